What follows belongs to an exercise in optimizing a design on an open flow for a short achievable clock period and few clock cycles; a production flow would make more cautious choices.
Only simulation tests tie the RTL to the original design; equivalence was not proved.
Runs are listed by start time; runs that overlapped did not see each other's results, and the first one shown may already differ from the original design.
Not every run is shown, and edits may drop behaviour that the tests do not exercise.
No activity file was given, so power comes from the tool's default toggle rates.

===== run.sh =====
#!/bin/bash
# synth_recipe.tcl (not shown) runs the flow's synth.tcl, then flattens the netlist and writes it again
# the make line also repeats each setting of config.mk as NAME=value (left out here)
make -C /OpenROAD-flow-scripts/flow DESIGN_CONFIG=/design/flow/config.mk WORK_HOME=/design/flow/orfs CLKGATE_MAP_FILE= SYNTH_SCRIPT=/design/flow/synth_recipe.tcl finish

===== config.mk =====
export PLATFORM = sky130hd
export DESIGN_NAME = mips_cpu
export DESIGN_NICKNAME = mips_cpu
export VERILOG_FILES = /design/flow/design.v
export SDC_FILE = /design/flow/constraint.sdc
export NUM_CORES = 4
export LEC_CHECK = 0
export CAP_MARGIN = 20
export CORE_MARGIN = 2
export CORE_UTILIZATION = 40
export SLEW_MARGIN = 20

===== constraint.sdc =====
create_clock -name core_clock -period 10.0 [get_ports {clk}]
set_input_delay 2.0000 -clock core_clock [delete_from_list [all_inputs] [get_ports {clk}]]
set_output_delay 2.0000 -clock core_clock [all_outputs]
set_load 0.01 [all_outputs]

===== design.v =====
`timescale 1ns/100ps
`default_nettype none
package mips_pkg;
    typedef enum logic [3:0] {
        st_fetch         = 4'd0,
        st_decode        = 4'd1,
        st_mem_addr      = 4'd2,
        st_mem_read      = 4'd3,
        st_mem_writeback = 4'd4,
        st_mem_write     = 4'd5,
        st_r_execute     = 4'd6,
        st_r_writeback   = 4'd7,
        st_branch        = 4'd8,
        st_imm_execute   = 4'd9,
        st_imm_writeback = 4'd10,
        st_jump          = 4'd11
    } state_t;
    typedef enum logic [2:0] {
        alu_add = 3'd0,
        alu_sub = 3'd1,
        alu_and = 3'd2,
        alu_or  = 3'd3,
        alu_slt = 3'd4
    } alu_op_t;
    typedef enum logic [5:0] {
        op_rtype = 6'h00,
        op_j     = 6'h02,
        op_beq   = 6'h04,
        op_bne   = 6'h05,
        op_addi  = 6'h08,
        op_lw    = 6'h23,
        op_sw    = 6'h2b
    } opcode_t;
    typedef enum logic [5:0] {
        fn_add = 6'h20,
        fn_sub = 6'h22,
        fn_and = 6'h24,
        fn_or  = 6'h25,
        fn_slt = 6'h2a
    } funct_t;
    typedef enum logic [1:0] {
        pc_alu_result  = 2'd0,  
        pc_alu_out     = 2'd1,  
        pc_jump_target = 2'd2
    } pc_src_t;
    typedef enum logic [1:0] {
        src_b_reg_b       = 2'd0,
        src_b_four        = 2'd1,
        src_b_imm         = 2'd2,
        src_b_imm_shifted = 2'd3
    } src_b_t;
endpackage
`default_nettype wire
`timescale 1ns/100ps
`timescale 1ns/100ps
`timescale 1ns/100ps
`timescale 1ns/100ps
`timescale 1ns/100ps
`default_nettype none
module mips_cpu (
    input  wire logic        clk,
    input  wire logic        clk_en,
    input  wire logic        reset,
    input  wire logic [31:0] r_data,
    output logic             wr_en,
    output logic [31:0]      mem_addr,
    output logic [31:0]      w_data
);
    localparam int IB = 5;               
    localparam int CN = 1 << IB;         
    localparam int TB = 9 - IB;          
    localparam int PW = CN / 2;          
    localparam logic [5:0] OP_R    = 6'h00;
    localparam logic [5:0] OP_J    = 6'h02;
    localparam logic [5:0] OP_BEQ  = 6'h04;
    localparam logic [5:0] OP_BNE  = 6'h05;
    localparam logic [5:0] OP_ADDI = 6'h08;
    localparam logic [5:0] OP_LW   = 6'h23;
    localparam logic [5:0] OP_SW   = 6'h2b;
    logic [31:0] pc_f;       
    logic        fport_q;    
    logic [31:0] pf_q;       
    logic        e_v;
    logic [31:0] e_a;        
    logic [31:0] e_b;        
    logic [31:0] e_y;        
    logic        e_y_imm;
    logic [4:0]  e_rs;
    logic [4:0]  e_rt;
    logic [4:0]  e_wa;       
    logic [2:0]  e_op;       
    logic        e_lw;
    logic        e_sw;
    logic        e_br;
    logic        e_bne;
    logic        e_pred;     
    logic [31:0] e_alt;      
    logic        m_v;
    logic        m_st;
    logic [31:0] m_addr;
    logic [31:0] m_wd;
    logic [4:0]  m_wa;       
    logic [31:0] rf [32];
    logic [31:0] c_data [CN];
    logic [TB-1:0] c_tag [CN];
    logic [CN-1:0] c_val;
    function automatic logic cacheable(input logic [31:0] a);
        cacheable = (a[31:11] == 21'd0);
    endfunction
    function automatic logic [IB-1:0] cidx(input logic [31:0] a);
        cidx = a[IB+1:2];
    endfunction
    function automatic logic [TB-1:0] ctag(input logic [31:0] a);
        ctag = a[10:IB+2];
    endfunction
    logic        hit_f;
    logic [31:0] c_out;
    logic [31:0] seq_f;
    logic        hit_seq;
    logic        hit_pf;
    assign seq_f   = pc_f + 32'd4;
    assign c_out   = c_data[cidx(pc_f)];
    assign hit_f   = cacheable(pc_f) && c_val[cidx(pc_f)] && (c_tag[cidx(pc_f)] == ctag(pc_f));
    assign hit_seq = cacheable(seq_f) && c_val[cidx(seq_f)] && (c_tag[cidx(seq_f)] == ctag(seq_f));
    assign hit_pf  = cacheable(pf_q) && c_val[cidx(pf_q)] && (c_tag[cidx(pf_q)] == ctag(pf_q));
    logic port_fetch;    
    logic port_pf;       
    assign port_fetch = !m_v && fport_q;
    assign port_pf    = !m_v && !fport_q;
    assign mem_addr = m_v ? m_addr : (fport_q ? pc_f : pf_q);
    assign w_data   = m_wd;
    assign wr_en    = m_v && m_st && clk_en;
    logic [31:0] sum;
    logic [31:0] diff;
    logic        less;
    logic [31:0] alu_res;
    logic        eq;
    logic        taken;
    logic        mispred;
    logic        load_use;
    logic        e_go;       
    logic        e_wr;       
    assign sum  = e_a + e_y;
    assign diff = e_a - e_y;
    assign less = (e_a[31] != e_y[31]) ? e_a[31] : diff[31];
    always_comb begin
        case (e_op)
            3'd1:    alu_res = diff;
            3'd2:    alu_res = e_a & e_y;
            3'd3:    alu_res = e_a | e_y;
            3'd4:    alu_res = {31'd0, less};
            default: alu_res = sum;
        endcase
    end
    assign eq       = (e_a == e_b);
    assign taken    = e_bne ? !eq : eq;
    assign load_use = e_v && m_v && !m_st && (m_wa != 5'd0) &&
                      ((e_rs == m_wa) || (e_rt == m_wa));
    assign e_go     = e_v && !load_use;
    assign mispred  = e_go && e_br && (taken != e_pred);
    assign e_wr     = e_go && (e_wa != 5'd0);
    logic m_ld;          
    assign m_ld = m_v && !m_st && (m_wa != 5'd0);
    logic [31:0] ins;
    logic        f_ok;
    logic        f_go;
    logic [5:0]  f_op;
    logic [5:0]  f_fn;
    logic [4:0]  f_rs;
    logic [4:0]  f_rt;
    logic [4:0]  f_rd;
    logic [31:0] f_imm;
    logic [31:0] f_tgt;
    logic [31:0] f_jt;
    logic        f_is_r;
    logic        f_is_j;
    logic        f_is_br;
    logic        f_pred;
    logic [31:0] f_npc;
    logic [31:0] f_alt;
    logic [31:0] f_a;
    logic [31:0] f_b;
    logic [4:0]  f_wa;
    logic [2:0]  f_aluop;
    assign ins   = hit_f ? c_out : r_data;
    assign f_ok  = hit_f || port_fetch;
    assign f_go  = f_ok && !load_use && !mispred;
    assign f_op  = ins[31:26];
    assign f_fn  = ins[5:0];
    assign f_rs  = ins[25:21];
    assign f_rt  = ins[20:16];
    assign f_rd  = ins[15:11];
    assign f_imm = {{16{ins[15]}}, ins[15:0]};
    assign f_tgt = seq_f + {f_imm[29:0], 2'b00};
    assign f_jt  = {seq_f[31:28], ins[25:0], 2'b00};
    assign f_is_r  = (f_op == OP_R);
    assign f_is_j  = (f_op == OP_J);
    assign f_is_br = (f_op == OP_BEQ) || (f_op == OP_BNE);
    assign f_pred  = f_is_br && ((f_rs == f_rt) ? (f_op == OP_BEQ) : ins[15]);
    assign f_npc   = f_is_j ? f_jt : (f_pred ? f_tgt : seq_f);
    assign f_alt   = f_pred ? seq_f : f_tgt;
    always_comb begin
        if (f_is_r)                                  f_wa = f_rd;
        else if ((f_op == OP_ADDI) || (f_op == OP_LW)) f_wa = f_rt;
        else                                         f_wa = 5'd0;
    end
    always_comb begin
        f_aluop = 3'd0;
        if (f_is_r) begin
            case (f_fn)
                6'h22:   f_aluop = 3'd1;
                6'h24:   f_aluop = 3'd2;
                6'h25:   f_aluop = 3'd3;
                6'h2a:   f_aluop = 3'd4;
                default: f_aluop = 3'd0;
            endcase
        end
    end
    function automatic logic [31:0] rd_fwd(input logic [4:0] r);
        if (r == 5'd0)                 rd_fwd = 32'd0;
        else if (e_wr && (e_wa == r))  rd_fwd = alu_res;
        else if (m_ld && (m_wa == r))  rd_fwd = r_data;
        else                           rd_fwd = rf[r];
    endfunction
    assign f_a = rd_fwd(f_rs);
    assign f_b = rd_fwd(f_rt);
    always_ff @(posedge clk) begin
        if (reset) begin
            pc_f    <= 32'h0000_0000;
            fport_q <= 1'b1;
            pf_q    <= 32'h0000_0000;
            e_v     <= 1'b0;
            m_v     <= 1'b0;
            c_val   <= '0;
        end else if (clk_en) begin
            if (mispred) begin
                pc_f    <= e_alt;
                fport_q <= 1'b1;
            end else if (f_go) begin
                pc_f    <= f_npc;
                fport_q <= f_is_j || f_pred || !hit_seq;
            end else begin
                fport_q <= 1'b1;
            end
            if (!((pf_q[31:2] > pc_f[31:2]) && (pf_q[31:2] <= pc_f[31:2] + 30'(PW))))
                pf_q <= seq_f;
            else if (port_pf || hit_pf)
                pf_q <= pf_q + 32'd4;
            if (f_go) begin
                e_v     <= 1'b1;
                e_a     <= f_a;
                e_b     <= f_b;
                e_y     <= (f_is_r || f_is_br) ? f_b : f_imm;
                e_y_imm <= !(f_is_r || f_is_br);
                e_rs    <= f_rs;
                e_rt    <= f_rt;
                e_wa    <= f_wa;
                e_op    <= f_aluop;
                e_lw    <= (f_op == OP_LW);
                e_sw    <= (f_op == OP_SW);
                e_br    <= f_is_br;
                e_bne   <= (f_op == OP_BNE);
                e_pred  <= f_pred;
                e_alt   <= f_alt;
            end else if (load_use) begin
                if (e_rs == m_wa) e_a <= r_data;
                if (e_rt == m_wa) begin
                    e_b <= r_data;
                    if (!e_y_imm) e_y <= r_data;
                end
            end else begin
                e_v <= 1'b0;
            end
            m_v <= e_go && (e_lw || e_sw);
            if (e_go) begin
                m_st   <= e_sw;
                m_addr <= sum;
                m_wd   <= e_b;
                m_wa   <= e_lw ? e_rt : 5'd0;
            end
            if (port_fetch && cacheable(pc_f)) begin
                c_val[cidx(pc_f)] <= 1'b1;
            end else if (port_pf && cacheable(pf_q)) begin
                c_val[cidx(pf_q)] <= 1'b1;
            end else if (m_v && m_st && cacheable(m_addr) && (c_tag[cidx(m_addr)] == ctag(m_addr))) begin
                c_val[cidx(m_addr)] <= 1'b0;
            end
        end
    end
    always_ff @(posedge clk) begin
        if (clk_en && !reset) begin
            if (port_fetch && cacheable(pc_f)) begin
                c_data[cidx(pc_f)] <= r_data;
                c_tag[cidx(pc_f)]  <= ctag(pc_f);
            end else if (port_pf && cacheable(pf_q)) begin
                c_data[cidx(pf_q)] <= r_data;
                c_tag[cidx(pf_q)]  <= ctag(pf_q);
            end
        end
    end
    always_ff @(posedge clk) begin
        if (clk_en) begin
            if (m_ld && !(e_wr && (e_wa == m_wa))) rf[m_wa] <= r_data;
            if (e_wr) rf[e_wa] <= alu_res;
        end
    end
endmodule
`default_nettype wire

==> results.sh, run 1 <==
export IMPL_synth_common_cells="nand2_1 (2468), edfxtp_1 (2398), o21ai_0 (1316), clkbuf_1 (822), mux2i_1 (655)"
export IMPL_tns_ns=0
export IMPL_cts_tree="built"
export IMPL_ys_ff_latch=2512
export IMPL_drive_gt1_frac=0.130
export IMPL_synth_edf_count=2398
export IMPL_synth_cell_types=104
export IMPL_syn_cell_area_um2=136000
export IMPL_antenna_found_initial=34
export IMPL_postCtsSetupRepairBufs=0
export IMPL_nets=12000
export IMPL_place_hpwl_um=322000
export IMPL_timing_rr_end="e_y[0]"
export IMPL_synth_main_ff_cell="edfxtp_1"
export IMPL_startpoint_type="register"
export IMPL_worstPathCellList="mux2i_1 -> a22oi_1 -> a21oi_1 -> nor4_1 -> xnor2_1 -> nand3_2 -> nor2_4 -> mux2i_4 -> buf_4 -> nand2_1 -> buf_4 -> nor2_1 -> buf_4 -> a32oi_1 -> o211ai_1 -> o32a_1 -> a211oi_1 -> o21ai_0 -> nand2b_1 -> o311ai_0"
export IMPL_drc=0
export IMPL_whs_path_depth=2
export IMPL_avgViaCountPerCell=6.47
export IMPL_synth_top_area_share=0.528
export IMPL_worst_path_most_repeated_cell="buf_4"
export IMPL_cts_path_max_buffers=4
export IMPL_dpl_cell_area_um2=142000
export IMPL_hp_start="pf_q[0]"
export IMPL_max_vdd_ir_drop_mv=0.184
export IMPL_grt_pass1_vias=100000
export IMPL_critical_path_top_delay_family="simple AND/OR/NAND/NOR gates"
export IMPL_grt_max_degree=143
export IMPL_crit_path_top_delay_cell="dfxtp_4"
export IMPL_grt_setup_unrepaired="false"
export IMPL_initial_core_util=0.402
export IMPL_cts_buffers=284
export IMPL_ctsResizeCount=0
export IMPL_seq_area_frac_synth=0.545
export IMPL_setup_violations=0
export IMPL_postSynthCellCount=12200
export IMPL_pwr_density_cell_nw_per_um2=172
export IMPL_synth_area_leaders="edfxtp_1 (53%), mux4_2 (8.0%), nand2_1 (6.8%), o21ai_0 (4.8%), mux2i_1 (4.8%)"
export IMPL_dr_first_iter_drc_count=16800
export IMPL_wl_per_cell_um=32.5
export IMPL_clk_pin_slew_ns=0.06
export IMPL_ff2ff_path_depth=20
export IMPL_rows=214
export IMPL_fillers=31000
export IMPL_die_h_um=588
export IMPL_maxSlewViolCount=0
export IMPL_yosysMostFrequentCell="nand2_1"
export IMPL_status="timing/DRC/antenna clean"
export IMPL_fin_area_um2=151000
export IMPL_hold_violations=0
export IMPL_critPathMaxFanout=61
export IMPL_slew_headroom=0.123
export IMPL_p_leak_uw=0.0531
export IMPL_max_freq_mhz=112
export IMPL_syn2layout_area_growth_pct=10.9
export IMPL_drt_pre_antenna_iters=12
export IMPL_antenna_left=0
export IMPL_crit_buf_inv=3
export IMPL_crit_arrival_ns=9.51
export IMPL_p_total_uw=26000
export IMPL_vias=107000
export IMPL_synth_largest_area_cell="edfxtp_1"
export IMPL_hold_buffers=0
export IMPL_skew_ns=0.0595
export IMPL_drv_cap=0
export IMPL_routed_wl_um=538000
export IMPL_cts_sinks=2512
export IMPL_htreeDepth=5
export IMPL_whs_endpoint="pf_q[0]"
export IMPL_async_reset_ff_frac=0
export IMPL_fin_util=0.446
export IMPL_clock_latency_ns=0.94
export IMPL_place_gp_congestion=0.986
export IMPL_grt_pass1_wl_um=749000
export IMPL_crit_type="register to register"
export IMPL_finalCritPeriodShare=0.890
export IMPL_slowest_delay_ns=1.03
export IMPL_syn_avg_cell_area_um2=11.2
export IMPL_end_kind="register"
export IMPL_period_needed_ns=8.90
export IMPL_ys_warn_count=1
export IMPL_regToRegSetupSlack_ns=1.10
export IMPL_die_x_um=588
export IMPL_die_area_um2=346000
export IMPL_core_um2=340000
export IMPL_worst_pin_slew_ns=1.31
export IMPL_grt_usage=0.300
export IMPL_io_pins=100
export IMPL_grt_overflow_total=0
export IMPL_holdCritPathClass="register to register"
export IMPL_cts_root_buf="clkbuf_16"
export IMPL_crit_required_ns=10.61
export IMPL_io_buffers=99
[power by group]
part           total (uW)  switching (uW)  internal [uW]
clock network       10300            4450           5850
logic                3820            2560           1260
registers           11900             217          11600
total               26000            7220          18800
[sequential cells by signal, summed over array words and instances (netlist names), 3 cells and up, named ones only]
signal and cells:
c_data 1024, rf 1024, c_tag 128, c_val 32, e_a 32, e_alt 32, e_b 32, e_y 32
m_addr 32, m_wd 32, pc_f 32, pf_q 32, e_rs 5, e_rt 5, e_wa 5, m_wa 5
e_op 3
[worst max path at each step]
stage | from | to | slack (ns) | cells past startpoint
final | register | e_y[0] | 1.10 | 20
after global routing | register | e_y[0] | 1.16 | 18
after CTS | register | e_y[0] | 1.54 | 21
after detailed placement | register | e_y[0] | 1.60 | 21
after global placement | register | e_y[0] | 1.53 | 21
after floorplan | register | e_y[0] | 2.06 | 17
[cell type report]
cell class	instances	area (um^2)	share of cell area
Sequential cell	2512	74300	0.491
Multi-Input combinational cell	8304	57900	0.383
Clock buffer	367	7670	0.0507
Tap cell	4536	5680	0.0375
Timing Repair Buffer	458	3780	0.0250
Clock inverter	144	1210	0.00800
Inverter	189	738	0.00488
Antenna cell	18	45.0	0.000298
[cells in the final DEF, fill, tap and decap left out, drive strengths merged, types with 197 or more instances in the layout]
| cell type | count |
|---|---|
| nand2 | 2469 |
| mux2i | 661 |
| nand3 | 249 |
| clkbuf | 367 |
| a211oi | 344 |
| o21ai | 1342 |
| nor2 | 358 |
| inv | 197 |
| edfxtp | 2398 |
| mux4 | 483 |
| buf | 392 |
| a21oi | 410 |
[worst min-delay path, stage by stage, from the launching register on]
cell and delay [ns]:
dfxtp_1 0.30, nand2_1 0.05, a21oi_1 0.05
[cell families (layout without fill, tap and decap cells)]
group,after synthesis,in the layout,share of synthesized area
AO/OA/AOI/OAI,2922,2922,0.131
XOR/XNOR,259,259,0.0167
adder cells (fa/ha/maj),188,188,0.0173
buffers and inverters,1377,1158,0.0412
flip-flops,2512,2512,0.545
multiplexers,1213,1213,0.134
other,1,50,0.0000275
AND/OR/NAND/NOR,3690,3690,0.115
[metrics by stage]
step                      setup WS [ns]  std cells  hold WS (ns)
after floorplan                    2.06      12200         0.427
after global placement             1.53      16000         0.442
after detailed placement           1.60      16000         0.449
after CTS                          1.54      16500         0.456
after global routing               1.16      16500         0.502
final                              1.10      16500         0.458
[layer usage]
metal | up-vias | part of all wire | track usage
met5 | - | 0.00042 | 0
met4 | 30 | 0.064 | 0.161
met3 | 1708 | 0.13 | 0.0765
met2 | 7622 | 0.43 | 0.451
met1 | 53000 | 0.37 | 0.398
li1 | 44500 | - | -
Testbench counts, summed over its fixed seeds: cycles 58,639.
==> run 2: changes to the inputs <==
--- a/design.v
+++ b/design.v
@@ -66,10 +66,10 @@
     output logic [31:0]      mem_addr,
     output logic [31:0]      w_data
 );
-    localparam int IB = 5;               
+    localparam int IB = 6;               
     localparam int CN = 1 << IB;         
     localparam int TB = 9 - IB;          
-    localparam int PW = CN / 2;          
+    localparam int PW = CN - 4;         
     localparam logic [5:0] OP_R    = 6'h00;
     localparam logic [5:0] OP_J    = 6'h02;
     localparam logic [5:0] OP_BEQ  = 6'h04;
@@ -101,6 +101,7 @@
     logic [31:0] m_wd;
     logic [4:0]  m_wa;       
     logic [31:0] rf [32];
+    logic [31:0] zf;         
     logic [31:0] c_data [CN];
     logic [TB-1:0] c_tag [CN];
     logic [CN-1:0] c_val;
@@ -182,7 +183,7 @@
     logic [31:0] f_b;
     logic [4:0]  f_wa;
     logic [2:0]  f_aluop;
-    assign ins   = hit_f ? c_out : r_data;
+    assign ins   = port_fetch ? r_data : c_out;  
     assign f_ok  = hit_f || port_fetch;
     assign f_go  = f_ok && !load_use && !mispred;
     assign f_op  = ins[31:26];
@@ -196,7 +197,20 @@
     assign f_is_r  = (f_op == OP_R);
     assign f_is_j  = (f_op == OP_J);
     assign f_is_br = (f_op == OP_BEQ) || (f_op == OP_BNE);
-    assign f_pred  = f_is_br && ((f_rs == f_rt) ? (f_op == OP_BEQ) : ins[15]);
+    logic [4:0] f_rx;
+    logic       f_xz;
+    logic       f_exact;
+    logic       f_texact;
+    assign f_rx     = (f_rs == 5'd0) ? f_rt : f_rs;
+    always_comb begin
+        if (f_rx == 5'd0)                    f_xz = 1'b1;
+        else if (e_wr && (e_wa == f_rx))     f_xz = (alu_res == 32'd0);
+        else if (m_ld && (m_wa == f_rx))     f_xz = (r_data == 32'd0);
+        else                                 f_xz = zf[f_rx];
+    end
+    assign f_exact  = (f_rs == f_rt) || (f_rs == 5'd0) || (f_rt == 5'd0);
+    assign f_texact = (f_rs == f_rt) ? (f_op == OP_BEQ) : ((f_op == OP_BEQ) ? f_xz : !f_xz);
+    assign f_pred   = f_is_br && (f_exact ? f_texact : ins[15]);
     assign f_npc   = f_is_j ? f_jt : (f_pred ? f_tgt : seq_f);
     assign f_alt   = f_pred ? seq_f : f_tgt;
     always_comb begin
@@ -300,8 +314,14 @@
     end
     always_ff @(posedge clk) begin
         if (clk_en) begin
-            if (m_ld && !(e_wr && (e_wa == m_wa))) rf[m_wa] <= r_data;
-            if (e_wr) rf[e_wa] <= alu_res;
+            if (m_ld && !(e_wr && (e_wa == m_wa))) begin
+                rf[m_wa] <= r_data;
+                zf[m_wa] <= (r_data == 32'd0);
+            end
+            if (e_wr) begin
+                rf[e_wa] <= alu_res;
+                zf[e_wa] <= (alu_res == 32'd0);
+            end
         end
     end
 endmodule
--- a/config.mk
+++ b/config.mk
@@ -5,7 +5,10 @@
 export SDC_FILE = /design/flow/constraint.sdc
 export NUM_CORES = 4
 export LEC_CHECK = 0
+export ABC_CLOCK_PERIOD_IN_PS = 4500
 export CAP_MARGIN = 20
 export CORE_MARGIN = 2
 export CORE_UTILIZATION = 40
+export SETUP_SLACK_MARGIN = 5
 export SLEW_MARGIN = 20
+export TNS_END_PERCENT = 100
==> run 2 against run 1 <==
Still clean. Maximum frequency rose by 36%. Final cell count rose by 32%. Clock-buffer cell count rose by 103. Sequential power rose by 45%. Via count rose by 34%. Critical endpoint is now e_alt[21].
==> results.sh, run 2 <==
export IMPL_async_reset_ff_frac=0
export IMPL_end_kind="register"
export IMPL_yosys_area_share_simple=0.118
export IMPL_finalCritPeriodShare=0.656
export IMPL_wl_per_cell_um=34.6
export IMPL_io_buffers=99
export IMPL_htreeDepth=5
export IMPL_p_int_uw=27600
export IMPL_fin_cells=21700
export IMPL_synth_xor_area_share=0.0110
export IMPL_synth_largest_area_cell="edfxtp_1"
export IMPL_antenna_left=0
export IMPL_final_common_cell="edfxtp_1"
export IMPL_grt_pass1_wl_um=1030000
export IMPL_final_cell_mix="edfxtp_1 (3518), nand2_1 (3036), o21ai_0 (1204), mux4_2 (919), buf_4 (642)"
export IMPL_period_needed_ns=6.56
export IMPL_crit_path_top_delay_cell="edfxtp_1"
export IMPL_synth_top_area_share=0.574
export IMPL_largest_registers="c_data: 2048 flops, rf: 1024 flops, c_tag: 192 flops"
export IMPL_setup_violations=0
export IMPL_hold_violations=0
export IMPL_synth_compound_area_frac=0.100
export IMPL_die_area_um2=465000
export IMPL_p_total_uw=38600
export IMPL_whs_ns=0.463
export IMPL_cts_sinks=3667
export IMPL_avgViaCountPerCell=6.58
export IMPL_synth_main_ff_cell="edfxtp_1"
export IMPL_worst_pin_slew_ns=1.37
export IMPL_crit_type="register to register"
export IMPL_switching_share=0.285
export IMPL_crit_buf_inv=4
export IMPL_synth_cell_types=102
export IMPL_pwr_density_cell_nw_per_um2=176
export IMPL_ys_warn_count=1
export IMPL_grt_setup_unrepaired="true"
export IMPL_p_sw_uw=11000
export IMPL_drive_gt1_frac=0.235
export IMPL_syn_avg_cell_area_um2=12.2
export IMPL_status="timing/DRC/antenna clean"
export IMPL_tns_ns=0
export IMPL_cts_root_buf="clkbuf_16"
export IMPL_grt_max_degree=82
export IMPL_synth_edf_count=3518
export IMPL_yosys_area_share_adder=0.0147
export IMPL_place_gp_congestion=0.938
export IMPL_grt_pass1_vias=131000
export IMPL_clk_pin_slew_ns=0.06
export IMPL_skew_ns=0.0632
export IMPL_antenna_found_initial=57
export IMPL_synthMuxAreaShare=0.133
export IMPL_rows=249
export IMPL_crit_arrival_ns=7.29
export IMPL_drc=0
export IMPL_vias=143000
export IMPL_clock_latency_ns=1.04
export IMPL_synth_common_cells="edfxtp_1 (3518), nand2_1 (3106), o21ai_0 (1339), clkbuf_1 (1072), mux4_2 (919)"
export IMPL_nets=15500
export IMPL_top_register="c_data"
export IMPL_pwr_share_clk=0.368
export IMPL_slowest_delay_ns=0.52
export IMPL_drv_cap=0
export IMPL_dr_first_iter_drc_count=25200
export IMPL_startpoint_type="register"
export IMPL_core_um2=459000
export IMPL_place_hpwl_um=411000
export IMPL_routed_wl_um=754000
export IMPL_synth_area_leaders="edfxtp_1 (57%), mux4_2 (11%), nand2_1 (6.3%), o21ai_0 (3.6%), clkbuf_1 (2.2%)"
export IMPL_grt_overflow_total=0
export IMPL_slew_headroom=0.0776
export IMPL_max_vdd_ir_drop_mv=0.169
export IMPL_syn2layout_area_growth_pct=19.5
export IMPL_postSynthCellCount=15100
export IMPL_initial_core_util=0.401
export IMPL_largest_reg_flops=2048
export IMPL_grt_usage=0.312
export IMPL_dp_cells=20500
export IMPL_p_leak_uw=0.0751
export IMPL_seq_power_share=0.446
export IMPL_cts_tree="built"
export IMPL_cts_path_max_buffers=4
export IMPL_syn_cell_area_um2=184000
export IMPL_cts_buffers=380
export IMPL_die_x_um=682
export IMPL_hold_buffers=0
export IMPL_holdCritPathClass="register to register"
export IMPL_io_pins=100
export IMPL_critical_path_top_delay_family="simple AND/OR/NAND/NOR gates"
export IMPL_seq_area_frac_synth=0.590
export IMPL_critPathMaxFanout=8
export IMPL_pwr_share_comb=0.186
export IMPL_crit_required_ns=10.73
export IMPL_maxSlewViolCount=0
export IMPL_max_freq_mhz=152
export IMPL_ys_ff_latch=3667
export IMPL_yosysMostFrequentCell="edfxtp_1"
export IMPL_drt_pre_antenna_iters=9
export IMPL_synth_comb_area_leader="multiplexers"
export IMPL_die_h_um=682
==> run 2: cell count changes in the layout (fill, tap and decap cells not counted), moves of 248 or more <==
cell      change
nand2_1     +602
edfxtp_1   +1120
mux2i_1     -427
a211oi_1    -248
mux4_2      +436
buf_4       +300
==> run 2: through the flow <==
stage	util	setup WS (ns)	instance area, um^2
after floorplan	-	3.54	185000
after global placement	0.421	2.41	193000
after detailed placement	0.421	2.35	193000
after CTS	0.470	3.57	216000
after global routing	0.479	3.24	220000
final	0.479	3.44	220000
==> run 2: final timing paths <==
path / from / end / slack, ns / cells past startpoint
worst max-delay path: e_y[6] / e_alt[21] / 3.44 / 31
worst min-delay path: pf_q[1] / pf_q[1] / 0.46 / 2
worst max register to register: e_y[6] / e_alt[21] / 3.44 / 31
worst min register to register: pf_q[1] / pf_q[1] / 0.46 / 2
==> run 2: cells by family after synthesis <==
family / Yosys count
flip-flops: 3667
buffers and inverters: 1512
multiplexers: 1280
XOR/XNOR: 231
AND/OR/NAND/NOR: 5106
AO/OA/AOI/OAI: 3053
adder cells (fa/ha/maj): 214
==> run 2: layout make-up <==
type	count	area, um^2
Antenna cell	18	45.0
Fill cell	39500	239000
Inverter	194	862
Clock inverter	212	2050
Timing Repair Buffer	1135	14300
Clock buffer	470	9980
Sequential cell	3667	109000
Multi-Input combinational cell	9898	76100
Tap cell	6149	7690
Timing Repair inverter	6	65.1
==> run 2: power groups by stage <==
stage          sequential, uW  clock, uW  combinational, uW
6_report                17200      14200               7170
2_1_floorplan           17400          0               3610
3_5_place_dp            17500          0               5600
5_1_grt                 17200      14800               7350
4_1_cts                 17200      14200               6560
3_3_place_gp            17500          0               5560
==> run 2: tightest hold or removal path: cells and delay by family, from the launching register on <==
family	cells	cell delay [ns]
flops	1	0.31
compound gates	1	0.06
simple gates	1	0.05
==> run 2: what timing repair did <==
action / CTS / global route
setup endpoints to repair: 4787 / 1507
gates resized for setup: 1090 / 498
pin swaps: 296 / 243
setup buffers: 308 / 146
cloned: 107 / 19
==> run 2: metal layers <==
metal / GRT usage / routed length, um / part of all wire
met5: 0 / 156 / 0.00021
met1: 0.409 / 267000 / 0.35
met2: 0.455 / 320000 / 0.42
met3: 0.0971 / 112000 / 0.15
met4: 0.182 / 54600 / 0.072
Testbench counts for the RTL of run 2, summed over its fixed seeds: cycles 54,123.
==> run 3: changes to the inputs <==
==> design.v (replaced) <==
`timescale 1ns/100ps
`default_nettype none
package mips_pkg;
    typedef enum logic [3:0] {
        st_fetch         = 4'd0,
        st_decode        = 4'd1,
        st_mem_addr      = 4'd2,
        st_mem_read      = 4'd3,
        st_mem_writeback = 4'd4,
        st_mem_write     = 4'd5,
        st_r_execute     = 4'd6,
        st_r_writeback   = 4'd7,
        st_branch        = 4'd8,
        st_imm_execute   = 4'd9,
        st_imm_writeback = 4'd10,
        st_jump          = 4'd11
    } state_t;
    typedef enum logic [2:0] {
        alu_add = 3'd0,
        alu_sub = 3'd1,
        alu_and = 3'd2,
        alu_or  = 3'd3,
        alu_slt = 3'd4
    } alu_op_t;
    typedef enum logic [5:0] {
        op_rtype = 6'h00,
        op_j     = 6'h02,
        op_beq   = 6'h04,
        op_bne   = 6'h05,
        op_addi  = 6'h08,
        op_lw    = 6'h23,
        op_sw    = 6'h2b
    } opcode_t;
    typedef enum logic [5:0] {
        fn_add = 6'h20,
        fn_sub = 6'h22,
        fn_and = 6'h24,
        fn_or  = 6'h25,
        fn_slt = 6'h2a
    } funct_t;
    typedef enum logic [1:0] {
        pc_alu_result  = 2'd0,  
        pc_alu_out     = 2'd1,  
        pc_jump_target = 2'd2
    } pc_src_t;
    typedef enum logic [1:0] {
        src_b_reg_b       = 2'd0,
        src_b_four        = 2'd1,
        src_b_imm         = 2'd2,
        src_b_imm_shifted = 2'd3
    } src_b_t;
endpackage
`default_nettype wire
`timescale 1ns/100ps
`default_nettype none
module ks_add #(
    parameter int W = 32,
    parameter int L = 5              
) (
    input  wire logic [W-1:0] a,
    input  wire logic [W-1:0] b,
    input  wire logic         cin,
    output logic [W-1:0]      s
);
    logic [W-1:0] g [L+1];
    logic [W-1:0] p [L+1];
    logic [W-1:0] hp;
    assign hp   = a ^ b;
    assign g[0] = (a & b) | {{(W-1){1'b0}}, hp[0] & cin};
    assign p[0] = hp;
    genvar l, i;
    generate
        for (l = 0; l < L; l++) begin : lvl
            for (i = 0; i < W; i++) begin : bit_
                if (i >= (1 << l)) begin : comb
                    assign g[l+1][i] = g[l][i] | (p[l][i] & g[l][i-(1<<l)]);
                    assign p[l+1][i] = p[l][i] & p[l][i-(1<<l)];
                end else begin : pass
                    assign g[l+1][i] = g[l][i];
                    assign p[l+1][i] = p[l][i];
                end
            end
        end
    endgenerate
    assign s = hp ^ {g[L][W-2:0], cin};
endmodule
`default_nettype wire
`default_nettype none
module alu_ex (
    input  wire logic [31:0] a,
    input  wire logic [31:0] y,
    input  wire logic        op_sub,
    input  wire logic        op_and,
    input  wire logic        op_or,
    input  wire logic        op_slt,
    output logic [31:0]      res,
    output logic [31:0]      sum,      
    output logic             less,     
    output logic             zv,       
    output logic             ov        
);
    logic [31:0] diff;
    ks_add #(.W(32)) add_i (.a(a), .b(y), .cin(1'b0), .s(sum));
    ks_add #(.W(32)) sub_i (.a(a), .b(~y), .cin(1'b1), .s(diff));
    assign less = (a[31] != y[31]) ? a[31] : diff[31];
    always_comb begin
        if (op_sub)      res = diff;
        else if (op_and) res = a & y;
        else if (op_or)  res = a | y;
        else if (op_slt) res = {31'd0, less};
        else             res = sum;
    end
    function automatic logic eq_zero(input logic [31:0] p, input logic [31:0] q);
        eq_zero = ((p ^ q) == {p[30:0] | q[30:0], 1'b0});
    endfunction
    function automatic logic eq_one(input logic [31:0] p, input logic [31:0] q, input logic cin);
        eq_one = ((p ^ q ^ 32'd1) == {p[30:1] | q[30:1], p[0] & q[0], cin});
    endfunction
    always_comb begin
        if (op_sub)      zv = (a == y);
        else if (op_and) zv = ((a & y) == 32'd0);
        else if (op_or)  zv = ((a | y) == 32'd0);
        else             zv = eq_zero(a, y);
    end
    always_comb begin
        if (op_sub)      ov = eq_one(a, ~y, 1'b1);
        else if (op_and) ov = ((a & y) == 32'd1);
        else if (op_or)  ov = ((a | y) == 32'd1);
        else             ov = eq_one(a, y, 1'b0);
    end
endmodule
module oh_read #(
    parameter int N = 64,
    parameter int W = 32
) (
    input  wire logic [N*W-1:0] d,
    input  wire logic [N-1:0]   sel,
    output logic [W-1:0]        q
);
    always_comb begin
        q = '0;
        for (int k = 0; k < N; k++) q = q | (d[k*W +: W] & {W{sel[k]}});
    end
endmodule
module rf_read (
    input  wire logic [32*32-1:0] regs,
    input  wire logic [11:0]      d,
    output logic [31:0]           q
);
    always_comb begin
        q = '0;
        for (int k = 1; k < 32; k++) q = q | (regs[k*32 +: 32] & {32{d[4 + k / 4] & d[k % 4]}});
    end
endmodule
`default_nettype wire
`timescale 1ns/100ps
`timescale 1ns/100ps
`timescale 1ns/100ps
`timescale 1ns/100ps
`default_nettype none
module mips_cpu (
    input  wire logic        clk,
    input  wire logic        clk_en,
    input  wire logic        reset,
    input  wire logic [31:0] r_data,
    output logic             wr_en,
    output logic [31:0]      mem_addr,
    output logic [31:0]      w_data
);
    localparam int IB = 5;               
    localparam int CN = 1 << IB;         
    localparam int TB = 9 - IB;          
    localparam int PW = CN - 4;          
    localparam logic [5:0] OP_R    = 6'h00;
    localparam logic [5:0] OP_J    = 6'h02;
    localparam logic [5:0] OP_BEQ  = 6'h04;
    localparam logic [5:0] OP_BNE  = 6'h05;
    localparam logic [5:0] OP_ADDI = 6'h08;
    localparam logic [5:0] OP_LW   = 6'h23;
    localparam logic [5:0] OP_SW   = 6'h2b;
    localparam logic [2:0] A_ADD = 3'd0;
    localparam logic [2:0] A_SUB = 3'd1;
    localparam logic [2:0] A_AND = 3'd2;
    localparam logic [2:0] A_OR  = 3'd3;
    localparam logic [2:0] A_SLT = 3'd4;
    logic [31:0]   pc_f;     
    logic [CN-1:0] f_oh;     
    logic          fport_q;  
    logic [31:0]   pf_q;     
    logic [31:0]   addr_q;   
    logic        d_v;
    logic [31:0] d_imm;
    logic        d_y_imm;    
    logic [4:0]  d_rs;
    logic [4:0]  d_rt;
    logic [4:0]  d_rs2;      
    logic [4:0]  d_rt2;
    logic [11:0] d_rsd;      
    logic [11:0] d_rtd;
    logic [11:0] d_rsd2;
    logic [11:0] d_rtd2;
    logic [4:0]  d_wa;
    logic        d_sub;
    logic        d_and;
    logic        d_or;
    logic        d_slt;
    logic        d_lw;
    logic        d_sw;
    logic        d_br;
    logic        d_bne;
    logic        d_pred;
    logic [31:0] d_seq;
    logic [31:0] d_tgt;
    logic [CN-1:0] d_seq_oh;
    logic [CN-1:0] d_tgt_oh;
    logic        d_zbr;
    logic        d_two;
    logic        d_lpu;
    logic        d_dyn;
    logic [IB-1:0] d_hidx;
    logic        e_v;
    logic [31:0] e_a;        
    logic [31:0] e_b;        
    logic [31:0] e_y;        
    logic        e_y_imm;    
    logic [4:0]  e_rs;
    logic [4:0]  e_rt;
    logic [4:0]  e_wa;       
    logic        e_sub;      
    logic        e_and;
    logic        e_or;
    logic        e_slt;
    logic        e_lw;
    logic        e_sw;
    logic        e_br;
    logic        e_bne;
    logic        e_pred;     
    logic [31:0] e_seq;      
    logic [31:0] e_tgt;      
    logic [CN-1:0] e_seq_oh;
    logic [CN-1:0] e_tgt_oh;
    logic        e_zbr;      
    logic        e_two;      
    logic [31:0] e_a2;       
    logic [31:0] e_b2;
    logic [4:0]  e_rs2;
    logic [4:0]  e_rt2;
    logic        e_lpu;      
    logic        e_dyn;      
    logic [IB-1:0] e_hidx;   
    logic        m_v;
    logic        m_st;
    logic [31:0] m_addr;
    logic [31:0] m_wd;
    logic [4:0]  m_wa;       
    logic [31:0] rf [32];
    logic [31:0]   c_ins [CN];
    logic [31:2]   c_tgt [CN];   
    logic [TB-1:0] c_tag [CN];
    logic [16:0]   c_pd [CN];    
    logic [11:0]   c_rsd [CN];   
    logic [11:0]   c_rtd [CN];   
    logic [CN-1:0] c_val;
    logic [CN-1:0] bht;      
    logic [CN-1:0] lp_hi;    
    logic [CN-1:0] lp_lo;
    function automatic logic cacheable(input logic [31:0] a);
        cacheable = (a[31:11] == 21'd0);
    endfunction
    function automatic logic [IB-1:0] cidx(input logic [31:0] a);
        cidx = a[IB+1:2];
    endfunction
    function automatic logic [TB-1:0] ctag(input logic [31:0] a);
        ctag = a[10:IB+2];
    endfunction
    function automatic logic [CN-1:0] onehot(input logic [IB-1:0] i);
        onehot = '0;
        onehot[i] = 1'b1;
    endfunction
    function automatic logic [16:0] predec(input logic [31:0] w);
        logic [4:0] rs;
        logic [4:0] rt;
        logic [4:0] wa;
        logic       zk;
        rs = w[25:21];
        rt = w[20:16];
        if (w[31:26] == OP_R)                                wa = w[15:11];
        else if ((w[31:26] == OP_ADDI) || (w[31:26] == OP_LW)) wa = rt;
        else                                                 wa = 5'd0;
        zk = ((w[31:26] == OP_R) && (w[5:0] != 6'h2a)) || (w[31:26] == OP_ADDI);
        predec = {(w[31:26] == OP_ADDI) && (rs == rt) && (w[15:0] == 16'hffff),
                  w[31:26] == OP_J,
                  (w[31:26] == OP_BEQ) || (w[31:26] == OP_BNE),
                  w[31:26] == OP_BEQ,
                  rs == rt,
                  (rs == 5'd0) || (rt == 5'd0),
                  (rs == 5'd0) ? rt : rs,
                  wa,
                  zk};
    endfunction
    function automatic logic [11:0] regdec(input logic [4:0] r);
        logic [7:0] hi;
        logic [3:0] lo;
        hi = '0;
        lo = '0;
        hi[r[4:2]] = 1'b1;
        lo[r[1:0]] = 1'b1;
        regdec = {hi, lo};
    endfunction
    logic [31:0]   c_ins_f;
    logic [31:2]   c_tgt_f;
    logic [TB-1:0] c_tag_f;
    logic [16:0]   c_pd_f;
    logic [16:0]   c_pd_s;       
    logic [31:2]   c_tgt_s;
    logic [TB-1:0] c_tag_s;
    logic [11:0]   c_rsd_f;
    logic [11:0]   c_rtd_f;
    logic [11:0]   c_rsd_s;
    logic [11:0]   c_rtd_s;
    logic [9:0]    c_rr_s;       
    logic          c_val_f;
    logic          bht_f;
    logic [CN-1:0] s_oh;     
    assign s_oh = {f_oh[CN-2:0], f_oh[CN-1]};
    localparam int FW = 32 + 30 + TB + 17 + 12 + 12;
    localparam int HN = CN / 2;
    logic [HN*FW-1:0] c_even;
    logic [HN*FW-1:0] c_odd;
    logic [HN-1:0]    sel_even;
    logic [HN-1:0]    sel_odd;
    logic [FW-1:0]    w_even;
    logic [FW-1:0]    w_odd;
    always_comb begin
        for (int r = 0; r < HN; r++) begin
            c_even[r*FW +: FW] = {c_ins[2*r], c_tgt[2*r], c_tag[2*r], c_pd[2*r], c_rsd[2*r], c_rtd[2*r]};
            c_odd[r*FW +: FW]  = {c_ins[2*r+1], c_tgt[2*r+1], c_tag[2*r+1], c_pd[2*r+1], c_rsd[2*r+1], c_rtd[2*r+1]};
            sel_even[r] = f_oh[2*r] | f_oh[(2*r + CN - 1) % CN];
            sel_odd[r]  = f_oh[2*r] | f_oh[2*r+1];
        end
    end
    oh_read #(.N(HN), .W(FW)) even_read (.d(c_even), .sel(sel_even), .q(w_even));
    oh_read #(.N(HN), .W(FW)) odd_read  (.d(c_odd),  .sel(sel_odd),  .q(w_odd));
    logic [FW-1:0] w_f;
    logic [FW-1:0] w_s;
    logic [31:0]   c_ins_s;
    assign w_f = pc_f[2] ? w_odd : w_even;
    assign w_s = pc_f[2] ? w_even : w_odd;
    assign {c_ins_f, c_tgt_f, c_tag_f, c_pd_f, c_rsd_f, c_rtd_f} = w_f;
    assign {c_ins_s, c_tgt_s, c_tag_s, c_pd_s, c_rsd_s, c_rtd_s} = w_s;
    assign c_rr_s = c_ins_s[25:16];
    assign c_val_f = |(c_val & f_oh);
    assign bht_f   = |(bht & f_oh);
    logic          bht_s;
    assign bht_s   = |(bht & s_oh);
    logic [31:0]   seq_f;
    logic [CN-1:0] seq_oh;
    logic          hit_f;
    logic          hit_seq;
    logic          hit_pf;
    assign seq_f   = pc_f + 32'd4;
    assign seq_oh  = {f_oh[CN-2:0], f_oh[CN-1]};
    assign hit_f   = cacheable(pc_f) && c_val_f && (c_tag_f == ctag(pc_f));
    assign hit_seq = cacheable(seq_f) && |(c_val & s_oh) && (c_tag_s == ctag(seq_f));
    assign hit_pf  = cacheable(pf_q) && c_val[cidx(pf_q)] && (c_tag[cidx(pf_q)] == ctag(pf_q));
    logic port_fetch;    
    logic port_pf;       
    logic m_store;       
    assign port_fetch = !m_v && fport_q;
    assign port_pf    = !m_v && !fport_q;
    assign mem_addr = addr_q;
    assign w_data   = m_wd;
    assign wr_en    = m_store && clk_en;
    logic [31:0] fill_a;
    logic [31:2] fill_bt;
    logic [31:2] fill_tgt;
    logic [31:0] fill_seq;
    assign fill_a   = port_fetch ? pc_f : pf_q;
    assign fill_seq = fill_a + 32'd4;
    ks_add #(.W(30)) fill_add (
        .a(fill_a[31:2]), .b({{14{r_data[15]}}, r_data[15:0]}), .cin(1'b1), .s(fill_bt)
    );
    assign fill_tgt = (r_data[31:26] == OP_J) ? {fill_seq[31:28], r_data[25:0]} : fill_bt;
    logic [31:0] sum;
    logic        less;
    logic [31:0] alu_res;
    logic        eq;
    logic        taken;
    logic        mispred;
    logic        load_use;
    logic        e_go;       
    logic        e_wr;       
    logic        e_zk;       
    logic        e_zv;       
    logic e_one;     
    alu_ex alu (
        .a(e_a), .y(e_y), .op_sub(e_sub), .op_and(e_and), .op_or(e_or), .op_slt(e_slt),
        .res(alu_res), .sum(sum), .less(less), .zv(e_zv), .ov(e_one)
    );
    assign e_zk = !e_slt;
    assign eq       = e_zbr ? e_zv : (e_two ? (e_a2 == e_b2) : (e_a == e_b));
    assign taken    = e_bne ? !eq : eq;
    assign load_use = e_v && m_v && !m_st && (m_wa != 5'd0) &&
                      ((e_rs == m_wa) || (e_rt == m_wa) ||
                       (e_two && ((e_rs2 == m_wa) || (e_rt2 == m_wa))));
    assign e_go     = e_v && !load_use;
    assign mispred  = e_go && e_br && (taken != e_pred);
    assign e_wr     = e_go && (e_wa != 5'd0);
    logic m_ld;          
    assign m_ld = m_v && !m_st && (m_wa != 5'd0);
    logic [31:0] ins;
    logic        f_ok;
    logic        f_go;
    logic [5:0]  f_op;
    logic [5:0]  f_fn;
    logic [4:0]  f_rs;
    logic [4:0]  f_rt;
    logic [4:0]  f_rd;
    logic [31:0] f_imm;
    logic [31:0] f_tgt;
    logic        f_is_r;
    logic        f_is_j;
    logic        f_is_br;
    logic        f_pred;
    logic [31:0] f_npc;
    logic [CN-1:0] f_npc_oh;
    logic [16:0] f_pd;
    logic [11:0] f_rsd;
    logic [11:0] f_rtd;
    logic [CN-1:0] tgt_oh;
    logic [4:0]  f_wa;
    logic [2:0]  f_aluop;
    assign ins   = port_fetch ? r_data : c_ins_f;   
    assign f_tgt = {(port_fetch ? fill_tgt : c_tgt_f), 2'b00};
    assign f_pd  = port_fetch ? predec(r_data) : c_pd_f;
    assign f_rsd = port_fetch ? regdec(r_data[25:21]) : c_rsd_f;
    assign f_rtd = port_fetch ? regdec(r_data[20:16]) : c_rtd_f;
    assign f_ok  = hit_f || port_fetch;
    assign f_go  = f_ok && !load_use && !mispred;
    assign f_op  = ins[31:26];
    assign f_fn  = ins[5:0];
    assign f_rs  = ins[25:21];
    assign f_rt  = ins[20:16];
    assign f_rd  = ins[15:11];
    assign f_imm = {{16{ins[15]}}, ins[15:0]};
    assign f_is_r  = (f_op == OP_R);
    assign f_is_j  = f_pd[15];
    assign f_is_br = f_pd[14];
    logic       f_exact;
    assign f_exact  = f_pd[12];
    assign f_pred   = f_is_br && (f_exact ? f_pd[13] : bht_f);
    logic [4:0]    s_rx;
    logic          s_dep;
    logic          s_taken;
    logic          fold;
    logic [31:0]   seq2_f;
    logic [CN-1:0] seq2_oh;
    logic [31:0]   s_tgt;
    logic [CN-1:0] s_tgt_oh;
    logic          lp_s;
    assign s_rx     = c_pd_s[10:6];
    assign s_dep    = (s_rx != 5'd0) && (s_rx == f_pd[5:1]);
    assign lp_s     = |(lp_hi & s_oh);
    logic s_two;
    logic s_pred2;
    assign s_two    = c_pd_s[14] && !c_pd_s[12] && ((f_pd[5:1] == 5'd0) ||
                      ((f_pd[5:1] != c_rr_s[9:5]) && (f_pd[5:1] != c_rr_s[4:0])));
    assign s_pred2  = s_two ? bht_s : lp_s;
    assign s_taken  = c_pd_s[15] || (c_pd_s[12] ? c_pd_s[13] : s_pred2);
    assign fold     = !f_is_j && !f_is_br && hit_seq &&
                      (c_pd_s[15] || s_two || (c_pd_s[14] && (c_pd_s[12] ||
                       (c_pd_s[11] && s_dep && f_pd[0]))));
    logic [31:0] d_a;
    logic [31:0] d_b;
    logic [31:0] d_a2;
    logic [31:0] d_b2;
    assign seq2_f   = pc_f + 32'd8;
    assign seq2_oh  = {f_oh[CN-3:0], f_oh[CN-1:CN-2]};
    assign s_tgt    = {c_tgt_s, 2'b00};
    assign s_tgt_oh = onehot(c_tgt_s[IB+1:2]);
    assign tgt_oh   = onehot(f_tgt[IB+1:2]);
    logic          f_t;
    logic [31:0]   f_ta;
    logic [31:0]   f_nt;
    logic [CN-1:0] f_ta_oh;
    logic [CN-1:0] f_nt_oh;
    assign f_t      = fold ? s_taken : (f_is_j || f_pred);
    assign f_ta     = fold ? s_tgt : f_tgt;
    assign f_nt     = fold ? seq2_f : seq_f;
    assign f_ta_oh  = fold ? s_tgt_oh : tgt_oh;
    assign f_nt_oh  = fold ? seq2_oh : seq_oh;
    assign f_npc    = f_t ? f_ta : f_nt;
    assign f_npc_oh = f_t ? f_ta_oh : f_nt_oh;
    always_comb begin
        if (f_is_r)                                    f_wa = f_rd;
        else if ((f_op == OP_ADDI) || (f_op == OP_LW)) f_wa = f_rt;
        else                                           f_wa = 5'd0;
    end
    always_comb begin
        f_aluop = A_ADD;
        if (f_is_r) begin
            case (f_fn)
                6'h22:   f_aluop = A_SUB;
                6'h24:   f_aluop = A_AND;
                6'h25:   f_aluop = A_OR;
                6'h2a:   f_aluop = A_SLT;
                default: f_aluop = A_ADD;
            endcase
        end
    end
    logic [32*32-1:0] rf_flat;
    always_comb begin
        rf_flat[31:0] = '0;
        for (int k = 1; k < 32; k++) rf_flat[k*32 +: 32] = rf[k];
    end
    logic [31:0] rf_a;
    logic [31:0] rf_b;
    logic [31:0] rf_a2;
    logic [31:0] rf_b2;
    rf_read rd_a  (.regs(rf_flat), .d(d_rsd),  .q(rf_a));
    rf_read rd_b  (.regs(rf_flat), .d(d_rtd),  .q(rf_b));
    rf_read rd_a2 (.regs(rf_flat), .d(d_rsd2), .q(rf_a2));
    rf_read rd_b2 (.regs(rf_flat), .d(d_rtd2), .q(rf_b2));
    function automatic logic [31:0] rd_fwd(input logic [4:0] r, input logic [31:0] v);
        if (e_wr && (e_wa == r))       rd_fwd = alu_res;
        else if (m_ld && (m_wa == r))  rd_fwd = r_data;
        else                           rd_fwd = v;
    endfunction
    assign d_a  = rd_fwd(d_rs, rf_a);
    assign d_b  = rd_fwd(d_rt, rf_b);
    assign d_a2 = rd_fwd(d_rs2, rf_a2);
    assign d_b2 = rd_fwd(d_rt2, rf_b2);
    logic d_go;          
    assign d_go = d_v && !load_use && !mispred;
    logic          m_v_n;
    logic [31:0]   pc_n;
    logic          fport_n;
    logic [31:0]   pf_n;
    assign m_v_n = e_go && (e_lw || e_sw);
    always_comb begin
        if (mispred) begin
            pc_n    = e_pred ? e_seq : e_tgt;
            fport_n = 1'b1;
        end else if (f_go) begin
            pc_n    = f_npc;
            fport_n = fold || f_is_j || f_pred || !hit_seq;
        end else begin
            pc_n    = pc_f;
            fport_n = 1'b1;
        end
    end
    always_comb begin
        if (!((pf_q[31:2] > pc_f[31:2]) && (pf_q[31:2] <= pc_f[31:2] + 30'(PW))))
            pf_n = seq_f;
        else if (port_pf || hit_pf)
            pf_n = pf_q + 32'd4;
        else
            pf_n = pf_q;
    end
    always_ff @(posedge clk) begin
        if (reset) begin
            pc_f    <= 32'h0000_0000;
            f_oh    <= onehot(cidx(32'h0000_0000));
            fport_q <= 1'b1;
            pf_q    <= 32'h0000_0000;
            addr_q  <= 32'h0000_0000;
            d_v     <= 1'b0;
            e_v     <= 1'b0;
            m_v     <= 1'b0;
            m_store <= 1'b0;
            c_val   <= '0;
            bht     <= '0;
            lp_hi   <= '1;
            lp_lo   <= '0;
        end else if (clk_en) begin
            pc_f    <= pc_n;
            fport_q <= fport_n;
            pf_q    <= pf_n;
            if (mispred)   f_oh <= e_pred ? e_seq_oh : e_tgt_oh;
            else if (f_go) f_oh <= f_npc_oh;
            if (m_v_n)        addr_q <= sum;
            else if (fport_n) addr_q <= pc_n;
            else              addr_q <= pf_n;
            if (mispred) begin
                d_v <= 1'b0;
            end else if (load_use) begin
            end else if (f_go) begin
                d_v      <= 1'b1;
                d_imm    <= f_imm;
                d_y_imm  <= !(f_is_r || f_is_br);
                d_rs     <= f_rs;
                d_rt     <= f_rt;
                d_rsd    <= f_rsd;
                d_rtd    <= f_rtd;
                d_rs2    <= c_rr_s[9:5];
                d_rt2    <= c_rr_s[4:0];
                d_rsd2   <= c_rsd_s;
                d_rtd2   <= c_rtd_s;
                d_wa     <= f_wa;
                d_sub    <= (f_aluop == A_SUB);
                d_and    <= (f_aluop == A_AND);
                d_or     <= (f_aluop == A_OR);
                d_slt    <= (f_aluop == A_SLT);
                d_lw     <= (f_op == OP_LW);
                d_sw     <= (f_op == OP_SW);
                if (fold) begin
                    d_br     <= s_two || (s_dep && !c_pd_s[15] && !c_pd_s[12]);
                    d_zbr    <= !s_two;
                    d_two    <= s_two;
                    d_lpu    <= !s_two && s_dep && !c_pd_s[15] && !c_pd_s[12];
                    d_bne    <= !c_pd_s[13];
                    d_pred   <= s_pred2;
                    d_seq    <= seq2_f;
                    d_tgt    <= s_tgt;
                    d_seq_oh <= seq2_oh;
                    d_tgt_oh <= s_tgt_oh;
                    d_dyn    <= s_two;
                    d_hidx   <= cidx(seq_f);
                end else begin
                    d_br     <= f_is_br;
                    d_zbr    <= 1'b0;
                    d_two    <= 1'b0;
                    d_lpu    <= 1'b0;
                    d_bne    <= (f_op == OP_BNE);
                    d_pred   <= f_pred;
                    d_seq    <= seq_f;
                    d_tgt    <= f_tgt;
                    d_seq_oh <= seq_oh;
                    d_tgt_oh <= tgt_oh;
                    d_dyn    <= f_is_br && !f_exact;
                    d_hidx   <= cidx(pc_f);
                end
            end else begin
                d_v <= 1'b0;
            end
            if (d_go) begin
                e_v      <= 1'b1;
                e_a      <= d_a;
                e_b      <= d_b;
                e_y      <= d_y_imm ? d_imm : d_b;
                e_y_imm  <= d_y_imm;
                e_rs     <= d_rs;
                e_rt     <= d_rt;
                e_a2     <= d_a2;
                e_b2     <= d_b2;
                e_rs2    <= d_rs2;
                e_rt2    <= d_rt2;
                e_wa     <= d_wa;
                e_sub    <= d_sub;
                e_and    <= d_and;
                e_or     <= d_or;
                e_slt    <= d_slt;
                e_lw     <= d_lw;
                e_sw     <= d_sw;
                e_br     <= d_br;
                e_zbr    <= d_zbr;
                e_two    <= d_two;
                e_lpu    <= d_lpu;
                e_bne    <= d_bne;
                e_pred   <= d_pred;
                e_seq    <= d_seq;
                e_tgt    <= d_tgt;
                e_seq_oh <= d_seq_oh;
                e_tgt_oh <= d_tgt_oh;
                e_dyn    <= d_dyn;
                e_hidx   <= d_hidx;
            end else if (load_use) begin
                if (e_rs == m_wa) e_a <= r_data;
                if (e_rs2 == m_wa) e_a2 <= r_data;
                if (e_rt2 == m_wa) e_b2 <= r_data;
                if (e_rt == m_wa) begin
                    e_b <= r_data;
                    if (!e_y_imm) e_y <= r_data;
                end
            end else begin
                e_v <= 1'b0;
            end
            if (e_go && e_dyn) bht[e_hidx] <= taken;
            if (e_go && e_lpu) begin
                if (taken) begin
                    if (!(lp_hi[e_hidx] && lp_lo[e_hidx])) begin
                        lp_hi[e_hidx] <= lp_hi[e_hidx] | lp_lo[e_hidx];
                        lp_lo[e_hidx] <= !lp_lo[e_hidx];
                    end
                end else begin
                    if (lp_hi[e_hidx] || lp_lo[e_hidx]) begin
                        lp_hi[e_hidx] <= lp_hi[e_hidx] & lp_lo[e_hidx];
                        lp_lo[e_hidx] <= !lp_lo[e_hidx];
                    end
                end
            end
            m_v     <= m_v_n;
            m_store <= e_go && e_sw;
            if (e_go) begin
                m_st   <= e_sw;
                m_addr <= sum;
                m_wd   <= e_b;
                m_wa   <= e_lw ? e_rt : 5'd0;
            end
            if (port_fetch && cacheable(pc_f)) begin
                c_val <= c_val | f_oh;
            end else if (port_pf && cacheable(pf_q)) begin
                c_val[cidx(pf_q)] <= 1'b1;
            end else if (m_v && m_st && cacheable(m_addr) && (c_tag[cidx(m_addr)] == ctag(m_addr))) begin
                c_val[cidx(m_addr)] <= 1'b0;
            end
        end
    end
    always_ff @(posedge clk) begin
        if (!reset) begin
            if (port_fetch && cacheable(pc_f)) begin
                for (int k = 0; k < CN; k++) begin
                    if (f_oh[k]) begin
                        c_ins[k] <= r_data;
                        c_tgt[k] <= fill_tgt;
                        c_tag[k] <= ctag(pc_f);
                        c_pd[k]  <= predec(r_data);
                        c_rsd[k] <= regdec(r_data[25:21]);
                        c_rtd[k] <= regdec(r_data[20:16]);
                    end
                end
            end else if (port_pf && cacheable(pf_q)) begin
                c_ins[cidx(pf_q)] <= r_data;
                c_tgt[cidx(pf_q)] <= fill_tgt;
                c_tag[cidx(pf_q)] <= ctag(pf_q);
                c_pd[cidx(pf_q)]  <= predec(r_data);
                c_rsd[cidx(pf_q)] <= regdec(r_data[25:21]);
                c_rtd[cidx(pf_q)] <= regdec(r_data[20:16]);
            end
        end
    end
    always_ff @(posedge clk) begin
        if (clk_en) begin
            if (m_ld && !(e_wr && (e_wa == m_wa))) rf[m_wa] <= r_data;
            if (e_wr) rf[e_wa] <= alu_res;
        end
    end
endmodule
`default_nettype wire
--- a/config.mk
+++ b/config.mk
@@ -9,6 +9,8 @@
 export CAP_MARGIN = 20
 export CORE_MARGIN = 2
 export CORE_UTILIZATION = 40
+export PLACE_DENSITY = 0.55
 export SETUP_SLACK_MARGIN = 5
 export SLEW_MARGIN = 20
-export TNS_END_PERCENT = 100
+export SYNTH_HIERARCHICAL = 1
+export TNS_END_PERCENT = 10
==> run 3 against run 2 <==
Clock power is 53% higher. Routed wire length rose by 66%. Die area rose by 36%. Still clean on timing, DRC and antenna. Via count increased by 43%. Sequential power up 49%. Largest power group unchanged. Largest cell class unchanged. Critical endpoint is now addr_q[27]. Non-clock buffer count rose by 259. Highest routed layer unchanged. Flip-flop and latch count increased by 1620.
==> results.sh, run 3 <==
export IMPL_status="timing/DRC/antenna clean"
export IMPL_postSynthCellCount=18800
export IMPL_routed_wl_um=1250000
export IMPL_rows=290
export IMPL_pwr_density_cell_nw_per_um2=194
export IMPL_avgViaCountPerCell=7.33
export IMPL_clk_pin_slew_ns=0.06
export IMPL_grt_max_degree=183
export IMPL_r2r_start="f_oh[5]"
export IMPL_fin_ws_ns=4.34
export IMPL_die_area_um2=631000
export IMPL_top_register="c_ins"
export IMPL_fillers=54800
export IMPL_tns_ns=0
export IMPL_ff2ff_path_depth=24
export IMPL_cts_sinks=5287
export IMPL_dr_first_iter_drc_count=44500
export IMPL_maxSlewViolCount=0
export IMPL_core_um2=623000
export IMPL_finalCritPeriodShare=0.566
export IMPL_hp_start="d_seq[11]"
export IMPL_max_freq_mhz=177
export IMPL_p_leak_uw=0.0970
export IMPL_critPathMaxFanout=14
export IMPL_io_pins=100
export IMPL_final_common_cell="edfxtp_1"
export IMPL_final_cell_mix="edfxtp_1 (5016), a22o_1 (1511), nand2_1 (1226), a22oi_1 (1196), mux2_2 (1019)"
export IMPL_crit_buf_inv=9
export IMPL_worstPathCellList="or2_4 -> buf_4 -> buf_4 -> a221oi_2 -> nand4_1 -> buf_4 -> buf_6 -> xor2_1 -> nor3_1 -> nand3_1 -> o311ai_4 -> nand4_1 -> o211ai_1 -> buf_6 -> buf_4 -> a211oi_4 -> buf_12 -> a21oi_4 -> buf_12 -> bufbuf_16 -> a21oi_2 -> o21ai_1 -> o211ai_1 -> a221o_1"
export IMPL_vias=204000
export IMPL_end_kind="register"
export IMPL_timing_rr_end="addr_q[27]"
export IMPL_critical_path_top_delay_family="compound AO/OA/AOI/OAI gates"
export IMPL_grt_usage=0.379
export IMPL_dpl_cell_area_um2=262000
export IMPL_worst_path_most_repeated_cell="buf_4"
export IMPL_regToRegSetupSlack_ns=4.34
export IMPL_nets=19200
export IMPL_period_needed_ns=5.66
export IMPL_whs_endpoint="e_seq[11]"
export IMPL_crit_path_top_delay_cell="dfxtp_4"
export IMPL_io_buffers=99
export IMPL_place_gp_congestion=1.00
export IMPL_antenna_found_initial=132
export IMPL_startpoint_type="register"
export IMPL_setup_violations=0
export IMPL_skew_ns=0.168
export IMPL_max_vdd_ir_drop_mv=0.239
export IMPL_place_ws_ns=1.97
export IMPL_fin_util=0.467
export IMPL_cts_tree="built"
export IMPL_drive_gt1_frac=0.209
export IMPL_largest_reg_flops=1024
export IMPL_cts_buffers=591
export IMPL_hold_violations=0
export IMPL_drv_cap=0
export IMPL_syn_avg_cell_area_um2=13.3
export IMPL_holdCritPathClass="register to register"
export IMPL_ys_warn_count=16
export IMPL_whs_path_depth=0
export IMPL_slowest_delay_ns=0.50
export IMPL_crit_required_ns=11.08
export IMPL_worst_pin_slew_ns=1.28
export IMPL_grt_overflow_total=0
export IMPL_crit_arrival_ns=6.74
export IMPL_grt_setup_unrepaired="true"
export IMPL_largest_registers="c_ins: 1024 flops, rf: 992 flops, c_tgt: 960 flops"
export IMPL_htreeDepth=6
export IMPL_cts_root_buf="clkbuf_16"
export IMPL_crit_type="register to register"
export IMPL_syn_cell_area_um2=250000
export IMPL_drt_pre_antenna_iters=14
export IMPL_grt_pass1_vias=186000
export IMPL_die_h_um=795
export IMPL_grt_pass1_wl_um=1660000
export IMPL_antenna_left=0
export IMPL_initial_core_util=0.401
export IMPL_syn2layout_area_growth_pct=16.4
export IMPL_drc=0
export IMPL_cts_path_max_buffers=4
export IMPL_clock_latency_ns=1.23
export IMPL_die_x_um=795
export IMPL_place_hpwl_um=720000
export IMPL_wl_per_cell_um=45.0
export IMPL_slew_headroom=0.146
export IMPL_fin_area_um2=291000
## run 3: where the power goes
part,switching [uW],leakage (uW),internal (uW)
clock network,9670,0.00910,12100
logic,6400,0.0400,2630
registers,385,0.0478,25200
## run 3: worst max path at each step
stage	startpoint	to	slack [ns]	depth (start not counted)
after global routing	f_oh[8]	addr_q[10]	4.35	25
after global placement	r_data[29]	addr_q[29]	2.03	12
after CTS	clk_en	wr_en	4.58	4
final	f_oh[5]	addr_q[27]	4.34	24
after floorplan	e_a[13]	d_and	3.48	13
after detailed placement	r_data[29]	addr_q[29]	1.97	12
## run 3: layout make-up
type / count / area [um^2] / share of cell area
well taps: 8322 / 10400 / 0.0358
multi-input cells: 11400 / 89800 / 0.309
repair inverters: 1 / 5.00 / 0.0000172
repair buffers: 1394 / 14500 / 0.0499
diodes: 96 / 240 / 0.000826
inverters: 240 / 927 / 0.00319
clock buffers: 725 / 15400 / 0.0529
clock inverters: 335 / 3440 / 0.0118
flip-flops and latches: 5287 / 156000 / 0.537
## run 3: stage by stage
stage	power, uW	hold WS, ns	cells
final	56400	0.402	27800
after global routing	57200	0.418	27800
after CTS	55700	0.409	27700
after detailed placement	33600	0.405	26100
after global placement	33600	0.401	26100
after floorplan	30000	0.400	18800
## run 3: worst register-to-register path, cell delays in order, from the launching register on
cell,delay [ns]
dfxtp_4,0.50
or2_4,0.38
buf_4,0.21
buf_4,0.27
a221oi_2,0.37
nand4_1,0.29
buf_4,0.24
buf_6,0.10
xor2_1,0.15
nor3_1,0.18
nand3_1,0.16
o311ai_4,0.15
nand4_1,0.26
o211ai_1,0.31
buf_6,0.24
buf_4,0.16
a211oi_4,0.06
buf_12,0.14
a21oi_4,0.24
buf_12,0.16
bufbuf_16,0.27
a21oi_2,0.05
o21ai_1,0.12
o211ai_1,0.20
a221o_1,0.36
## run 3: repair_timing
item / 4_1_cts / 5_1_grt
endpoints found under the setup margin: 4569 / 3488
hold buffers: 0 / 0
pin swaps: 241 / 51
setup buffers: 421 / 58
gates resized for setup: 646 / 163
cloned: 62 / 5
## run 3: layer usage
layer / vias to the layer above / GRT usage / part of all wire
met3: 4886 / 0.164 / 0.16
met4: 58 / 0.244 / 0.081
li1: 77000 / - / -
met2: 19400 / 0.512 / 0.39
met5: - / 0.00446 / 0.00059
met1: 103000 / 0.493 / 0.36
Testbench counts for the RTL of run 3, summed over its fixed seeds: cycles 51,086.
==> run 4: changes to the inputs <==
--- a/design.v
+++ b/design.v
@@ -187,6 +187,8 @@
     logic [CN-1:0] f_oh;     
     logic          fport_q;  
     logic [31:0]   pf_q;     
+    logic          pf_ok;    
+    logic [CN-1:0] pf_oh;    
     logic [31:0]   addr_q;   
     logic        d_v;
     logic [31:0] d_imm;
@@ -360,8 +362,16 @@
     logic          hit_pf;
     assign seq_f   = pc_f + 32'd4;
     assign seq_oh  = {f_oh[CN-2:0], f_oh[CN-1]};
-    assign hit_f   = cacheable(pc_f) && c_val_f && (c_tag_f == ctag(pc_f));
-    assign hit_seq = cacheable(seq_f) && |(c_val & s_oh) && (c_tag_s == ctag(seq_f));
+    logic [CN-1:0] m_f;
+    logic [CN-1:0] m_s;
+    always_comb begin
+        for (int k = 0; k < CN; k++) begin
+            m_f[k] = c_val[k] && (c_tag[k] == ctag(pc_f));
+            m_s[k] = c_val[k] && (c_tag[k] == ctag(seq_f));
+        end
+    end
+    assign hit_f   = cacheable(pc_f) && |(m_f & f_oh);
+    assign hit_seq = cacheable(seq_f) && |(m_s & s_oh);
     assign hit_pf  = cacheable(pf_q) && c_val[cidx(pf_q)] && (c_tag[cidx(pf_q)] == ctag(pf_q));
     logic port_fetch;    
     logic port_pf;       
@@ -563,6 +573,8 @@
             f_oh    <= onehot(cidx(32'h0000_0000));
             fport_q <= 1'b1;
             pf_q    <= 32'h0000_0000;
+            pf_ok   <= 1'b1;
+            pf_oh   <= onehot(cidx(32'h0000_0000));
             addr_q  <= 32'h0000_0000;
             d_v     <= 1'b0;
             e_v     <= 1'b0;
@@ -576,6 +588,8 @@
             pc_f    <= pc_n;
             fport_q <= fport_n;
             pf_q    <= pf_n;
+            pf_ok   <= cacheable(pf_n);
+            pf_oh   <= onehot(cidx(pf_n));
             if (mispred)   f_oh <= e_pred ? e_seq_oh : e_tgt_oh;
             else if (f_go) f_oh <= f_npc_oh;
             if (m_v_n)        addr_q <= sum;
@@ -699,8 +713,8 @@
             end
             if (port_fetch && cacheable(pc_f)) begin
                 c_val <= c_val | f_oh;
-            end else if (port_pf && cacheable(pf_q)) begin
-                c_val[cidx(pf_q)] <= 1'b1;
+            end else if (port_pf && pf_ok) begin
+                c_val <= c_val | pf_oh;
             end else if (m_v && m_st && cacheable(m_addr) && (c_tag[cidx(m_addr)] == ctag(m_addr))) begin
                 c_val[cidx(m_addr)] <= 1'b0;
             end
@@ -719,21 +733,23 @@
                         c_rtd[k] <= regdec(r_data[20:16]);
                     end
                 end
-            end else if (port_pf && cacheable(pf_q)) begin
-                c_ins[cidx(pf_q)] <= r_data;
-                c_tgt[cidx(pf_q)] <= fill_tgt;
-                c_tag[cidx(pf_q)] <= ctag(pf_q);
-                c_pd[cidx(pf_q)]  <= predec(r_data);
-                c_rsd[cidx(pf_q)] <= regdec(r_data[25:21]);
-                c_rtd[cidx(pf_q)] <= regdec(r_data[20:16]);
+            end else if (port_pf && pf_ok) begin
+                for (int k = 0; k < CN; k++) begin
+                    if (pf_oh[k]) begin
+                        c_ins[k] <= r_data;
+                        c_tgt[k] <= fill_tgt;
+                        c_tag[k] <= ctag(pf_q);
+                        c_pd[k]  <= predec(r_data);
+                        c_rsd[k] <= regdec(r_data[25:21]);
+                        c_rtd[k] <= regdec(r_data[20:16]);
+                    end
+                end
             end
         end
     end
     always_ff @(posedge clk) begin
-        if (clk_en) begin
-            if (m_ld && !(e_wr && (e_wa == m_wa))) rf[m_wa] <= r_data;
-            if (e_wr) rf[e_wa] <= alu_res;
-        end
+        if (m_ld && !(e_wr && (e_wa == m_wa))) rf[m_wa] <= r_data;
+        if (e_wr) rf[e_wa] <= alu_res;
     end
 endmodule
 `default_nettype wire
==> run 4 against run 3 <==
Critical path type unchanged. Sequential share of layout area fell by 0.69 points. Via count rose by 2.3%. Flip-flop and latch count rose by 23. Setup slack got worse by 0.17 ns. Hold slack got worse by 0.0024 ns. First-iteration DRC count rose by 3.0%. Final cell count rose by 1.9%. Sequential power rose by 5%. Total power rose by 25%. Largest cell class unchanged.
==> results.sh, run 4 <==
export IMPL_end_kind="register"
export IMPL_dr_first_iter_drc_count=45900
export IMPL_cts_root_buf="clkbuf_16"
export IMPL_startpoint_type="register"
export IMPL_max_freq_mhz=172
export IMPL_slew_headroom=0.0978
export IMPL_grt_overflow_total=0
export IMPL_max_vdd_ir_drop_mv=0.344
export IMPL_initial_core_util=0.401
export IMPL_grt_usage=0.384
export IMPL_crit_type="register to register"
export IMPL_crit_required_ns=11.04
export IMPL_antenna_left=0
export IMPL_die_x_um=799
export IMPL_cts_path_max_buffers=4
export IMPL_io_buffers=99
export IMPL_clock_latency_ns=1.15
export IMPL_largest_registers="c_ins: 1024 flops, rf: 992 flops, c_tgt: 960 flops"
export IMPL_drv_cap=0
export IMPL_clk_pin_slew_ns=0.06
export IMPL_place_gp_congestion=0.991
export IMPL_nets=19700
export IMPL_core_um2=631000
export IMPL_rows=292
export IMPL_whs_ns=0.399
export IMPL_worst_pin_slew_ns=1.34
export IMPL_postSynthCellCount=19100
export IMPL_finalCritPeriodShare=0.583
export IMPL_htreeDepth=6
export IMPL_holdCritPathClass="register to register"
export IMPL_critPathMaxFanout=6
export IMPL_die_h_um=799
export IMPL_drt_pre_antenna_iters=14
export IMPL_maxSlewViolCount=0
export IMPL_io_pins=100
export IMPL_drc=0
export IMPL_final_common_cell="edfxtp_1"
export IMPL_cts_buffers=592
export IMPL_fin_ws_ns=4.17
export IMPL_antenna_found_initial=146
export IMPL_skew_ns=0.101
export IMPL_cts_tree="built"
export IMPL_avgViaCountPerCell=7.36
export IMPL_status="timing/DRC/antenna clean"
export IMPL_hold_violations=0
export IMPL_grt_pass1_wl_um=1690000
export IMPL_routed_wl_um=1280000
export IMPL_drive_gt1_frac=0.212
export IMPL_grt_setup_unrepaired="true"
export IMPL_largest_reg_flops=1024
export IMPL_grt_max_degree=143
export IMPL_pwr_density_cell_nw_per_um2=238
export IMPL_syn_avg_cell_area_um2=13.2
export IMPL_top_register="c_ins"
export IMPL_syn2layout_area_growth_pct=16.9
export IMPL_wl_per_cell_um=45.1
export IMPL_final_cell_mix="edfxtp_1 (5016), a22o_1 (1508), nand2_1 (1181), a22oi_1 (1168), mux2_2 (990)"
export IMPL_syn_cell_area_um2=253000
export IMPL_fin_util=0.469
export IMPL_cts_sinks=5310
export IMPL_fin_area_um2=296000
export IMPL_p_leak_uw=0.0991
export IMPL_place_hpwl_um=740000
export IMPL_place_ws_ns=1.33
export IMPL_crit_arrival_ns=6.87
export IMPL_vias=209000
export IMPL_die_area_um2=639000
export IMPL_grt_pass1_vias=190000
export IMPL_dpl_cell_area_um2=265000
export IMPL_ys_warn_count=22
export IMPL_period_needed_ns=5.83
export IMPL_tns_ns=0
export IMPL_setup_violations=0
run 4: cell count changes in the layout (fill, tap and decap cells not counted), moves of 32 or more:
cell	before	now
nand3_1	537	572
a21oi_1	434	466
buf_4	932	979
nor2_1	583	473
mux4_2	96	33
inv_1	217	280
nand2_1	1226	1181
xnor2_1	222	289
o41ai_2	2	35
nand4_1	438	472
xor2_1	148	254
run 4: through the flow:
step           instances  power (uW)
2_1_floorplan      19100       35700
4_1_cts            28100       68400
6_report           28400       70400
3_3_place_gp       26600       42900
5_1_grt            28300       71300
3_5_place_dp       26600       43000
run 4: where the power goes:
group,total (uW),internal (uW),switching (uW)
clock,21800,12300,9550
combinational,21700,7270,14400
sequential,26900,26200,723
total,70400,45700,24700
run 4: worst paths after layout:
path                            startpoint  endpoint  slack (ns)  cells past startpoint
worst min-delay path               d_wa[1]   e_wa[1]        0.40                      0
worst max register to register    f_oh[29]  f_oh[16]        4.17                     22
worst max-delay path              f_oh[29]  f_oh[16]        4.17                     22
worst min register to register     d_wa[1]   e_wa[1]        0.40                      0
run 4: layer usage:
| metal | GRT usage | routed length, um | vias up | part of all wire |
|---|---|---|---|---|
| met5 | 0.00345 | 729 | - | 0.00057 |
| met4 | 0.227 | 96900 | 70 | 0.076 |
| met3 | 0.147 | 205000 | 4708 | 0.16 |
| met2 | 0.526 | 507000 | 19700 | 0.40 |
| met1 | 0.513 | 470000 | 106000 | 0.37 |
| li1 | - | - | 78700 | - |
run 4: worst max-delay path: stages, from the launching register on:
cell      delay, ns
dfxtp_2        0.32
buf_12         0.15
or2_4          0.37
buf_12         0.21
buf_4          0.18
a22o_1         0.19
a221oi_1       0.27
nand4_1        0.39
mux2i_4        0.42
xnor2_1        0.17
nand3_1        0.11
a22o_4         0.30
o31ai_4        0.50
buf_6          0.19
o211ai_4       0.09
buf_12         0.16
a21oi_4        0.22
buf_12         0.20
mux2i_1        0.22
buf_4          0.21
nand2b_4       0.10
or4_1          0.51
a31oi_1        0.18
run 4: layout make-up:
cell class,instances,area [um^2]
diodes,107,268
clock inverters,315,3140
fillers,55600,335000
flip-flops and latches,5310,157000
multi-input cells,11700,92600
clock buffers,731,15700
repair inverters,1,5.00
well taps,8379,10500
inverters,306,1190
repair buffers,1496,15600
run 4: repair_timing:
action / CTS / global route
resized for setup: 848 / 330
setup endpoints to repair: 3995 / 3538
pin swaps: 284 / 170
hold buffers: 0 / 0
setup buffers: 429 / 125
gates cloned: 56 / 7
Testbench counts for the RTL of run 4, summed over its fixed seeds: cycles 51,086.
==> run 5: changes to the inputs <==
--- a/design.v
+++ b/design.v
@@ -189,7 +189,6 @@
     logic [31:0]   pf_q;     
     logic          pf_ok;    
     logic [CN-1:0] pf_oh;    
-    logic [31:0]   addr_q;   
     logic        d_v;
     logic [31:0] d_imm;
     logic        d_y_imm;    
@@ -378,7 +377,7 @@
     logic m_store;       
     assign port_fetch = !m_v && fport_q;
     assign port_pf    = !m_v && !fport_q;
-    assign mem_addr = addr_q;
+    assign mem_addr = m_v ? m_addr : (fport_q ? pc_f : pf_q);
     assign w_data   = m_wd;
     assign wr_en    = m_store && clk_en;
     logic [31:0] fill_a;
@@ -575,7 +574,6 @@
             pf_q    <= 32'h0000_0000;
             pf_ok   <= 1'b1;
             pf_oh   <= onehot(cidx(32'h0000_0000));
-            addr_q  <= 32'h0000_0000;
             d_v     <= 1'b0;
             e_v     <= 1'b0;
             m_v     <= 1'b0;
@@ -592,9 +590,6 @@
             pf_oh   <= onehot(cidx(pf_n));
             if (mispred)   f_oh <= e_pred ? e_seq_oh : e_tgt_oh;
             else if (f_go) f_oh <= f_npc_oh;
-            if (m_v_n)        addr_q <= sum;
-            else if (fport_n) addr_q <= pc_n;
-            else              addr_q <= pf_n;
             if (mispred) begin
                 d_v <= 1'b0;
             end else if (load_use) begin
==> run 5 against run 4 <==
Now fails the layout checks on max-capacitance violations, max-slew violations. Routed wire length decreased by 1.0%. Via count is 2.2% lower. Sequential share of layout area up 0.48 points. First-iteration DRC count is 4.8% lower. Synthesized area decreased by 0.93%. Synthesized cell count decreased by 2.1%. Clock-buffer cell count is 7 lower. Flip-flop and latch count fell by 30. Hold slack improved by 0.010 ns. Critical path depth shrank 2. Highest routed layer unchanged. Global-route usage fell by 0.23 points.
==> results.sh, run 5 <==
export IMPL_initial_core_util=0.402
export IMPL_pwr_density_cell_nw_per_um2=203
export IMPL_drc=0
export IMPL_crit_path_top_delay_cell="or4_4"
export IMPL_grt_setup_unrepaired="true"
export IMPL_tns_ns=0
export IMPL_end_kind="register"
export IMPL_finalCritPeriodShare=0.552
export IMPL_crit_buf_inv=4
export IMPL_routed_wl_um=1270000
export IMPL_avgViaCountPerCell=7.33
export IMPL_die_x_um=795
export IMPL_seq_power_share=0.428
export IMPL_grt_pass1_wl_um=1670000
export IMPL_final_cell_mix="edfxtp_1 (5018), a22o_1 (1500), nand2_1 (1211), a22oi_1 (1164), mux2_2 (966)"
export IMPL_critPathMaxFanout=27
export IMPL_postSynthCellCount=18700
export IMPL_vias=204000
export IMPL_whs_ns=0.409
export IMPL_cts_buffers=574
export IMPL_place_gp_congestion=0.993
export IMPL_fin_area_um2=292000
export IMPL_cts_tree="built"
export IMPL_largest_registers="c_ins: 1024 flops, rf: 992 flops, c_tgt: 960 flops"
export IMPL_crit_required_ns=11.04
export IMPL_setup_violations=0
export IMPL_nets=19300
export IMPL_dpl_cell_area_um2=262000
export IMPL_skew_ns=0.0970
export IMPL_clock_latency_ns=1.19
export IMPL_p_int_uw=40500
export IMPL_drt_pre_antenna_iters=15
export IMPL_critical_path_top_delay_family="simple AND/OR/NAND/NOR gates"
export IMPL_startpoint_type="register"
export IMPL_fin_util=0.468
export IMPL_cts_sinks=5280
export IMPL_p_total_uw=59200
export IMPL_largest_reg_flops=1024
export IMPL_p_leak_uw=0.0976
export IMPL_grt_max_degree=115
export IMPL_crit_type="register to register"
export IMPL_die_area_um2=633000
export IMPL_dr_first_iter_drc_count=43700
export IMPL_holdCritPathClass="register to register"
export IMPL_hold_violations=0
export IMPL_htreeDepth=6
export IMPL_grt_overflow_total=0
export IMPL_max_freq_mhz=181
export IMPL_max_vdd_ir_drop_mv=0.201
export IMPL_io_pins=100
export IMPL_syn2layout_area_growth_pct=16.5
export IMPL_hold_buffers=0
export IMPL_pwr_share_clk=0.355
export IMPL_grt_usage=0.381
export IMPL_rows=290
export IMPL_syn_cell_area_um2=251000
export IMPL_drive_gt1_frac=0.202
export IMPL_final_common_cell="edfxtp_1"
export IMPL_status="failed layout checks"
export IMPL_p_sw_uw=18700
export IMPL_antenna_found_initial=119
export IMPL_slew_headroom=-0.302
export IMPL_clk_pin_slew_ns=0.06
export IMPL_worst_pin_slew_ns=1.94
export IMPL_slowest_delay_ns=0.47
export IMPL_grt_pass1_vias=186000
export IMPL_top_register="c_ins"
export IMPL_switching_share=0.316
export IMPL_syn_avg_cell_area_um2=13.4
export IMPL_maxSlewViolCount=3
export IMPL_drv_cap=2
export IMPL_wl_per_cell_um=45.5
export IMPL_die_h_um=795
export IMPL_pwr_share_comb=0.217
export IMPL_period_needed_ns=5.52
export IMPL_antenna_left=0
export IMPL_cts_root_buf="clkbuf_16"
export IMPL_core_um2=624000
export IMPL_io_buffers=99
export IMPL_crit_arrival_ns=6.57
export IMPL_cts_path_max_buffers=4
export IMPL_so_faults="max-capacitance violations, max-slew violations"
export IMPL_worstPathCellList="buf_6 -> or2_4 -> buf_4 -> buf_4 -> a221oi_2 -> nand4_1 -> mux2i_4 -> xor2_2 -> a2111oi_4 -> a41oi_1 -> nand4b_1 -> o41a_4 -> o21a_4 -> o211a_4 -> buf_12 -> o21ai_4 -> or3_4 -> or2_4 -> or4_4 -> and3_4"
export IMPL_place_hpwl_um=718000
export IMPL_ys_warn_count=22
==> run 5: path summary, 6_finish.rpt <==
| kind | startpoint | endpoint | slack (ns) | cells past startpoint |
|---|---|---|---|---|
| setup reg to reg | f_oh[20] | pc_f[9] | 4.48 | 20 |
| setup / recovery | f_oh[20] | pc_f[9] | 4.48 | 20 |
| hold / removal | d_tgt[10] | e_tgt[10] | 0.41 | 0 |
| hold reg to reg | d_tgt[10] | e_tgt[10] | 0.41 | 0 |
==> run 5: metrics by stage <==
| stage | setup slack, ns | cells |
|---|---|---|
| after global placement | 1.64 | 26100 |
| final | 4.48 | 27800 |
| after CTS | 4.32 | 27700 |
| after detailed placement | 2.00 | 26100 |
| after floorplan | 2.92 | 18700 |
| after global routing | 4.53 | 27800 |
==> run 5: cell type report <==
type	count	area (um^2)
inverter	270	1060
sequential	5280	156000
tap	8322	10400
clock inverter	310	2870
multi-input combinational	11400	90500
antenna	83	208
clock buffer	724	15100
fill	55000	332000
timing repair inverter	3	62.6
timing repair buffer	1431	15500
==> run 5: layer usage <==
layer	track usage	part of all wire
met5	0.000454	0.00039
met4	0.255	0.085
met3	0.143	0.15
met2	0.532	0.40
met1	0.492	0.36
==> run 5: power by group through the flow <==
| stage | Clock, uW | Combinational (uW) | Sequential, uW |
|---|---|---|---|
| floorplan | 0 | 5640 | 25600 |
| global placement | 0 | 10300 | 25800 |
| detailed placement | 0 | 10300 | 25800 |
| CTS | 21000 | 12000 | 25300 |
| global route | 21800 | 12800 | 25300 |
| finish | 21000 | 12900 | 25300 |
==> run 5: repair_timing <==
action,4_1_cts,5_1_grt
hold endpoints to repair,0,0
cloned,72,13
gates resized for setup,787,259
pin swaps,235,77
setup buffers,428,87
setup endpoints to repair,4803,3920
==> run 5: worst reg2reg max path, cell delays in order, from the launching register on <==
cell and delay [ns]:
dfxtp_1 0.36, buf_6 0.20, or2_4 0.37, buf_4 0.18
buf_4 0.27, a221oi_2 0.44, nand4_1 0.32, mux2i_4 0.42
xor2_2 0.22, a2111oi_4 0.06, a41oi_1 0.20, nand4b_1 0.16
o41a_4 0.27, o21a_4 0.20, o211a_4 0.24, buf_12 0.14
o21ai_4 0.05, or3_4 0.42, or2_4 0.27, or4_4 0.47
and3_4 0.17
Testbench counts for the RTL of run 5, summed over its fixed seeds: cycles 51,086.

## re-timing with driven ports
The results above use ideal ports. As a check the final layouts listed here were re-extracted and re-timed, cells and wires unchanged.
Step 1 (the two cells are an assumption about what drives the block):
set clk [get_ports {clk}]
set_driving_cell -lib_cell sky130_fd_sc_hd__clkbuf_16 $clk
set_driving_cell -lib_cell sky130_fd_sc_hd__buf_2 [delete_from_list [all_inputs] $clk]
Step 2 moves the port delays by t, midway between the first and last clock arrival at a register: inputs arrive t later, outputs are due t later. That takes back most of the time a late clock gives input paths.
Slacks: no drivers / after step 1 / after step 2; pairs: no drivers / after step 1.
run	t, ns	setup WS [ns]	pins driven straight from the clock port
run 1	1.020	1.101 / 1.101 / 1.101	1
run 2	1.133	3.438 / 3.438 / 3.215	1
run 3	1.293	4.340 / 4.340 / 3.119	1
run 4	1.244	4.170 / 4.170 / 3.024	1
run 5	1.274	4.478 / 4.376 / 3.438	1
For run 3, which loses most, drivers alone change the setup slack by 0.000 ns; drivers and shift together by -1.221 ns.
